Source: an optimization exercise on an open RTL-to-GDS flow (aim: small area, a short achievable clock period and few clock cycles). Production flows keep margins and buffers that such runs may drop.
In this exercise RTL edits were held to simulation tests only and were not proved equivalent to the original.
Order is by start time. A run may have started before the one above it ended, and the first run may already hold edits.
The series may have gaps, and a smaller design here may also do less where the tests do not look.
No activity file was given, so power comes from the tool's default toggle rates.

==> flow/design.v <==
package mod_exp_pkg;
  localparam int MOD_EXP_WIDTH = 256;
  localparam int MM_RADIX_BITS = 3;
  localparam int RES_BLK       = 8;
endpackage
module mod_exp_mul_mod
#(
  parameter int W  = 258,
  parameter int BW = 257,
  parameter int NW = 256,
  parameter int K  = 3
) (
  input  logic [W-1:0]  s_i,
  input  logic [W-1:0]  c_i,
  input  logic          cin_i,
  input  logic [K-1:0]  a,
  input  logic [BW-1:0] b,
  input  logic [NW-1:0] n,
  input  logic [K-1:0]  np,
  output logic [W-1:0]  s_o,
  output logic [W-1:0]  c_o,
  output logic          cin_o
);
  localparam int M = W + K;
  logic [K-1:0] low_s, q_s;
  logic [M-1:0] e_r [K+2];    
  logic [M-1:0] q_r [K];      
  logic [M-1:0] ts_s, tc_s;
  always_comb begin
    low_s = K'(s_i[K-1:0] + c_i[K-1:0] + K'(cin_i) + a * b[K-1:0]);
    q_s   = K'(low_s * np);
  end
  always_comb begin
    e_r[0] = M'(s_i);
    e_r[1] = M'(c_i);
    for (int j = 0; j < K; j++) begin
      e_r[j+2] = a[j] ? (M'(b) << j) : '0;
      q_r[j]   = q_s[j] ? (M'(n) << j) : '0;
    end
    e_r[3][0] = cin_i;
  end
  function automatic logic [M-1:0] fa_s(input logic [M-1:0] x, input logic [M-1:0] y,
                                        input logic [M-1:0] z);
    fa_s = x ^ y ^ z;
  endfunction
  function automatic logic [M-1:0] fa_c(input logic [M-1:0] x, input logic [M-1:0] y,
                                        input logic [M-1:0] z);
    fa_c = ((x & y) | (x & z) | (y & z)) << 1;
  endfunction
  logic [M-1:0] xs_s, xc_s;
  always_comb begin
    logic [M-1:0] us, uc;
    xs_s = fa_s(e_r[0], e_r[1], e_r[2]);
    xc_s = fa_c(e_r[0], e_r[1], e_r[2]);
    for (int j = 3; j < K + 2; j++) begin
      us   = fa_s(xs_s, xc_s, e_r[j]);
      uc   = fa_c(xs_s, xc_s, e_r[j]);
      xs_s = us;
      xc_s = uc;
    end
  end
  generate
    if (K == 2) begin : g_q2
      logic [M-1:0] us, uc;
      always_comb begin
        us   = fa_s(xs_s, xc_s, q_r[0]);
        uc   = fa_c(xs_s, xc_s, q_r[0]);
        ts_s = fa_s(us, uc, q_r[1]);
        tc_s = fa_c(us, uc, q_r[1]);
      end
    end else if (K == 3) begin : g_q3
      logic [M-1:0] vs, vc, us, uc;
      always_comb begin
        vs   = fa_s(q_r[0], q_r[1], q_r[2]);
        vc   = fa_c(q_r[0], q_r[1], q_r[2]);
        us   = fa_s(xs_s, xc_s, vs);
        uc   = fa_c(xs_s, xc_s, vs);
        ts_s = fa_s(us, uc, vc);
        tc_s = fa_c(us, uc, vc);
      end
    end else begin : g_q4
      logic [M-1:0] vs, vc, us, uc, ws, wc;
      always_comb begin
        vs   = fa_s(q_r[0], q_r[1], q_r[2]);
        vc   = fa_c(q_r[0], q_r[1], q_r[2]);
        us   = fa_s(xs_s, xc_s, q_r[3]);
        uc   = fa_c(xs_s, xc_s, q_r[3]);
        ws   = fa_s(us, uc, vs);
        wc   = fa_c(us, uc, vs);
        ts_s = fa_s(ws, wc, vc);
        tc_s = fa_c(ws, wc, vc);
      end
    end
  endgenerate
  assign cin_o = |{ts_s[K-1:0], tc_s[K-1:0]};
  assign s_o   = ts_s[M-1:K];
  assign c_o   = tc_s[M-1:K];
endmodule
import mod_exp_pkg::*;
module mod_exp
#(
  parameter int EXP_BITS = 256,
  parameter int WIDTH    = mod_exp_pkg::MOD_EXP_WIDTH
) (
  input  logic                clk,
  input  logic                reset,
  input  logic                start,
  input  logic [WIDTH-1:0]    base,
  input  logic [EXP_BITS-1:0] exp,
  input  logic [WIDTH-1:0]    n,
  output logic [WIDTH-1:0]    result,
  output logic                done,
  output logic                busy
);
  localparam int K     = mod_exp_pkg::MM_RADIX_BITS;
  localparam int L     = (WIDTH + 2 + K - 1) / K;    
  localparam int KL    = K * L;                      
  localparam int W     = WIDTH + 2;                  
  localparam int XW    = WIDTH + 1;                  
  localparam int EH    = (3 * KL) / 2;               
  localparam int BLK   = mod_exp_pkg::RES_BLK;
  localparam int NBLK  = (W + BLK - 1) / BLK;
  localparam int IW    = $clog2(L + 1);
  localparam int DW    = $clog2(EH + 1);
  localparam int EW    = $clog2(EXP_BITS);
  localparam logic [2:0] ST_IDLE = 3'd0;
  localparam logic [2:0] ST_INIT = 3'd1;
  localparam logic [2:0] ST_LOAD = 3'd2;    
  localparam logic [2:0] ST_RES  = 3'd3;    
  localparam logic [2:0] ST_MM   = 3'd4;    
  localparam logic [2:0] OP_DBL = 3'd0;     
  localparam logic [2:0] OP_RED = 3'd1;     
  localparam logic [2:0] OP_R2  = 3'd2;     
  localparam logic [2:0] OP_BC  = 3'd3;     
  localparam logic [2:0] OP_SQR = 3'd4;     
  localparam logic [2:0] OP_MUL = 3'd5;     
  localparam logic [2:0] OP_ONE = 3'd6;     
  logic [2:0]          state_r, op_r;
  logic                done_r, busy_r;
  logic [WIDTH-1:0]    result_r, n_r;
  logic [XW-1:0]       base_r, x_r;
  logic [EXP_BITS-1:0] exp_r;
  logic [K-1:0]        np_r, a_r;
  logic [W-1:0]        s_r, c_r;
  logic                cin_r;
  logic [IW-1:0]       i_r;
  logic [DW-1:0]       dcnt_r;
  logic [EW-1:0]       ecnt_r;
  logic                norm_r, ezero_r;
  logic [XW-1:0] mm_b_s;
  logic [W-1:0]  mm_s_s, mm_c_s;
  logic          mm_cin_s;
  logic          bsel_x_s, bsel_b_s;
  assign bsel_x_s = (op_r == OP_R2) || (op_r == OP_SQR);
  assign bsel_b_s = (op_r == OP_BC) || (op_r == OP_MUL);
  assign mm_b_s   = bsel_x_s ? x_r : (bsel_b_s ? base_r : XW'(1));
  mod_exp_mul_mod #(
    .W  (W),
    .BW (XW),
    .NW (WIDTH),
    .K  (K)
  ) mul_mod (
    .s_i   (s_r),
    .c_i   (c_r),
    .cin_i (cin_r),
    .a     (a_r),
    .b     (mm_b_s),
    .n     (n_r),
    .np    (np_r),
    .s_o   (mm_s_s),
    .c_o   (mm_c_s),
    .cin_o (mm_cin_s)
  );
  logic [K*(L+1)-1:0] xpad_s;
  logic [K-1:0]       digit_s;
  assign xpad_s  = (K*(L+1))'(x_r);
  assign digit_s = xpad_s[K*(i_r+IW'(1)) +: K];
  logic [W-1:0]    rs_s, rc_s;
  logic [NBLK-1:0] rco_s;
  logic            rdone_s;
  for (genvar j = 0; j < NBLK; j++) begin : g_res
    localparam int LO = j * BLK;
    localparam int HI = (LO + BLK > W) ? W : LO + BLK;
    localparam int BN = HI - LO;
    logic [BN:0] t;
    logic        ci;
    if (j == 0) begin : g_c0
      assign ci = cin_r;
      assign rc_s[HI-1:LO] = '0;
    end else begin : g_cj
      assign ci = 1'b0;
      assign rc_s[HI-1:LO] = BN'(rco_s[j-1]);
    end
    assign t             = (BN+1)'(s_r[HI-1:LO]) + (BN+1)'(c_r[HI-1:LO]) + (BN+1)'(ci);
    assign rs_s[HI-1:LO] = t[BN-1:0];
    assign rco_s[j]      = t[BN];
  end
  assign rdone_s = ~|rco_s[NBLK-2:0];
  logic          sign_s;
  logic [XW-1:0] xnext_s;
  logic          last_dbl_s;
  logic [K-1:0]  np_s;
  assign sign_s     = rs_s[W-1];
  assign last_dbl_s = (dcnt_r == DW'(1));
  always_comb begin
    logic [7:0] inv;
    inv  = 8'(n_r[3:0]);
    inv  = 8'(inv * (8'd2 - 8'(n_r[3:0]) * inv));
    np_s = K'(-inv);
  end
  always_comb begin
    case (op_r)
      OP_DBL:  xnext_s = sign_s ? {x_r[XW-2:0], 1'b0} : rs_s[XW-1:0];
      default: xnext_s = rs_s[XW-1:0];
    endcase
  end
  always_ff @(posedge clk) begin
    if (reset) begin
      state_r  <= ST_IDLE;
      done_r   <= 1'b0;
      busy_r   <= 1'b0;
      result_r <= '0;
      norm_r   <= 1'b0;
    end else begin
      done_r <= 1'b0;
      if (norm_r) begin
        if (exp_r[EXP_BITS-1]) begin
          norm_r <= 1'b0;
        end else if (ecnt_r == '0) begin
          norm_r  <= 1'b0;
          ezero_r <= 1'b1;
        end else begin
          exp_r  <= exp_r << 1;
          ecnt_r <= ecnt_r - EW'(1);
        end
      end
      case (state_r)
        ST_IDLE: begin
          base_r <= XW'(base);
          exp_r  <= exp;
          n_r    <= n;
          busy_r <= start;
          if (start) begin
            state_r <= ST_INIT;
          end
        end
        ST_INIT: begin
          np_r    <= np_s;
          ecnt_r  <= EW'(EXP_BITS - 1);
          norm_r  <= 1'b1;
          ezero_r <= 1'b0;
          op_r    <= OP_DBL;
          state_r <= ST_LOAD;
          if (n_r[WIDTH-1]) begin
            x_r    <= {1'b0, ~n_r | WIDTH'(1)};      
            dcnt_r <= DW'(EH - WIDTH);
          end else begin
            x_r    <= XW'(1);
            dcnt_r <= DW'(EH);
          end
        end
        ST_LOAD: begin
          s_r     <= (op_r == OP_DBL) ? {x_r, 1'b0} : {1'b0, x_r};
          c_r     <= {2'b11, ~n_r | WIDTH'(1)};         
          cin_r   <= 1'b0;
          state_r <= ST_RES;
        end
        ST_MM: begin
          s_r   <= mm_s_s;
          c_r   <= mm_c_s;
          cin_r <= mm_cin_s;
          a_r   <= digit_s;
          i_r   <= i_r + IW'(1);
          if (i_r == IW'(L - 1)) begin
            state_r <= ST_RES;
          end
        end
        ST_RES: begin
          s_r   <= rs_s;
          c_r   <= rc_s;
          cin_r <= 1'b0;
          if (rdone_s) begin
            x_r   <= xnext_s;
            s_r   <= '0;
            c_r   <= '0;
            a_r   <= xnext_s[K-1:0];
            i_r   <= '0;
            case (op_r)
              OP_DBL: begin
                dcnt_r <= dcnt_r - DW'(1);
                if (last_dbl_s) begin
                  op_r    <= OP_R2;
                  state_r <= ST_MM;
                end else begin
                  state_r <= ST_LOAD;
                end
              end
              OP_R2: begin
                op_r    <= OP_BC;
                state_r <= ST_MM;
              end
              OP_RED: begin
                result_r <= sign_s ? x_r[WIDTH-1:0] : rs_s[WIDTH-1:0];
                done_r   <= 1'b1;
                state_r  <= ST_IDLE;
              end
              OP_ONE: begin
                op_r    <= OP_RED;
                state_r <= ST_LOAD;
              end
              default: begin
                if (op_r == OP_BC) begin
                  base_r <= xnext_s;
                end
                if (op_r == OP_BC && ezero_r) begin
                  result_r <= WIDTH'(1);
                  done_r   <= 1'b1;
                  state_r  <= ST_IDLE;
                end else if (op_r == OP_SQR && exp_r[EXP_BITS-1]) begin
                  op_r    <= OP_MUL;
                  state_r <= ST_MM;
                end else if (ecnt_r == '0) begin
                  op_r    <= OP_ONE;
                  state_r <= ST_MM;
                end else begin
                  exp_r   <= exp_r << 1;
                  ecnt_r  <= ecnt_r - EW'(1);
                  op_r    <= OP_SQR;
                  state_r <= ST_MM;
                end
              end
            endcase
          end
        end
        default: state_r <= ST_IDLE;
      endcase
    end
  end
  assign result = result_r;
  assign done   = done_r;
  assign busy   = busy_r;
endmodule
==> flow/run.sh <==
#!/bin/bash
# synth_recipe.tcl (not shown) runs the flow's synth.tcl, then flattens the netlist and writes it again
# the make line also repeats each setting of config.mk as NAME=value (left out here)
make -C /OpenROAD-flow-scripts/flow DESIGN_CONFIG=/design/flow/config.mk WORK_HOME=/design/flow/orfs CLKGATE_MAP_FILE= SYNTH_SCRIPT=/design/flow/synth_recipe.tcl finish
==> flow/config.mk <==
export PLATFORM = sky130hd
export DESIGN_NAME = mod_exp
export DESIGN_NICKNAME = mod_exp
export VERILOG_FILES = /design/flow/design.v
export SDC_FILE = /design/flow/constraint.sdc
export NUM_CORES = 4
export LEC_CHECK = 0
export CAP_MARGIN = 20
export CORE_MARGIN = 2
export CORE_UTILIZATION = 25
export PLACE_DENSITY = 0.4
export SETUP_SLACK_MARGIN = 0.3
export SLEW_MARGIN = 20
==> flow/constraint.sdc <==
create_clock -name core_clock -period 11.0 [get_ports {clk}]
set_input_delay 2.2000 -clock core_clock [delete_from_list [all_inputs] [get_ports {clk}]]
set_output_delay 2.2000 -clock core_clock [all_outputs]
set_load 0.01 [all_outputs]
==> notes.md, run 1 <==
post-synthesis register bit count: 1839
core area: 582000 µm²
hold_buf cts: 0
DP Worst Slack: 3620 ps
finished layout cell area: 174000 µm²
Fin Clk Skew: 100 ps
Mapped Area: 146000 µm²
RSZ-0062 raised after global routing: no
share of layout cells above drive strength 1: 5.04%
Worst EP arrival: 8170 ps
Die Span X: 768 µm
proportion of synthesized area in mux cells: 5.74%
Worst Path Buf+Inv: 5
top cell type's share of synthesized area: 32.4%
fraction of the mapped netlist area in simple logic gates: 13.9%
Main synth FF type: edfxtp_1
DP Area: 164000 µm²
CTS Sinks: 1839
critical path fanouts, max: 50
Layout Nets: 17800
die area: 590000 µm²
Ports: 1029
fin crit share: 68.2%
Final Hold Viols: 0
EDFF count, synth: 1577
CTS tree: done
Max Slew Vio Count: 0
setup ws final: 3500 ps
CP startpoint kind: register
die height: 768 µm
Leakage: 67.0 nW
CTS max path bufs: 4
drt drc: 0
Port Buffer Count: 1028
GR Overflow Total: 0
CTS H-tree lvls: 5
Compound-Gate Fraction of Synth Area: 12.2%
Fmax: 133 MHz
Syn. warnings: 4
max_slew headroom: 19.2%
final WL: 660000 µm
Reg2Reg Setup Slack: 3500 ps
CTS clk-pin slew, worst paths: 50 ps
initial antenna violation count: 133
CTS buffer count: 273
Clock Root Buffer: clkbuf_16
Filler Cells Inserted: 60800
Pwr per Cell Area: 173 nW/µm²
register area share after synthesis: 36.0%
CP Class: register to register
synthesized netlist cell count: 14700
Crit. End Element: register
slowest library cell on the worst path: buf_4
number of global-route vias before repair: 121000
Global Route Usage Sum: 21.8%
Detail Placement HPWL: 449000 µm
first-pass GRT wire length: 939000 µm
Starting Density: 25.1%
Peak VDD IR: 0.205 mV
vias per cell: 5.03
Slew @ Worst Pin: 1210 ps
Mean Syn Cell Area: 9.95 µm²
number of DRC markers in iteration 0: 9351
most frequent cells in the layout: 2690 x nand2_1, 1616 x inv_1, 1577 x edfxtp_1
largest net degree at the start of global routing: 199
commonest non-fill, non-tap cell in the layout: nand2_1
post-route antenna net violation count: 0
cell taking the most area after synthesis: edfxtp_1
Post-CTS Setup Repair Bufs: 0
endpoints failing setup: 0
CP top delay family: adder cells
largest cells by area after synthesis: edfxtp_1 32%, fa_1 22%, nand2_1 6.9%
WL/cell: 28.5 µm
Initial DRT Pass Iterations: 6
syn nets: 17300
Worst Hold Class: register to register
Clk Latency, worst-skew pair: 990 ps
row cnt: 280
area delta synth->final: 18.9%
CP peak stage delay: 800 ps
max_cap viols: 0
status: no timing/DRC/antenna violations
Adder-Cell Fraction of Synth Area: 23.9%
CP Data Required Time: 11670 ps
RD Place Congestion: 0.810
XOR/XNOR Fraction of Synth Area: 1.32%
post_cts resized: 0
largest family of logic cells by synthesized area: adder cells
Min Clock Period, post-route: 7500 ps
number of vias in the routed layout: 117000
Async SR Flop Fraction: 0%
Synth cell types: 71
-- routing by layer --
layer	GRT usage (%)	vias up	share of wire, %
li1	-	51400	-
met5	0	-	0.042
met4	6.84	46	3.3
met2	35.9	3666	47
met1	29.6	60800	44
met3	3.17	810	5.5
-- registers in the layout (all words and copies together) (netlist names), 3 cells and up --
signal / flops
s_r: 258
c_r: 258
dcnt_r: 9
base_r: 257
result_r: 256
op_r: 3
np_r: 3
x_r: 257
a_r: 3
state_r: 3
n_r: 256
exp_r: 256
ecnt_r: 8
i_r: 7
-- worst register-to-register path, cell delays in order (launching register included) --
cell and delay [ps]:
edfxtp_1 670, xor2_1 410, nand2_1 130, o22ai_1 210, nor2_1 100, ha_1 300, ha_1 280, inv_1 50
fa_1 490, inv_1 40, ha_1 180, xnor2_1 180, xnor2_1 150, xnor2_1 150, xor3_1 170, nand2_1 90
xnor2_2 570, buf_4 800, nand2_1 330, fa_1 560, inv_1 50, fa_1 530, inv_1 50, fa_1 490
o22ai_1 90, a21o_1 200
-- cells by family after synthesis --
group           after synthesis
buf+inv                    2638
xor+xnor                    218
simple gates               4529
fa+ha+maj                  1849
mux                         712
compound gates             2885
flops                      1839
-- Yosys cell counts (279+ instances only) --
library cell and n:
nand4_1 281, inv_1 1618, edfxtp_1 1577, a21oi_1 939, o22ai_1 473, fa_1 1570, nand3_1 835, nand2_1 2698
o21ai_0 545, clkbuf_1 857, mux2i_1 440, ha_1 279
-- final cells by class --
class	count	area [µm²]	share of cell area [%]
antenna	48	120	0.0692
clock buffer	390	7880	4.54
clock inverter	112	1220	0.704
multi-input combinational	10200	83700	48.2
sequential	1839	52600	30.3
timing repair buffer	1236	12300	7.08
tap	7755	9700	5.59
inverter	1619	6090	3.51
-- power breakdown --
| part | switching (mW) | internal [mW] |
|---|---|---|
| clock network | 3.92 | 5.37 |
| logic | 7.25 | 4.47 |
| registers | 0.671 | 8.38 |
-- stage by stage --
stage	std cells	TNS (ps)	hold WS (ps)	total power [mW]	util [%]
after detailed placement	22600	0	446	20.9	28.3
after CTS	23100	0	459	30.5	29.8
final	23200	0	457	30.1	29.8
after global routing	23200	0	471	32.4	29.8
after floorplan	14700	-1872000	475	16.9	-
after global placement	22600	0	444	20.9	28.3
-- worst paths after layout --
kind | startpoint | to | cells after the start
min reg2reg | result_r[2] | result_r[2] | 2
min | result_r[2] | result_r[2] | 2
max | op_r[1] | s_r[161] | 25
max reg2reg | op_r[1] | s_r[161] | 25
Testbench counts, summed over its fixed seeds: cycles 650,838.
==> run 2: changes to the inputs <==
==> flow/design.v (replaced) <==
package mod_exp_pkg;
  localparam int MOD_EXP_WIDTH = 256;
  localparam int MM_RADIX_BITS = 8;
  localparam int MM_DIGITS     = 34;
  localparam int R2_H          = 17;
  localparam int R2_SQ1        = 4;
  localparam int R2_TWO        = 0;
  localparam int R2_SQ2        = 0;
  localparam int RES_BLK       = 8;
endpackage
module mod_exp_mul_mod
#(
  parameter int W  = 266,
  parameter int BW = 265,
  parameter int NW = 264,
  parameter int K  = 8
) (
  input  logic [W-1:0]   s_i,
  input  logic [W-1:0]   c_i,
  input  logic           cin_i,
  input  logic [K-1:0]   a,
  input  logic [K-1:0]   q,
  input  logic [2*K-1:0] pab,
  input  logic [K-1:0]   pabn,
  input  logic [BW-1:0]  b,
  input  logic [NW-1:0]  nt,
  input  logic [K-1:0]   n1,
  output logic [W-1:0]   s_o,
  output logic [W-1:0]   c_o,
  output logic           cin_o,
  output logic [K-1:0]   q_o
);
  localparam int M = W + K;
  logic [M-1:0] s_w, c_w;
  assign s_w = M'(s_i);
  assign c_w = M'(c_i);
  logic [M-1:0] p0, q0;
  logic [M-1:0] p1, q1;
  logic [M-1:0] p2, q2;
  logic [M-1:0] p3, q3;
  logic [M-1:0] p4, q4;
  logic [M-1:0] p5, q5;
  logic [M-1:0] p6, q6;
  logic [M-1:0] p7, q7;
  assign p0 = a[0] ? (M'(b)) : '0;
  assign q0 = q[0] ? (M'(nt)) : '0;
  assign p1 = (a[1] ? (M'(b) << 1) : '0) | M'(cin_i);    
  assign q1 = q[1] ? (M'(nt) << 1) : '0;
  assign p2 = a[2] ? (M'(b) << 2) : '0;
  assign q2 = q[2] ? (M'(nt) << 2) : '0;
  assign p3 = a[3] ? (M'(b) << 3) : '0;
  assign q3 = q[3] ? (M'(nt) << 3) : '0;
  assign p4 = a[4] ? (M'(b) << 4) : '0;
  assign q4 = q[4] ? (M'(nt) << 4) : '0;
  assign p5 = a[5] ? (M'(b) << 5) : '0;
  assign q5 = q[5] ? (M'(nt) << 5) : '0;
  assign p6 = a[6] ? (M'(b) << 6) : '0;
  assign q6 = q[6] ? (M'(nt) << 6) : '0;
  assign p7 = a[7] ? (M'(b) << 7) : '0;
  assign q7 = q[7] ? (M'(nt) << 7) : '0;
  logic [M-1:0] fs0, fc0;    
  assign fs0 = s_w ^ c_w ^ p0;
  assign fc0 = M'(((s_w & c_w) | (s_w & p0) | (c_w & p0)) << 1);
  logic [M-1:0] fs1, fc1;    
  assign fs1 = p1 ^ p2 ^ p3;
  assign fc1 = M'(((p1 & p2) | (p1 & p3) | (p2 & p3)) << 1);
  logic [M-1:0] fs2, fc2;    
  assign fs2 = p4 ^ p5 ^ p6;
  assign fc2 = M'(((p4 & p5) | (p4 & p6) | (p5 & p6)) << 1);
  logic [M-1:0] fs3, fc3;    
  assign fs3 = p7 ^ q0 ^ q1;
  assign fc3 = M'(((p7 & q0) | (p7 & q1) | (q0 & q1)) << 1);
  logic [M-1:0] fs4, fc4;    
  assign fs4 = q2 ^ q3 ^ q4;
  assign fc4 = M'(((q2 & q3) | (q2 & q4) | (q3 & q4)) << 1);
  logic [M-1:0] fs5, fc5;    
  assign fs5 = q5 ^ q6 ^ q7;
  assign fc5 = M'(((q5 & q6) | (q5 & q7) | (q6 & q7)) << 1);
  logic [M-1:0] fs6, fc6;    
  assign fs6 = fs0 ^ fc0 ^ fs1;
  assign fc6 = M'(((fs0 & fc0) | (fs0 & fs1) | (fc0 & fs1)) << 1);
  logic [M-1:0] fs7, fc7;    
  assign fs7 = fc1 ^ fs2 ^ fc2;
  assign fc7 = M'(((fc1 & fs2) | (fc1 & fc2) | (fs2 & fc2)) << 1);
  logic [M-1:0] fs8, fc8;    
  assign fs8 = fs3 ^ fc3 ^ fs4;
  assign fc8 = M'(((fs3 & fc3) | (fs3 & fs4) | (fc3 & fs4)) << 1);
  logic [M-1:0] fs9, fc9;    
  assign fs9 = fc4 ^ fs5 ^ fc5;
  assign fc9 = M'(((fc4 & fs5) | (fc4 & fc5) | (fs5 & fc5)) << 1);
  logic [M-1:0] fs10, fc10;    
  assign fs10 = fs6 ^ fc6 ^ fs7;
  assign fc10 = M'(((fs6 & fc6) | (fs6 & fs7) | (fc6 & fs7)) << 1);
  logic [M-1:0] fs11, fc11;    
  assign fs11 = fc7 ^ fs8 ^ fc8;
  assign fc11 = M'(((fc7 & fs8) | (fc7 & fc8) | (fs8 & fc8)) << 1);
  logic [M-1:0] fs12, fc12;    
  assign fs12 = fs10 ^ fc10 ^ fs11;
  assign fc12 = M'(((fs10 & fc10) | (fs10 & fs11) | (fc10 & fs11)) << 1);
  logic [M-1:0] fs13, fc13;    
  assign fs13 = fc11 ^ fs9 ^ fc9;
  assign fc13 = M'(((fc11 & fs9) | (fc11 & fc9) | (fs9 & fc9)) << 1);
  logic [M-1:0] fs14, fc14;    
  assign fs14 = fs12 ^ fc12 ^ fs13;
  assign fc14 = M'(((fs12 & fc12) | (fs12 & fs13) | (fc12 & fs13)) << 1);
  logic [M-1:0] fs15, fc15;    
  assign fs15 = fs14 ^ fc14 ^ fc13;
  assign fc15 = M'(((fs14 & fc14) | (fs14 & fc13) | (fc14 & fc13)) << 1);
  assign cin_o = |{fs15[K-1:0], fc15[K-1:0]};
  assign s_o   = fs15[M-1:K];
  assign c_o   = fc15[M-1:K];
  logic [2*K-1:0] z_s;
  assign z_s = s_i[2*K-1:0] + c_i[2*K-1:0] + (2*K)'(cin_i) + pab;
  assign q_o = z_s[2*K-1:K] + pabn + (q[0] ? K'(n1 << 0) : K'(0)) + (q[1] ? K'(n1 << 1) : K'(0)) + (q[2] ? K'(n1 << 2) : K'(0)) + (q[3] ? K'(n1 << 3) : K'(0)) + (q[4] ? K'(n1 << 4) : K'(0)) + (q[5] ? K'(n1 << 5) : K'(0)) + (q[6] ? K'(n1 << 6) : K'(0)) + (q[7] ? K'(n1 << 7) : K'(0));
endmodule
module mod_exp_pmul
#(
  parameter int K = 8
) (
  input  logic [K-1:0]   a,
  input  logic [2*K-1:0] b,
  output logic [2*K-1:0] p
);
  assign p = (a[0] ? (2*K)'(b << 0) : (2*K)'(0)) + (a[1] ? (2*K)'(b << 1) : (2*K)'(0)) + (a[2] ? (2*K)'(b << 2) : (2*K)'(0)) + (a[3] ? (2*K)'(b << 3) : (2*K)'(0)) + (a[4] ? (2*K)'(b << 4) : (2*K)'(0)) + (a[5] ? (2*K)'(b << 5) : (2*K)'(0)) + (a[6] ? (2*K)'(b << 6) : (2*K)'(0)) + (a[7] ? (2*K)'(b << 7) : (2*K)'(0));
endmodule
module mod_exp_np
#(
  parameter int K = 8
) (
  input  logic [K-1:0] n,
  output logic [K-1:0] np
);
  always_comb begin
    case (n)
      8'd1: np = 8'd255;
      8'd3: np = 8'd85;
      8'd5: np = 8'd51;
      8'd7: np = 8'd73;
      8'd9: np = 8'd199;
      8'd11: np = 8'd93;
      8'd13: np = 8'd59;
      8'd15: np = 8'd17;
      8'd17: np = 8'd15;
      8'd19: np = 8'd229;
      8'd21: np = 8'd195;
      8'd23: np = 8'd89;
      8'd25: np = 8'd215;
      8'd27: np = 8'd237;
      8'd29: np = 8'd203;
      8'd31: np = 8'd33;
      8'd33: np = 8'd31;
      8'd35: np = 8'd117;
      8'd37: np = 8'd83;
      8'd39: np = 8'd105;
      8'd41: np = 8'd231;
      8'd43: np = 8'd125;
      8'd45: np = 8'd91;
      8'd47: np = 8'd49;
      8'd49: np = 8'd47;
      8'd51: np = 8'd5;
      8'd53: np = 8'd227;
      8'd55: np = 8'd121;
      8'd57: np = 8'd247;
      8'd59: np = 8'd13;
      8'd61: np = 8'd235;
      8'd63: np = 8'd65;
      8'd65: np = 8'd63;
      8'd67: np = 8'd149;
      8'd69: np = 8'd115;
      8'd71: np = 8'd137;
      8'd73: np = 8'd7;
      8'd75: np = 8'd157;
      8'd77: np = 8'd123;
      8'd79: np = 8'd81;
      8'd81: np = 8'd79;
      8'd83: np = 8'd37;
      8'd85: np = 8'd3;
      8'd87: np = 8'd153;
      8'd89: np = 8'd23;
      8'd91: np = 8'd45;
      8'd93: np = 8'd11;
      8'd95: np = 8'd97;
      8'd97: np = 8'd95;
      8'd99: np = 8'd181;
      8'd101: np = 8'd147;
      8'd103: np = 8'd169;
      8'd105: np = 8'd39;
      8'd107: np = 8'd189;
      8'd109: np = 8'd155;
      8'd111: np = 8'd113;
      8'd113: np = 8'd111;
      8'd115: np = 8'd69;
      8'd117: np = 8'd35;
      8'd119: np = 8'd185;
      8'd121: np = 8'd55;
      8'd123: np = 8'd77;
      8'd125: np = 8'd43;
      8'd127: np = 8'd129;
      8'd129: np = 8'd127;
      8'd131: np = 8'd213;
      8'd133: np = 8'd179;
      8'd135: np = 8'd201;
      8'd137: np = 8'd71;
      8'd139: np = 8'd221;
      8'd141: np = 8'd187;
      8'd143: np = 8'd145;
      8'd145: np = 8'd143;
      8'd147: np = 8'd101;
      8'd149: np = 8'd67;
      8'd151: np = 8'd217;
      8'd153: np = 8'd87;
      8'd155: np = 8'd109;
      8'd157: np = 8'd75;
      8'd159: np = 8'd161;
      8'd161: np = 8'd159;
      8'd163: np = 8'd245;
      8'd165: np = 8'd211;
      8'd167: np = 8'd233;
      8'd169: np = 8'd103;
      8'd171: np = 8'd253;
      8'd173: np = 8'd219;
      8'd175: np = 8'd177;
      8'd177: np = 8'd175;
      8'd179: np = 8'd133;
      8'd181: np = 8'd99;
      8'd183: np = 8'd249;
      8'd185: np = 8'd119;
      8'd187: np = 8'd141;
      8'd189: np = 8'd107;
      8'd191: np = 8'd193;
      8'd193: np = 8'd191;
      8'd195: np = 8'd21;
      8'd197: np = 8'd243;
      8'd199: np = 8'd9;
      8'd201: np = 8'd135;
      8'd203: np = 8'd29;
      8'd205: np = 8'd251;
      8'd207: np = 8'd209;
      8'd209: np = 8'd207;
      8'd211: np = 8'd165;
      8'd213: np = 8'd131;
      8'd215: np = 8'd25;
      8'd217: np = 8'd151;
      8'd219: np = 8'd173;
      8'd221: np = 8'd139;
      8'd223: np = 8'd225;
      8'd225: np = 8'd223;
      8'd227: np = 8'd53;
      8'd229: np = 8'd19;
      8'd231: np = 8'd41;
      8'd233: np = 8'd167;
      8'd235: np = 8'd61;
      8'd237: np = 8'd27;
      8'd239: np = 8'd241;
      8'd241: np = 8'd239;
      8'd243: np = 8'd197;
      8'd245: np = 8'd163;
      8'd247: np = 8'd57;
      8'd249: np = 8'd183;
      8'd251: np = 8'd205;
      8'd253: np = 8'd171;
      8'd255: np = 8'd1;
      default: np = '0;
    endcase
  end
endmodule
import mod_exp_pkg::*;
module mod_exp
#(
  parameter int EXP_BITS = 256,
  parameter int WIDTH    = mod_exp_pkg::MOD_EXP_WIDTH
) (
  input  logic                clk,
  input  logic                reset,
  input  logic                start,
  input  logic [WIDTH-1:0]    base,
  input  logic [EXP_BITS-1:0] exp,
  input  logic [WIDTH-1:0]    n,
  output logic [WIDTH-1:0]    result,
  output logic                done,
  output logic                busy
);
  localparam int K     = mod_exp_pkg::MM_RADIX_BITS;
  localparam int L     = mod_exp_pkg::MM_DIGITS;        
  localparam int KL    = K * L;
  localparam int W     = WIDTH + K + 2;                 
  localparam int XW    = WIDTH + K + 1;                 
  localparam int NTW   = WIDTH + K;                     
  localparam int EH    = KL + mod_exp_pkg::R2_H;        
  localparam int BLK   = mod_exp_pkg::RES_BLK;
  localparam int NBLK  = (W + BLK - 1) / BLK;
  localparam int IW    = $clog2(L + 1);
  localparam int DW    = $clog2(EH + 1);
  localparam int EW    = $clog2(EXP_BITS);
  localparam logic [3:0] ST_IDLE = 4'd0;
  localparam logic [3:0] ST_INIT = 4'd1;
  localparam logic [3:0] ST_NT   = 4'd2;    
  localparam logic [3:0] ST_LOAD = 4'd3;    
  localparam logic [3:0] ST_RES  = 4'd4;    
  localparam logic [3:0] ST_PRE  = 4'd5;    
  localparam logic [3:0] ST_MM   = 4'd6;    
  localparam logic [3:0] ST_R2N  = 4'd7;    
  localparam logic [3:0] ST_TOP  = 4'd8;    
  localparam logic [3:0] ST_DEC  = 4'd9;    
  localparam logic [3:0] OP_NT   = 4'd0;    
  localparam logic [3:0] OP_DBL  = 4'd1;    
  localparam logic [3:0] OP_RED  = 4'd2;    
  localparam logic [3:0] OP_R2   = 4'd3;    
  localparam logic [3:0] OP_BC1  = 4'd4;    
  localparam logic [3:0] OP_BC   = 4'd5;    
  localparam logic [3:0] OP_B2   = 4'd6;    
  localparam logic [3:0] OP_B3   = 4'd7;    
  localparam logic [3:0] OP_SQR  = 4'd8;    
  localparam logic [3:0] OP_MUL  = 4'd9;    
  localparam logic [3:0] OP_MUL3 = 4'd10;   
  localparam logic [3:0] OP_ONE  = 4'd11;   
  localparam logic [1:0] PL_NONE = 2'd0;    
  localparam logic [1:0] PL_MUL  = 2'd1;    
  localparam logic [1:0] PL_SQR3 = 2'd2;    
  localparam logic [1:0] PL_MUL3 = 2'd3;    
  logic [3:0]          state_r, op_r;
  logic [1:0]          pl_r;
  logic                done_r, busy_r;
  logic [WIDTH-1:0]    result_r, n_r;
  logic [NTW-1:0]      nt_r;
  logic [K-1:0]        n1_r;
  logic [XW-1:0]       base_r, b3_r, x_r;
  logic [EXP_BITS-1:0] exp_r;
  logic [K-1:0]        a_r, anx_r, q_r;
  logic [K-1:0]        annx_r;              
  logic [2*K-1:0]      pab_r, pab1_r;       
  logic [1:0]          asrc_r;              
  logic [W-1:0]        s_r, c_r;
  logic                cin_r;
  logic [IW-1:0]       i_r;
  logic [DW-1:0]       dcnt_r;
  logic [EW-1:0]       ecnt_r;
  logic                norm_r, ezero_r;
  logic                ph_r;                
  logic [2:0]          sq_r;                
  logic [W-1:0]   mm_s_s, mm_c_s;
  logic           mm_cin_s;
  logic [K-1:0]   mm_q_s;
  logic [2*K-1:0] pab0_s, pab1_s, pabn_s;
  localparam logic [1:0] A_X    = 2'd0;
  localparam logic [1:0] A_BASE = 2'd1;
  localparam logic [1:0] A_B3   = 2'd2;
  localparam logic [1:0] A_ONE  = 2'd3;
  mod_exp_mul_mod #(
    .W  (W),
    .BW (XW),
    .NW (NTW),
    .K  (K)
  ) mul_mod (
    .s_i   (s_r),
    .c_i   (c_r),
    .cin_i (cin_r),
    .a     (a_r),
    .q     (q_r),
    .pab   (pab_r),
    .pabn  (pab1_r[K-1:0]),
    .b     (x_r),
    .nt    (nt_r),
    .n1    (n1_r),
    .s_o   (mm_s_s),
    .c_o   (mm_c_s),
    .cin_o (mm_cin_s),
    .q_o   (mm_q_s)
  );
  logic [K*(L+3)-1:0] xpad_s, bpad_s, b3pad_s;
  logic [K-1:0]       digit_s, dig0_s, dig1_s, dig2_s;
  assign xpad_s  = (K*(L+3))'(x_r);
  assign bpad_s  = (K*(L+3))'(base_r);
  assign b3pad_s = (K*(L+3))'(b3_r);
  always_comb begin
    logic [K-1:0] dx, db, d3;
    dx = xpad_s[K*(32'(i_r)+3) +: K];
    db = bpad_s[K*(32'(i_r)+3) +: K];
    d3 = b3pad_s[K*(32'(i_r)+3) +: K];
    case (asrc_r)
      A_X:     digit_s = dx;
      A_BASE:  digit_s = db;
      A_B3:    digit_s = d3;
      default: digit_s = '0;
    endcase
    case (asrc_r)
      A_X:     {dig2_s, dig1_s, dig0_s} = x_r[3*K-1:0];
      A_BASE:  {dig2_s, dig1_s, dig0_s} = base_r[3*K-1:0];
      A_B3:    {dig2_s, dig1_s, dig0_s} = b3_r[3*K-1:0];
      default: {dig2_s, dig1_s, dig0_s} = (3*K)'(1);
    endcase
  end
  mod_exp_pmul #(.K(K)) pm0 (.a(dig0_s), .b(x_r[2*K-1:0]), .p(pab0_s));
  mod_exp_pmul #(.K(K)) pm1 (.a(dig1_s), .b(x_r[2*K-1:0]), .p(pab1_s));
  mod_exp_pmul #(.K(K)) pmn (.a(annx_r), .b(x_r[2*K-1:0]), .p(pabn_s));
  logic [W-1:0]    rs_s, rc_s;
  logic [NBLK-1:0] rco_s;
  logic            rdone_s;    
  logic            rpred_s;    
  logic            rfin_r;     
  logic [NBLK-1:0] rones_s;
  for (genvar j = 0; j < NBLK; j++) begin : g_res
    localparam int LO = j * BLK;
    localparam int HI = (LO + BLK > W) ? W : LO + BLK;
    localparam int BN = HI - LO;
    logic [BN:0] t;
    logic        ci;
    if (j == 0) begin : g_c0
      assign ci = cin_r;
      assign rc_s[HI-1:LO] = '0;
    end else begin : g_cj
      assign ci = 1'b0;
      assign rc_s[HI-1:LO] = BN'(rco_s[j-1]);
    end
    assign t             = (BN+1)'(s_r[HI-1:LO]) + (BN+1)'(c_r[HI-1:LO]) + (BN+1)'(ci);
    assign rs_s[HI-1:LO] = t[BN-1:0];
    assign rco_s[j]      = t[BN];
  end
  assign rdone_s = ~|rco_s[NBLK-2:0];
  for (genvar j = 0; j < NBLK; j++) begin : g_ones
    localparam int LO = j * BLK;
    localparam int HI = (LO + BLK > W) ? W : LO + BLK;
    assign rones_s[j] = (&rs_s[HI-1:LO]) & rc_s[LO];
  end
  assign rpred_s = ~|rones_s[NBLK-2:0];
  always_ff @(posedge clk) begin
    rfin_r <= (state_r == ST_RES) && !rfin_r && rpred_s;
  end
  logic          sign_s;
  logic [K-1:0]  np_s;
  assign sign_s = rs_s[W-1];
  mod_exp_np #(.K(K)) np_tab (.n(n_r[K-1:0]), .np(np_s));
  logic [3:0] dop_s;
  logic [1:0] dpl_s;
  logic       dsh1_s, dsh2_s;
  always_comb begin
    dop_s  = OP_SQR;
    dpl_s  = PL_NONE;
    dsh1_s = 1'b0;
    dsh2_s = 1'b0;
    if (ecnt_r == '0) begin
      dop_s = OP_ONE;
    end else if (!exp_r[EXP_BITS-2]) begin
      dsh1_s = 1'b1;
    end else if (ecnt_r != EW'(1) && exp_r[EXP_BITS-3]) begin
      dsh2_s = 1'b1;
      dpl_s  = PL_SQR3;
    end else begin
      dsh1_s = 1'b1;
      dpl_s  = PL_MUL;
    end
  end
  always_ff @(posedge clk) begin
    case (state_r)
      ST_INIT, ST_PRE: begin
        s_r   <= '0;
        c_r   <= '0;
        cin_r <= 1'b0;
      end
      ST_NT, ST_MM: begin
        s_r   <= mm_s_s;
        c_r   <= mm_c_s;
        cin_r <= mm_cin_s;
      end
      ST_LOAD: begin
        s_r   <= (op_r == OP_DBL) ? W'({x_r, 1'b0}) : W'(x_r);
        c_r   <= {{(W-NTW){1'b1}}, ~nt_r};
        cin_r <= 1'b1;
      end
      default: begin
        s_r   <= rs_s;
        c_r   <= rc_s;
        cin_r <= 1'b0;
      end
    endcase
  end
  always_ff @(posedge clk) begin
    begin
      done_r <= 1'b0;
      if (norm_r) begin
        if (exp_r[EXP_BITS-1]) begin
          norm_r <= 1'b0;
        end else if (ecnt_r == '0) begin
          norm_r  <= 1'b0;
          ezero_r <= 1'b1;
        end else begin
          exp_r  <= exp_r << 1;
          ecnt_r <= ecnt_r - EW'(1);
        end
      end
      case (state_r)
        ST_IDLE: begin
          base_r <= XW'(base);
          exp_r  <= exp;
          n_r    <= n;
          busy_r <= start;
          if (start) begin
            state_r <= ST_INIT;
          end
        end
        ST_INIT: begin
          ecnt_r  <= EW'(EXP_BITS - 1);
          norm_r  <= 1'b1;
          ezero_r <= 1'b0;
          x_r     <= XW'({n_r, K'(0)});
          asrc_r  <= A_X;
          a_r     <= np_s;
          q_r     <= '0;
          op_r    <= OP_NT;
          state_r <= ST_NT;
        end
        ST_NT: begin
          state_r <= ST_RES;
        end
        ST_LOAD: begin
          state_r <= ST_RES;
        end
        ST_PRE: begin
          a_r     <= dig0_s;
          anx_r   <= dig1_s;
          annx_r  <= dig2_s;
          pab_r   <= pab0_s;
          pab1_r  <= pab1_s;
          q_r     <= pab0_s[K-1:0];
          i_r     <= '0;
          state_r <= ST_MM;
        end
        ST_MM: begin
          a_r   <= anx_r;
          anx_r  <= annx_r;
          annx_r <= digit_s;
          q_r   <= mm_q_s;
          pab_r  <= pab1_r;
          pab1_r <= pabn_s;
          i_r   <= i_r + IW'(1);
          if (i_r == IW'(L - 1)) begin
            state_r <= ST_RES;
          end
        end
        ST_R2N: begin
          state_r <= ST_PRE;
          asrc_r  <= A_BASE;
          if (sq_r != 3'd0) begin
            sq_r   <= sq_r - 3'd1;
            op_r   <= OP_R2;
            asrc_r <= A_X;
          end else if (!ph_r && mod_exp_pkg::R2_TWO != 0) begin
            op_r <= OP_BC1;
            ph_r <= 1'b1;
            sq_r <= 3'(mod_exp_pkg::R2_SQ2);
          end else begin
            op_r <= OP_BC;
          end
        end
        ST_TOP: begin
          if (ecnt_r != '0 && exp_r[EXP_BITS-2]) begin
            exp_r  <= exp_r << 1;
            ecnt_r <= ecnt_r - EW'(1);
          end else begin
            x_r <= base_r;
          end
          state_r <= ST_DEC;
        end
        ST_DEC: begin
          op_r    <= dop_s;
          pl_r    <= dpl_s;
          asrc_r  <= (dop_s == OP_SQR) ? A_X : A_ONE;
          if (dsh1_s) begin
            exp_r  <= exp_r << 1;
            ecnt_r <= ecnt_r - EW'(1);
          end else if (dsh2_s) begin
            exp_r  <= exp_r << 2;
            ecnt_r <= ecnt_r - EW'(2);
          end
          state_r <= ST_PRE;
        end
        ST_RES: begin
          if (rfin_r) begin
            case (op_r)
              OP_NT: begin
                nt_r    <= rs_s[NTW-1:0];
                n1_r    <= rs_s[2*K-1:K] + K'(1);
                op_r    <= OP_DBL;
                state_r <= ST_LOAD;
                if (n_r[WIDTH-1]) begin
                  x_r    <= {{(XW-WIDTH){1'b0}}, ~n_r | WIDTH'(1)};   
                  dcnt_r <= DW'(EH - WIDTH);
                end else begin
                  x_r    <= XW'(1);
                  dcnt_r <= DW'(EH);
                end
              end
              OP_DBL: begin
                x_r    <= sign_s ? {x_r[XW-2:0], 1'b0} : rs_s[XW-1:0];
                dcnt_r <= dcnt_r - DW'(1);
                if (dcnt_r == DW'(1)) begin
                  ph_r    <= 1'b0;
                  sq_r    <= 3'(mod_exp_pkg::R2_SQ1);
                  state_r <= ST_R2N;
                end else begin
                  state_r <= ST_LOAD;
                end
              end
              OP_RED: begin
                x_r    <= sign_s ? x_r : rs_s[XW-1:0];
                nt_r   <= nt_r >> 1;
                sq_r   <= sq_r - 3'd1;
                state_r <= ST_LOAD;
                if (sq_r == 3'd0) begin
                  result_r <= sign_s ? x_r[WIDTH-1:0] : rs_s[WIDTH-1:0];
                  done_r   <= 1'b1;
                  state_r  <= ST_IDLE;
                end
              end
              OP_R2: begin
                x_r     <= rs_s[XW-1:0];
                state_r <= ST_R2N;
              end
              OP_BC1: begin
                base_r  <= rs_s[XW-1:0];
                state_r <= ST_R2N;
              end
              OP_BC: begin
                x_r     <= rs_s[XW-1:0];
                base_r  <= rs_s[XW-1:0];
                op_r    <= OP_B2;
                asrc_r  <= A_X;
                state_r <= ST_PRE;
                if (ezero_r) begin
                  result_r <= WIDTH'(1);
                  done_r   <= 1'b1;
                  state_r  <= ST_IDLE;
                end
              end
              OP_B2: begin
                x_r     <= rs_s[XW-1:0];
                op_r    <= OP_B3;
                asrc_r  <= A_BASE;
                state_r <= ST_PRE;
              end
              OP_B3: begin
                x_r     <= rs_s[XW-1:0];
                b3_r    <= rs_s[XW-1:0];
                state_r <= ST_TOP;
              end
              OP_ONE: begin
                x_r     <= rs_s[XW-1:0];
                nt_r    <= NTW'({n_r, (K-1)'(0)});
                sq_r    <= 3'(K - 1);
                op_r    <= OP_RED;
                state_r <= ST_LOAD;
              end
              default: begin
                x_r     <= rs_s[XW-1:0];
                state_r <= ST_PRE;
                if (op_r == OP_SQR && pl_r == PL_MUL) begin
                  op_r   <= OP_MUL;
                  asrc_r <= A_BASE;
                end else if (op_r == OP_SQR && pl_r == PL_SQR3) begin
                  pl_r   <= PL_MUL3;
                  asrc_r <= A_X;
                end else if (op_r == OP_SQR && pl_r == PL_MUL3) begin
                  op_r   <= OP_MUL3;
                  asrc_r <= A_B3;
                end else begin
                  op_r   <= dop_s;
                  pl_r   <= dpl_s;
                  asrc_r <= (dop_s == OP_SQR) ? A_X : A_ONE;
                  if (dsh1_s) begin
                    exp_r  <= exp_r << 1;
                    ecnt_r <= ecnt_r - EW'(1);
                  end else if (dsh2_s) begin
                    exp_r  <= exp_r << 2;
                    ecnt_r <= ecnt_r - EW'(2);
                  end
                end
              end
            endcase
          end
        end
        default: state_r <= ST_IDLE;
      endcase
    end
    if (reset) begin
      state_r  <= ST_IDLE;
      done_r   <= 1'b0;
      busy_r   <= 1'b0;
      result_r <= '0;
      norm_r   <= 1'b0;
    end
  end
  assign result = result_r;
  assign done   = done_r;
  assign busy   = busy_r;
endmodule
==> flow/config.mk (replaced) <==
export PLATFORM = sky130hd
export DESIGN_NAME = mod_exp
export DESIGN_NICKNAME = mod_exp
export VERILOG_FILES = /design/flow/design.v
export SDC_FILE = /design/flow/constraint.sdc
export NUM_CORES = 4
export LEC_CHECK = 0
export ABC_CLOCK_PERIOD_IN_PS = 4000
export CAP_MARGIN = 20
export CORE_MARGIN = 2
export CORE_UTILIZATION = 35
export PLACE_DENSITY = 0.5
export SETUP_SLACK_MARGIN = 5
export SLEW_MARGIN = 20
export TNS_END_PERCENT = 100
==> run 2 against run 1 <==
  * Still clean on timing, DRC and antenna
  * Cell area is 75% higher
  * First-iteration DRC count rose to 2.6 times the previous value
  * Wire length increased by 88%
  * Non-clock buffer count up 297
  * Sequential share of layout area down 9.2 points
==> notes.md, run 2 <==
Compound-Gate Fraction of Synth Area: 13.4%
slowest library cell on the worst path: fa_1
Detail Placement HPWL: 893000 µm
Slew @ Worst Pin: 1300 ps
CTS Sinks: 2483
largest family of logic cells by synthesized area: adder cells
post-synthesis register bit count: 2483
RD Place Congestion: 0.931
first-pass GRT wire length: 1760000 µm
critical path fanouts, max: 3
CP peak stage delay: 510 ps
Worst EP arrival: 7430 ps
Max Slew Vio Count: 0
CTS max path bufs: 4
Min Clock Period, post-route: 6660 ps
Min-Delay Path Depth: 2
number of DRC markers in iteration 0: 24500
most frequent cells in the layout: 5582 x inv_1, 4481 x fa_1, 3641 x and2_1
most numerous cell in the Yosys netlist: inv_1
Fmax: 150 MHz
commonest non-fill, non-tap cell in the layout: inv_1
CP startpoint kind: register
XOR/XNOR Fraction of Synth Area: 0.987%
Adder-Cell Fraction of Synth Area: 35.1%
CP Class: register to register
CTS buffer count: 338
fin crit share: 60.5%
Largest regs: c_r: 266 flops, s_r: 266 flops
core area: 770000 µm²
largest net degree at the start of global routing: 206
CP Data Required Time: 11780 ps
number of vias in the routed layout: 223000
syn nets: 34900
drt drc: 0
total negative slack: 0 ps
Initial DRT Pass Iterations: 7
Clk Latency, worst-skew pair: 1080 ps
Die Span X: 883 µm
Final Hold Viols: 0
area occupied by multi-input gates: 179000 µm²
cell taking the most area after synthesis: fa_1
max_slew headroom: 12.5%
number of global-route vias before repair: 232000
Reg area: 63900 µm²
proportion of synthesized area in mux cells: 1.36%
EDFF count, synth: 1413
Reg2Reg Depth: 26
Global Route Usage Sum: 31.4%
status: no timing/DRC/antenna violations
RSZ-0062 raised after global routing: yes
register area share after synthesis: 23.6%
max_cap viols: 0
Syn. warnings: 2
WL/cell: 31.2 µm
Starting Density: 35.1%
Port Buffer Count: 1028
synthesized netlist cell count: 29200
Worst path most repeated cell: fa_1
CTS tree: done
Synth cell types: 78
Crit. End Element: register
Worst Hold Class: register to register
Fin Clk Skew: 78.7 ps
die height: 883 µm
CTS H-tree lvls: 5
Ports: 1029
Layout Nets: 34700
share of layout cells above drive strength 1: 4.16%
Main synth FF type: edfxtp_1
Clock Root Buffer: clkbuf_16
top cell type's share of synthesized area: 33.2%
final WL: 1240000 µm
initial antenna violation count: 247
CTS clk-pin slew, worst paths: 60 ps
area delta synth->final: 12.1%
row cnt: 322
Mean Syn Cell Area: 9.26 µm²
Filler Cells Inserted: 77400
largest cells by area after synthesis: fa_1 33%, edfxtp_1 16%, and2_1 8.4%
hold_buf cts: 0
vias per cell: 5.61
fraction of the mapped netlist area in simple logic gates: 15.0%
top cells by count, synth: 5589 x inv_1, 4482 x fa_1, 3643 x and2_1
GR Overflow Total: 0
Mapped Area: 270000 µm²
die area: 780000 µm²
post-route antenna net violation count: 0
Async SR Flop Fraction: 0%
endpoints failing setup: 0
## run 2: cell types whose count changed in the layout (fill, tap and decap cells not counted), moves of 228 or more
cell,delta
dfxtp_1,+806
nand3_1,-774
nand4_1,-239
a22oi_1,+663
a221oi_1,+483
o21ai_0,+1075
and2_1,+3514
nor2_1,+758
inv_1,+3966
fa_1,+2911
nor3_1,+228
buf_4,+251
## run 2: repair_timing
item	in CTS	in global routing
setup buffers	11	17
endpoints found under the setup margin	114	95
pin swaps	23	20
resized for setup	27	21
## run 2: per-stage QoR
stage          cell area [µm²]  utilization, %  std cells  hold WS, ps  worst slack (ps)
3_5_place_dp            291000            37.8      38900          450              3880
2_1_floorplan           271000               -      29200          457               906
4_1_cts                 302000            39.3      39600          460              4210
5_1_grt                 303000            39.4      39700          482              4110
6_report                303000            39.4      39800          453              4340
3_3_place_gp            291000            37.8      38900          444              3680
## run 2: area by class of cell
| class | instances | area share [%] |
|---|---|---|
| multi-input cells | 19100 | 59.0 |
| inverters | 5591 | 6.92 |
| clock buffers | 469 | 3.14 |
| well taps | 10200 | 4.21 |
| repair buffers | 1533 | 4.92 |
| diodes | 217 | 0.179 |
| flip-flops and latches | 2483 | 21.1 |
| clock inverters | 161 | 0.607 |
## run 2: logic make-up (layout without fill, tap and decap cells)
group           after synthesis  count (layout)
other cells                   0             217
buf+inv                    7597            7754
compound gates             5545            5545
xor+xnor                    304             304
flops                      2483            2483
simple gates               8077            8077
fa+ha+maj                  4893            4893
mux                         315             315
## run 2: path summary, 6_finish.rpt
path / from / end / slack, ps
hold / removal: result_r[111] / result_r[111] / 450
setup / recovery: pab_r[6] / q_r[7] / 4340
setup reg to reg: pab_r[6] / q_r[7] / 4340
hold reg to reg: result_r[111] / result_r[111] / 450
## run 2: worst max-delay path: cells and delay by family, from the launching register on
kind	cells	cell delay (ps)
AOI/OAI and AO/OA	6	1130
DFF	1	410
buffers and inverters	4	190
and+or+nand+nor	1	160
xor gates and xnor gates	7	1040
adders and majority gates	8	3400
## run 2: metal layers
layer | global-route usage [%] | wire length (µm) | up-vias
met5 | 0 | 1250 | -
met4 | 16.7 | 78500 | 194
met3 | 8.78 | 130000 | 2369
met2 | 48.5 | 550000 | 11400
met1 | 39.9 | 481000 | 116000
li1 | - | - | 92900
Testbench counts for the RTL of run 2, summed over its fixed seeds: cycles 251,402.
Power of run 2 is not shown: default switching activity piles up to over one toggle a cycle in this logic, so the estimate is an artifact.
==> run 3: changes to the inputs <==
--- a/flow/design.v
+++ b/flow/design.v
@@ -18,11 +18,11 @@
   input  logic [W-1:0]   s_i,
   input  logic [W-1:0]   c_i,
   input  logic           cin_i,
-  input  logic [K-1:0]   a,
   input  logic [K-1:0]   q,
   input  logic [2*K-1:0] pab,
   input  logic [K-1:0]   pabn,
-  input  logic [BW-1:0]  b,
+  input  logic [W+K-1:0] ps,
+  input  logic [W+K-1:0] pc,
   input  logic [NW-1:0]  nt,
   input  logic [K-1:0]   n1,
   output logic [W-1:0]   s_o,
@@ -34,84 +34,137 @@
   logic [M-1:0] s_w, c_w;
   assign s_w = M'(s_i);
   assign c_w = M'(c_i);
-  logic [M-1:0] p0, q0;
-  logic [M-1:0] p1, q1;
-  logic [M-1:0] p2, q2;
-  logic [M-1:0] p3, q3;
-  logic [M-1:0] p4, q4;
-  logic [M-1:0] p5, q5;
-  logic [M-1:0] p6, q6;
-  logic [M-1:0] p7, q7;
-  assign p0 = a[0] ? (M'(b)) : '0;
+  logic [M-1:0] q0;
+  logic [M-1:0] q1;
+  logic [M-1:0] q2;
+  logic [M-1:0] q3;
+  logic [M-1:0] q4;
+  logic [M-1:0] q5;
+  logic [M-1:0] q6;
+  logic [M-1:0] q7;
   assign q0 = q[0] ? (M'(nt)) : '0;
-  assign p1 = (a[1] ? (M'(b) << 1) : '0) | M'(cin_i);    
-  assign q1 = q[1] ? (M'(nt) << 1) : '0;
-  assign p2 = a[2] ? (M'(b) << 2) : '0;
+  assign q1 = (q[1] ? (M'(nt) << 1) : '0) | M'(cin_i);    
   assign q2 = q[2] ? (M'(nt) << 2) : '0;
-  assign p3 = a[3] ? (M'(b) << 3) : '0;
   assign q3 = q[3] ? (M'(nt) << 3) : '0;
-  assign p4 = a[4] ? (M'(b) << 4) : '0;
   assign q4 = q[4] ? (M'(nt) << 4) : '0;
-  assign p5 = a[5] ? (M'(b) << 5) : '0;
   assign q5 = q[5] ? (M'(nt) << 5) : '0;
-  assign p6 = a[6] ? (M'(b) << 6) : '0;
   assign q6 = q[6] ? (M'(nt) << 6) : '0;
-  assign p7 = a[7] ? (M'(b) << 7) : '0;
   assign q7 = q[7] ? (M'(nt) << 7) : '0;
   logic [M-1:0] fs0, fc0;    
-  assign fs0 = s_w ^ c_w ^ p0;
-  assign fc0 = M'(((s_w & c_w) | (s_w & p0) | (c_w & p0)) << 1);
+  assign fs0 = s_w ^ c_w ^ ps;
+  assign fc0 = M'(((s_w & c_w) | (s_w & ps) | (c_w & ps)) << 1);
   logic [M-1:0] fs1, fc1;    
-  assign fs1 = p1 ^ p2 ^ p3;
-  assign fc1 = M'(((p1 & p2) | (p1 & p3) | (p2 & p3)) << 1);
+  assign fs1 = pc ^ q0 ^ q1;
+  assign fc1 = M'(((pc & q0) | (pc & q1) | (q0 & q1)) << 1);
   logic [M-1:0] fs2, fc2;    
-  assign fs2 = p4 ^ p5 ^ p6;
-  assign fc2 = M'(((p4 & p5) | (p4 & p6) | (p5 & p6)) << 1);
+  assign fs2 = q2 ^ q3 ^ q4;
+  assign fc2 = M'(((q2 & q3) | (q2 & q4) | (q3 & q4)) << 1);
   logic [M-1:0] fs3, fc3;    
-  assign fs3 = p7 ^ q0 ^ q1;
-  assign fc3 = M'(((p7 & q0) | (p7 & q1) | (q0 & q1)) << 1);
+  assign fs3 = q5 ^ q6 ^ q7;
+  assign fc3 = M'(((q5 & q6) | (q5 & q7) | (q6 & q7)) << 1);
   logic [M-1:0] fs4, fc4;    
-  assign fs4 = q2 ^ q3 ^ q4;
-  assign fc4 = M'(((q2 & q3) | (q2 & q4) | (q3 & q4)) << 1);
+  assign fs4 = fs0 ^ fc0 ^ fs1;
+  assign fc4 = M'(((fs0 & fc0) | (fs0 & fs1) | (fc0 & fs1)) << 1);
   logic [M-1:0] fs5, fc5;    
-  assign fs5 = q5 ^ q6 ^ q7;
-  assign fc5 = M'(((q5 & q6) | (q5 & q7) | (q6 & q7)) << 1);
+  assign fs5 = fc1 ^ fs2 ^ fc2;
+  assign fc5 = M'(((fc1 & fs2) | (fc1 & fc2) | (fs2 & fc2)) << 1);
   logic [M-1:0] fs6, fc6;    
-  assign fs6 = fs0 ^ fc0 ^ fs1;
-  assign fc6 = M'(((fs0 & fc0) | (fs0 & fs1) | (fc0 & fs1)) << 1);
+  assign fs6 = fs4 ^ fc4 ^ fs5;
+  assign fc6 = M'(((fs4 & fc4) | (fs4 & fs5) | (fc4 & fs5)) << 1);
   logic [M-1:0] fs7, fc7;    
-  assign fs7 = fc1 ^ fs2 ^ fc2;
-  assign fc7 = M'(((fc1 & fs2) | (fc1 & fc2) | (fs2 & fc2)) << 1);
+  assign fs7 = fc5 ^ fs3 ^ fc3;
+  assign fc7 = M'(((fc5 & fs3) | (fc5 & fc3) | (fs3 & fc3)) << 1);
   logic [M-1:0] fs8, fc8;    
-  assign fs8 = fs3 ^ fc3 ^ fs4;
-  assign fc8 = M'(((fs3 & fc3) | (fs3 & fs4) | (fc3 & fs4)) << 1);
+  assign fs8 = fs6 ^ fc6 ^ fs7;
+  assign fc8 = M'(((fs6 & fc6) | (fs6 & fs7) | (fc6 & fs7)) << 1);
   logic [M-1:0] fs9, fc9;    
-  assign fs9 = fc4 ^ fs5 ^ fc5;
-  assign fc9 = M'(((fc4 & fs5) | (fc4 & fc5) | (fs5 & fc5)) << 1);
-  logic [M-1:0] fs10, fc10;    
-  assign fs10 = fs6 ^ fc6 ^ fs7;
-  assign fc10 = M'(((fs6 & fc6) | (fs6 & fs7) | (fc6 & fs7)) << 1);
-  logic [M-1:0] fs11, fc11;    
-  assign fs11 = fc7 ^ fs8 ^ fc8;
-  assign fc11 = M'(((fc7 & fs8) | (fc7 & fc8) | (fs8 & fc8)) << 1);
-  logic [M-1:0] fs12, fc12;    
-  assign fs12 = fs10 ^ fc10 ^ fs11;
-  assign fc12 = M'(((fs10 & fc10) | (fs10 & fs11) | (fc10 & fs11)) << 1);
-  logic [M-1:0] fs13, fc13;    
-  assign fs13 = fc11 ^ fs9 ^ fc9;
-  assign fc13 = M'(((fc11 & fs9) | (fc11 & fc9) | (fs9 & fc9)) << 1);
-  logic [M-1:0] fs14, fc14;    
-  assign fs14 = fs12 ^ fc12 ^ fs13;
-  assign fc14 = M'(((fs12 & fc12) | (fs12 & fs13) | (fc12 & fs13)) << 1);
-  logic [M-1:0] fs15, fc15;    
-  assign fs15 = fs14 ^ fc14 ^ fc13;
-  assign fc15 = M'(((fs14 & fc14) | (fs14 & fc13) | (fc14 & fc13)) << 1);
-  assign cin_o = |{fs15[K-1:0], fc15[K-1:0]};
-  assign s_o   = fs15[M-1:K];
-  assign c_o   = fc15[M-1:K];
+  assign fs9 = fs8 ^ fc8 ^ fc7;
+  assign fc9 = M'(((fs8 & fc8) | (fs8 & fc7) | (fc8 & fc7)) << 1);
+  assign cin_o = |{fs9[K-1:0], fc9[K-1:0]};
+  assign s_o   = fs9[M-1:K];
+  assign c_o   = fc9[M-1:K];
   logic [2*K-1:0] z_s;
   assign z_s = s_i[2*K-1:0] + c_i[2*K-1:0] + (2*K)'(cin_i) + pab;
-  assign q_o = z_s[2*K-1:K] + pabn + (q[0] ? K'(n1 << 0) : K'(0)) + (q[1] ? K'(n1 << 1) : K'(0)) + (q[2] ? K'(n1 << 2) : K'(0)) + (q[3] ? K'(n1 << 3) : K'(0)) + (q[4] ? K'(n1 << 4) : K'(0)) + (q[5] ? K'(n1 << 5) : K'(0)) + (q[6] ? K'(n1 << 6) : K'(0)) + (q[7] ? K'(n1 << 7) : K'(0));
+  logic [K-1:0] qr0, qr1, qr2, qr3, qr4, qr5, qr6, qr7;
+  assign qr0 = q[0] ? K'(n1 << 0) : '0;
+  assign qr1 = q[1] ? K'(n1 << 1) : '0;
+  assign qr2 = q[2] ? K'(n1 << 2) : '0;
+  assign qr3 = q[3] ? K'(n1 << 3) : '0;
+  assign qr4 = q[4] ? K'(n1 << 4) : '0;
+  assign qr5 = q[5] ? K'(n1 << 5) : '0;
+  assign qr6 = q[6] ? K'(n1 << 6) : '0;
+  assign qr7 = q[7] ? K'(n1 << 7) : '0;
+  logic [K-1:0] us0, uc0;
+  assign us0 = pabn ^ qr0 ^ qr1;
+  assign uc0 = K'(((pabn & qr0) | (pabn & qr1) | (qr0 & qr1)) << 1);
+  logic [K-1:0] us1, uc1;
+  assign us1 = qr2 ^ qr3 ^ qr4;
+  assign uc1 = K'(((qr2 & qr3) | (qr2 & qr4) | (qr3 & qr4)) << 1);
+  logic [K-1:0] us2, uc2;
+  assign us2 = qr5 ^ qr6 ^ qr7;
+  assign uc2 = K'(((qr5 & qr6) | (qr5 & qr7) | (qr6 & qr7)) << 1);
+  logic [K-1:0] us3, uc3;
+  assign us3 = us0 ^ uc0 ^ us1;
+  assign uc3 = K'(((us0 & uc0) | (us0 & us1) | (uc0 & us1)) << 1);
+  logic [K-1:0] us4, uc4;
+  assign us4 = uc1 ^ us2 ^ uc2;
+  assign uc4 = K'(((uc1 & us2) | (uc1 & uc2) | (us2 & uc2)) << 1);
+  logic [K-1:0] us5, uc5;
+  assign us5 = us3 ^ uc3 ^ us4;
+  assign uc5 = K'(((us3 & uc3) | (us3 & us4) | (uc3 & us4)) << 1);
+  logic [K-1:0] us6, uc6;
+  assign us6 = us5 ^ uc5 ^ uc4;
+  assign uc6 = K'(((us5 & uc5) | (us5 & uc4) | (uc5 & uc4)) << 1);
+  assign q_o = z_s[2*K-1:K] + us6 + uc6;
+endmodule
+module mod_exp_prow
+#(
+  parameter int W  = 266,
+  parameter int BW = 265,
+  parameter int K  = 8
+) (
+  input  logic [K-1:0]   a,
+  input  logic [BW-1:0]  b,
+  output logic [W+K-1:0] ps,
+  output logic [W+K-1:0] pc
+);
+  localparam int M = W + K;
+  logic [M-1:0] p0;
+  assign p0 = a[0] ? (M'(b)) : '0;
+  logic [M-1:0] p1;
+  assign p1 = a[1] ? (M'(b) << 1) : '0;
+  logic [M-1:0] p2;
+  assign p2 = a[2] ? (M'(b) << 2) : '0;
+  logic [M-1:0] p3;
+  assign p3 = a[3] ? (M'(b) << 3) : '0;
+  logic [M-1:0] p4;
+  assign p4 = a[4] ? (M'(b) << 4) : '0;
+  logic [M-1:0] p5;
+  assign p5 = a[5] ? (M'(b) << 5) : '0;
+  logic [M-1:0] p6;
+  assign p6 = a[6] ? (M'(b) << 6) : '0;
+  logic [M-1:0] p7;
+  assign p7 = a[7] ? (M'(b) << 7) : '0;
+  logic [M-1:0] gs0, gc0;
+  assign gs0 = p0 ^ p1 ^ p2;
+  assign gc0 = M'(((p0 & p1) | (p0 & p2) | (p1 & p2)) << 1);
+  logic [M-1:0] gs1, gc1;
+  assign gs1 = p3 ^ p4 ^ p5;
+  assign gc1 = M'(((p3 & p4) | (p3 & p5) | (p4 & p5)) << 1);
+  logic [M-1:0] gs2, gc2;
+  assign gs2 = gs0 ^ gc0 ^ gs1;
+  assign gc2 = M'(((gs0 & gc0) | (gs0 & gs1) | (gc0 & gs1)) << 1);
+  logic [M-1:0] gs3, gc3;
+  assign gs3 = gc1 ^ p6 ^ p7;
+  assign gc3 = M'(((gc1 & p6) | (gc1 & p7) | (p6 & p7)) << 1);
+  logic [M-1:0] gs4, gc4;
+  assign gs4 = gs2 ^ gc2 ^ gs3;
+  assign gc4 = M'(((gs2 & gc2) | (gs2 & gs3) | (gc2 & gs3)) << 1);
+  logic [M-1:0] gs5, gc5;
+  assign gs5 = gs4 ^ gc4 ^ gc3;
+  assign gc5 = M'(((gs4 & gc4) | (gs4 & gc3) | (gc4 & gc3)) << 1);
+  assign ps = gs5;
+  assign pc = gc5;
 endmodule
 module mod_exp_pmul
 #(
@@ -302,6 +355,8 @@
   localparam logic [3:0] ST_R2N  = 4'd7;    
   localparam logic [3:0] ST_TOP  = 4'd8;    
   localparam logic [3:0] ST_DEC  = 4'd9;    
+  localparam logic [3:0] ST_NT0  = 4'd10;   
+  localparam logic [3:0] ST_PRE0 = 4'd11;   
   localparam logic [3:0] OP_NT   = 4'd0;    
   localparam logic [3:0] OP_DBL  = 4'd1;    
   localparam logic [3:0] OP_RED  = 4'd2;    
@@ -331,6 +386,7 @@
   logic [2*K-1:0]      pab_r, pab1_r;       
   logic [1:0]          asrc_r;              
   logic [W-1:0]        s_r, c_r;
+  logic [W+K-1:0]      ps_r, pc_r;          
   logic                cin_r;
   logic [IW-1:0]       i_r;
   logic [DW-1:0]       dcnt_r;
@@ -355,11 +411,11 @@
     .s_i   (s_r),
     .c_i   (c_r),
     .cin_i (cin_r),
-    .a     (a_r),
     .q     (q_r),
     .pab   (pab_r),
     .pabn  (pab1_r[K-1:0]),
-    .b     (x_r),
+    .ps    (ps_r),
+    .pc    (pc_r),
     .nt    (nt_r),
     .n1    (n1_r),
     .s_o   (mm_s_s),
@@ -367,31 +423,36 @@
     .cin_o (mm_cin_s),
     .q_o   (mm_q_s)
   );
-  logic [K*(L+3)-1:0] xpad_s, bpad_s, b3pad_s;
-  logic [K-1:0]       digit_s, dig0_s, dig1_s, dig2_s;
-  assign xpad_s  = (K*(L+3))'(x_r);
-  assign bpad_s  = (K*(L+3))'(base_r);
-  assign b3pad_s = (K*(L+3))'(b3_r);
+  logic [XW-1:0] asel_s;
+  logic [XW-1:0] am_r;
+  logic [K-1:0]  digit_s, dig0_s, dig1_s, dig2_s;
   always_comb begin
-    logic [K-1:0] dx, db, d3;
-    dx = xpad_s[K*(32'(i_r)+3) +: K];
-    db = bpad_s[K*(32'(i_r)+3) +: K];
-    d3 = b3pad_s[K*(32'(i_r)+3) +: K];
-    case (asrc_r)
-      A_X:     digit_s = dx;
-      A_BASE:  digit_s = db;
-      A_B3:    digit_s = d3;
-      default: digit_s = '0;
-    endcase
     case (asrc_r)
-      A_X:     {dig2_s, dig1_s, dig0_s} = x_r[3*K-1:0];
-      A_BASE:  {dig2_s, dig1_s, dig0_s} = base_r[3*K-1:0];
-      A_B3:    {dig2_s, dig1_s, dig0_s} = b3_r[3*K-1:0];
-      default: {dig2_s, dig1_s, dig0_s} = (3*K)'(1);
+      A_X:     asel_s = x_r;
+      A_BASE:  asel_s = base_r;
+      A_B3:    asel_s = b3_r;
+      default: asel_s = XW'(1);
     endcase
+    {dig2_s, dig1_s, dig0_s} = asel_s[3*K-1:0];
+    digit_s = am_r[K-1:0];
+  end
+  always_ff @(posedge clk) begin
+    if (state_r == ST_PRE0) begin
+      am_r <= asel_s >> (3*K);
+    end else if (state_r == ST_MM) begin
+      am_r <= am_r >> K;
+    end
   end
-  mod_exp_pmul #(.K(K)) pm0 (.a(dig0_s), .b(x_r[2*K-1:0]), .p(pab0_s));
-  mod_exp_pmul #(.K(K)) pm1 (.a(dig1_s), .b(x_r[2*K-1:0]), .p(pab1_s));
+  logic [K-1:0]   pa_s;
+  logic [W+K-1:0] ps_s, pc_s;
+  assign pa_s = (state_r == ST_MM) ? anx_r : a_r;
+  mod_exp_prow #(.W(W), .BW(XW), .K(K)) prow (.a(pa_s), .b(x_r), .ps(ps_s), .pc(pc_s));
+  always_ff @(posedge clk) begin
+    ps_r <= ps_s;
+    pc_r <= pc_s;
+  end
+  mod_exp_pmul #(.K(K)) pm0 (.a(a_r), .b(x_r[2*K-1:0]), .p(pab0_s));
+  mod_exp_pmul #(.K(K)) pm1 (.a(anx_r), .b(x_r[2*K-1:0]), .p(pab1_s));
   mod_exp_pmul #(.K(K)) pmn (.a(annx_r), .b(x_r[2*K-1:0]), .p(pabn_s));
   logic [W-1:0]    rs_s, rc_s;
   logic [NBLK-1:0] rco_s;
@@ -424,7 +485,11 @@
   end
   assign rpred_s = ~|rones_s[NBLK-2:0];
   always_ff @(posedge clk) begin
-    rfin_r <= (state_r == ST_RES) && !rfin_r && rpred_s;
+    rfin_r <= !reset && (state_r == ST_RES) && !rfin_r && rpred_s;
+  end
+  logic [11:0] opoh_r;
+  always_ff @(posedge clk) begin
+    opoh_r <= 12'(1) << op_r;
   end
   logic          sign_s;
   logic [K-1:0]  np_s;
@@ -452,7 +517,7 @@
   end
   always_ff @(posedge clk) begin
     case (state_r)
-      ST_INIT, ST_PRE: begin
+      ST_INIT, ST_NT0, ST_PRE0, ST_PRE: begin
         s_r   <= '0;
         c_r   <= '0;
         cin_r <= 1'b0;
@@ -507,6 +572,9 @@
           a_r     <= np_s;
           q_r     <= '0;
           op_r    <= OP_NT;
+          state_r <= ST_NT0;
+        end
+        ST_NT0: begin
           state_r <= ST_NT;
         end
         ST_NT: begin
@@ -515,10 +583,13 @@
         ST_LOAD: begin
           state_r <= ST_RES;
         end
-        ST_PRE: begin
+        ST_PRE0: begin
           a_r     <= dig0_s;
           anx_r   <= dig1_s;
           annx_r  <= dig2_s;
+          state_r <= ST_PRE;
+        end
+        ST_PRE: begin
           pab_r   <= pab0_s;
           pab1_r  <= pab1_s;
           q_r     <= pab0_s[K-1:0];
@@ -538,7 +609,7 @@
           end
         end
         ST_R2N: begin
-          state_r <= ST_PRE;
+          state_r <= ST_PRE0;
           asrc_r  <= A_BASE;
           if (sq_r != 3'd0) begin
             sq_r   <= sq_r - 3'd1;
@@ -572,114 +643,109 @@
             exp_r  <= exp_r << 2;
             ecnt_r <= ecnt_r - EW'(2);
           end
-          state_r <= ST_PRE;
-        end
-        ST_RES: begin
-          if (rfin_r) begin
-            case (op_r)
-              OP_NT: begin
-                nt_r    <= rs_s[NTW-1:0];
-                n1_r    <= rs_s[2*K-1:K] + K'(1);
-                op_r    <= OP_DBL;
-                state_r <= ST_LOAD;
-                if (n_r[WIDTH-1]) begin
-                  x_r    <= {{(XW-WIDTH){1'b0}}, ~n_r | WIDTH'(1)};   
-                  dcnt_r <= DW'(EH - WIDTH);
-                end else begin
-                  x_r    <= XW'(1);
-                  dcnt_r <= DW'(EH);
-                end
-              end
-              OP_DBL: begin
-                x_r    <= sign_s ? {x_r[XW-2:0], 1'b0} : rs_s[XW-1:0];
-                dcnt_r <= dcnt_r - DW'(1);
-                if (dcnt_r == DW'(1)) begin
-                  ph_r    <= 1'b0;
-                  sq_r    <= 3'(mod_exp_pkg::R2_SQ1);
-                  state_r <= ST_R2N;
-                end else begin
-                  state_r <= ST_LOAD;
-                end
-              end
-              OP_RED: begin
-                x_r    <= sign_s ? x_r : rs_s[XW-1:0];
-                nt_r   <= nt_r >> 1;
-                sq_r   <= sq_r - 3'd1;
-                state_r <= ST_LOAD;
-                if (sq_r == 3'd0) begin
-                  result_r <= sign_s ? x_r[WIDTH-1:0] : rs_s[WIDTH-1:0];
-                  done_r   <= 1'b1;
-                  state_r  <= ST_IDLE;
-                end
-              end
-              OP_R2: begin
-                x_r     <= rs_s[XW-1:0];
-                state_r <= ST_R2N;
-              end
-              OP_BC1: begin
-                base_r  <= rs_s[XW-1:0];
-                state_r <= ST_R2N;
-              end
-              OP_BC: begin
-                x_r     <= rs_s[XW-1:0];
-                base_r  <= rs_s[XW-1:0];
-                op_r    <= OP_B2;
-                asrc_r  <= A_X;
-                state_r <= ST_PRE;
-                if (ezero_r) begin
-                  result_r <= WIDTH'(1);
-                  done_r   <= 1'b1;
-                  state_r  <= ST_IDLE;
-                end
-              end
-              OP_B2: begin
-                x_r     <= rs_s[XW-1:0];
-                op_r    <= OP_B3;
-                asrc_r  <= A_BASE;
-                state_r <= ST_PRE;
-              end
-              OP_B3: begin
-                x_r     <= rs_s[XW-1:0];
-                b3_r    <= rs_s[XW-1:0];
-                state_r <= ST_TOP;
-              end
-              OP_ONE: begin
-                x_r     <= rs_s[XW-1:0];
-                nt_r    <= NTW'({n_r, (K-1)'(0)});
-                sq_r    <= 3'(K - 1);
-                op_r    <= OP_RED;
-                state_r <= ST_LOAD;
-              end
-              default: begin
-                x_r     <= rs_s[XW-1:0];
-                state_r <= ST_PRE;
-                if (op_r == OP_SQR && pl_r == PL_MUL) begin
-                  op_r   <= OP_MUL;
-                  asrc_r <= A_BASE;
-                end else if (op_r == OP_SQR && pl_r == PL_SQR3) begin
-                  pl_r   <= PL_MUL3;
-                  asrc_r <= A_X;
-                end else if (op_r == OP_SQR && pl_r == PL_MUL3) begin
-                  op_r   <= OP_MUL3;
-                  asrc_r <= A_B3;
-                end else begin
-                  op_r   <= dop_s;
-                  pl_r   <= dpl_s;
-                  asrc_r <= (dop_s == OP_SQR) ? A_X : A_ONE;
-                  if (dsh1_s) begin
-                    exp_r  <= exp_r << 1;
-                    ecnt_r <= ecnt_r - EW'(1);
-                  end else if (dsh2_s) begin
-                    exp_r  <= exp_r << 2;
-                    ecnt_r <= ecnt_r - EW'(2);
-                  end
-                end
-              end
-            endcase
-          end
+          state_r <= ST_PRE0;
         end
+        ST_RES: ;   
         default: state_r <= ST_IDLE;
       endcase
+      if (rfin_r && (opoh_r[OP_NT])) begin
+            nt_r    <= rs_s[NTW-1:0];
+            n1_r    <= rs_s[2*K-1:K] + K'(1);
+            op_r    <= OP_DBL;
+            state_r <= ST_LOAD;
+            if (n_r[WIDTH-1]) begin
+              x_r    <= {{(XW-WIDTH){1'b0}}, ~n_r | WIDTH'(1)};   
+              dcnt_r <= DW'(EH - WIDTH);
+            end else begin
+              x_r    <= XW'(1);
+              dcnt_r <= DW'(EH);
+            end
+      end
+      if (rfin_r && (opoh_r[OP_DBL])) begin
+            x_r    <= sign_s ? {x_r[XW-2:0], 1'b0} : rs_s[XW-1:0];
+            dcnt_r <= dcnt_r - DW'(1);
+            if (dcnt_r == DW'(1)) begin
+              ph_r    <= 1'b0;
+              sq_r    <= 3'(mod_exp_pkg::R2_SQ1);
+              state_r <= ST_R2N;
+            end else begin
+              state_r <= ST_LOAD;
+            end
+      end
+      if (rfin_r && (opoh_r[OP_RED])) begin
+            x_r    <= sign_s ? x_r : rs_s[XW-1:0];
+            nt_r   <= nt_r >> 1;
+            sq_r   <= sq_r - 3'd1;
+            state_r <= ST_LOAD;
+            if (sq_r == 3'd0) begin
+              result_r <= sign_s ? x_r[WIDTH-1:0] : rs_s[WIDTH-1:0];
+              done_r   <= 1'b1;
+              state_r  <= ST_IDLE;
+            end
+      end
+      if (rfin_r && (opoh_r[OP_R2])) begin
+            x_r     <= rs_s[XW-1:0];
+            state_r <= ST_R2N;
+      end
+      if (rfin_r && (opoh_r[OP_BC1])) begin
+            base_r  <= rs_s[XW-1:0];
+            state_r <= ST_R2N;
+      end
+      if (rfin_r && (opoh_r[OP_BC])) begin
+            x_r     <= rs_s[XW-1:0];
+            base_r  <= rs_s[XW-1:0];
+            op_r    <= OP_B2;
+            asrc_r  <= A_X;
+            state_r <= ST_PRE0;
+            if (ezero_r) begin
+              result_r <= WIDTH'(1);
+              done_r   <= 1'b1;
+              state_r  <= ST_IDLE;
+            end
+      end
+      if (rfin_r && (opoh_r[OP_B2])) begin
+            x_r     <= rs_s[XW-1:0];
+            op_r    <= OP_B3;
+            asrc_r  <= A_BASE;
+            state_r <= ST_PRE0;
+      end
+      if (rfin_r && (opoh_r[OP_B3])) begin
+            x_r     <= rs_s[XW-1:0];
+            b3_r    <= rs_s[XW-1:0];
+            state_r <= ST_TOP;
+      end
+      if (rfin_r && (opoh_r[OP_ONE])) begin
+            x_r     <= rs_s[XW-1:0];
+            nt_r    <= NTW'({n_r, (K-1)'(0)});
+            sq_r    <= 3'(K - 1);
+            op_r    <= OP_RED;
+            state_r <= ST_LOAD;
+      end
+      if (rfin_r && (opoh_r[OP_SQR] || opoh_r[OP_MUL] || opoh_r[OP_MUL3])) begin
+            x_r     <= rs_s[XW-1:0];
+            state_r <= ST_PRE0;
+            if (opoh_r[OP_SQR] && pl_r == PL_MUL) begin
+              op_r   <= OP_MUL;
+              asrc_r <= A_BASE;
+            end else if (opoh_r[OP_SQR] && pl_r == PL_SQR3) begin
+              pl_r   <= PL_MUL3;
+              asrc_r <= A_X;
+            end else if (opoh_r[OP_SQR] && pl_r == PL_MUL3) begin
+              op_r   <= OP_MUL3;
+              asrc_r <= A_B3;
+            end else begin
+              op_r   <= dop_s;
+              pl_r   <= dpl_s;
+              asrc_r <= (dop_s == OP_SQR) ? A_X : A_ONE;
+              if (dsh1_s) begin
+                exp_r  <= exp_r << 1;
+                ecnt_r <= ecnt_r - EW'(1);
+              end else if (dsh2_s) begin
+                exp_r  <= exp_r << 2;
+                ecnt_r <= ecnt_r - EW'(2);
+              end
+            end
+      end
     end
     if (reset) begin
       state_r  <= ST_IDLE;
==> flow/flow/run.sh (new file) <==
#!/bin/bash
set -euo pipefail
bash standard.sh SETUP_SLACK_MARGIN=6.0 "BUFFER_PORTS_ARGS=-buffer_cell sky130_fd_sc_hd__buf_2" finish > standard_flow.log 2>&1
==> flow/standard.sh (new file) <==
#!/bin/bash
# synth_recipe.tcl (not shown) runs the flow's synth.tcl, then flattens the netlist and writes it again
# the make line also repeats each setting of config.mk as NAME=value (left out here)
make -C /OpenROAD-flow-scripts/flow DESIGN_CONFIG=/design/flow/config.mk WORK_HOME=/design/flow/orfs CLKGATE_MAP_FILE= SYNTH_SCRIPT=/design/flow/synth_recipe.tcl "${@:-finish}"
--- a/flow/config.mk
+++ b/flow/config.mk
@@ -10,6 +10,5 @@
 export CORE_MARGIN = 2
 export CORE_UTILIZATION = 35
 export PLACE_DENSITY = 0.5
-export SETUP_SLACK_MARGIN = 5
 export SLEW_MARGIN = 20
 export TNS_END_PERCENT = 100
removed: flow/run.sh
==> run 3 against run 2 <==
  * Synthesized cell count is 1.5% higher
  * Sequential share of layout area rose by 4.5 points
  * First-iteration DRC count shrank 17%
  * Die area up 6.2%
  * Global-route usage shrank 3.9 points
==> notes.md, run 3 <==
number of global-route vias before repair: 231000
top cell type's share of synthesized area: 31.2%
number of DRC markers in iteration 0: 20200
largest net degree at the start of global routing: 187
critical path fanouts, max: 61
Starting Density: 35.1%
Ports: 1029
most numerous cell in the Yosys netlist: inv_1
area delta synth->final: 11.7%
Fmax: 201 MHz
CP Data Required Time: 11910 ps
CP startpoint kind: register
Worst path most repeated cell: fa_1
synthesized netlist cell count: 29600
Fin Clk Skew: 173 ps
post-route antenna net violation count: 0
CTS tree: done
endpoints failing setup: 0
RSZ-0062 raised after global routing: yes
core area: 818000 µm²
met2 Use GR: 43.7%
drt drc: 0
RD Place Congestion: 0.886
max reg flops: 272
EDFF count, synth: 1638
Final Hold Viols: 0
vias per cell: 5.36
Synth cell types: 93
Layout Nets: 35400
initial antenna violation count: 213
max_slew headroom: 16.8%
final WL: 1160000 µm
XOR/XNOR Fraction of Synth Area: 0.907%
share of layout cells above drive strength 1: 8.58%
Async SR Flop Fraction: 0%
register area share after synthesis: 28.5%
commonest non-fill, non-tap cell in the layout: inv_1
Crit. End Element: register
CTS clk-pin slew, worst paths: 60 ps
Mapped Area: 287000 µm²
CTS H-tree lvls: 5
largest family of logic cells by synthesized area: adder cells
status: no timing/DRC/antenna violations
CTS buffer count: 422
Largest regs: ps_r: 272 flops, pc_r: 268 flops
Worst Hold Class: register to register
Initial DRT Pass Iterations: 8
largest cells by area after synthesis: fa_1 31%, edfxtp_1 17%, dfxtp_1 11%
GR Overflow Total: 0
Adder-Cell Fraction of Synth Area: 33.0%
Compound-Gate Fraction of Synth Area: 10.5%
Min Clock Period, post-route: 4980 ps
most flop-heavy register: ps_r
slowest library cell on the worst path: nand2_1
Worst EP arrival: 5890 ps
row cnt: 332
Hold WS: 452 ps
Detail Placement HPWL: 814000 µm
fraction of the mapped netlist area in simple logic gates: 14.0%
ordered cell list for the critical path: nor2b_4 > nand2_8 > nand2_1 > nand2_8 > buf_6 > buf_16 > nand2_1 > fa_1 > fa_1 > inv_1 > fa_1
max_cap viols: 0
Mean Syn Cell Area: 9.69 µm²
first-pass GRT wire length: 1670000 µm
Max Slew Vio Count: 0
fin crit share: 45.3%
M3 GR Usage: 6.00%
Global Route Usage Sum: 27.5%
Main synth FF type: edfxtp_1
top cells by count, synth: 5752 x inv_1, 4478 x fa_1, 2622 x nand2_1
CTS max path bufs: 4
met1 GRT Util: 36.4%
Slew @ Worst Pin: 1240 ps
most frequent cells in the layout: 5747 x inv_1, 4475 x fa_1, 2603 x nand2_1
total negative slack: 0 ps
hold_buf cts: 0
number of vias in the routed layout: 220000
post-synthesis register bit count: 3276
CP peak stage delay: 630 ps
syn nets: 35300
WL/cell: 28.3 µm
cell taking the most area after synthesis: fa_1
Syn. warnings: 2
die area: 828000 µm²
Clk Latency, worst-skew pair: 1180 ps
CP Class: register to register
die height: 910 µm
Die Span X: 910 µm
Top Usage Layer GRT: met2
Port Buffer Count: 1028
Clock Root Buffer: clkbuf_16
CTS Sinks: 3276
proportion of synthesized area in mux cells: 2.92%
-- run 3: per-layer routing --
layer / up-vias / share of wire (%)
met5: - / 0.10
met3: 2087 / 8.4
met4: 184 / 5.0
li1: 93400 / -
met1: 115000 / 41
met2: 9571 / 46
-- run 3: cells by family after synthesis --
kind of cell	after synthesis
simple gates	7902
buf+inv	7690
fa+ha+maj	4895
compound gates	4756
flops	3276
mux	824
xor+xnor	295
-- run 3: timing repair --
action | CTS | global route
pin swaps | 11 | 36
setup buffers | 82 | 33
setup endpoints to repair | 902 | 662
cloned | 16 | 6
resized for setup | 89 | 86
-- run 3: critical path: cells and delay by family, from the launching register on --
kind / cells / cell delay (ps)
simple gates: 5 / 1810
fa+ha+maj: 3 / 1430
flops: 1 / 570
buf+inv: 3 / 540
-- run 3: final cells by class --
class,instances,area [µm²]
Timing Repair Buffer,1601,11400
Clock buffer,559,11800
Antenna cell,91,228
Inverter,5759,21700
Fill cell,81600,497000
Clock inverter,243,2960
Sequential cell,3276,82000
Tap cell,10900,13600
Multi-Input combinational cell,18700,177000
-- run 3: path summary, 6_finish.rpt --
path | start | to | slack (ps) | depth (start not counted)
setup reg to reg | state_r[2] | ps_r[125] | 6020 | 11
hold / removal | result_r[42] | result_r[42] | 450 | 2
hold reg to reg | result_r[42] | result_r[42] | 450 | 2
setup / recovery | state_r[2] | ps_r[125] | 6020 | 11
-- run 3: stage by stage --
step | std cells | worst slack, ps | cell area [µm²] | utilization (%)
2_1_floorplan | 29600 | 5650 | 287000 | -
3_3_place_gp | 40000 | 3130 | 304000 | 37.1
3_5_place_dp | 40000 | 4610 | 304000 | 37.1
4_1_cts | 40900 | 5990 | 320000 | 39.1
5_1_grt | 41000 | 5930 | 321000 | 39.2
6_report | 41100 | 6020 | 321000 | 39.2
Testbench counts for the RTL of run 3, summed over its fixed seeds: cycles 258,124.
Power of run 3 is left out for the same reason.
==> run 4: changes to the inputs <==
==> flow/flow/run.sh (replaced) <==
#!/bin/bash
set -euo pipefail
bash standard.sh SETUP_SLACK_MARGIN=6.5 "BUFFER_PORTS_ARGS=-buffer_cell sky130_fd_sc_hd__buf_2" finish > standard_flow.log 2>&1
==> run 4 against run 3 <==
  * Largest cell class unchanged
  * Die area unchanged
  * Via count grew 3.6%
  * Final cell count up 1.2%
  * Global-route usage rose by 2.2 points
  * Fmax rose by 2.8%
  * Still clean on timing, DRC and antenna
  * Cell area rose by 3.8%
  * Area after synthesis unchanged
  * Critical endpoint is now s_r[177]
  * First-iteration DRC count increased by 21%
  * Synthesized cell count unchanged
  * Sequential share of layout area is 0.93 points lower
  * Hold slack about the same
  * Setup slack improved by 140 ps
==> notes.md, run 4 <==
status: no timing/DRC/antenna violations
number of global-route vias before repair: 235000
post-route antenna net violation count: 0
Largest regs: ps_r: 272 flops, pc_r: 268 flops
CP peak stage delay: 550 ps
row cnt: 332
number of vias in the routed layout: 228000
register area share after synthesis: 28.5%
GR Overflow Total: 0
area delta synth->final: 16.0%
commonest non-fill, non-tap cell in the layout: inv_1
max_cap viols: 0
largest cells by area after synthesis: fa_1 31%, edfxtp_1 17%, dfxtp_1 11%
die area: 828000 µm²
CTS clk-pin slew, worst paths: 60 ps
Worst Path Buf+Inv: 10
slowest library cell on the worst path: fa_2
Clock Root Buffer: clkbuf_16
die height: 910 µm
Mean Syn Cell Area: 9.69 µm²
Slew @ Worst Pin: 1190 ps
CP Class: register to register
critical path fanouts, max: 7
Clk Latency, worst-skew pair: 1180 ps
Global Route Usage Sum: 29.7%
RD Place Congestion: 0.886
vias per cell: 5.48
drt drc: 0
Filler Cells Inserted: 80300
CTS tree: done
Mapped Area: 287000 µm²
max_slew headroom: 20.7%
CTS Sinks: 3276
Fmax: 206 MHz
syn nets: 35300
first-pass GRT wire length: 1780000 µm
CP startpoint kind: register
Initial DRT Pass Iterations: 8
Layout Nets: 35800
Port Buffer Count: 1028
EDFF count, synth: 1638
share of layout cells above drive strength 1: 14.1%
Syn. warnings: 2
final WL: 1270000 µm
Fin Clk Skew: 165 ps
ordered cell list for the critical path: buf_6 > buf_6 > buf_16 > buf_12 > buf_16 > buf_16 > buf_8 > and2_4 > fa_2 > inv_1 > fa_2 > fa_1 > inv_1 > fa_1 > inv_1 > fa_2 > o221ai_1 > o21a_1
core area: 818000 µm²
Min Clock Period, post-route: 4850 ps
Max Slew Vio Count: 0
total negative slack: 0 ps
post-synthesis register bit count: 3276
Die Span X: 910 µm
CP top delay family: adder cells
synthesized netlist cell count: 29600
endpoints failing setup: 0
Crit. End Element: register
CTS buffer count: 432
WL/cell: 30.7 µm
fin crit share: 44.1%
Starting Density: 35.1%
Main synth FF type: edfxtp_1
cell taking the most area after synthesis: fa_1
Worst EP arrival: 5810 ps
RSZ-0062 raised after global routing: yes
Worst Hold Class: register to register
CTS max path bufs: 4
top cells by count, synth: 5752 x inv_1, 4478 x fa_1, 2622 x nand2_1
most flop-heavy register: ps_r
Synth cell types: 93
Ports: 1029
initial antenna violation count: 276
Final Hold Viols: 0
most numerous cell in the Yosys netlist: inv_1
CTS H-tree lvls: 5
largest net degree at the start of global routing: 196
Async SR Flop Fraction: 0%
Detail Placement HPWL: 808000 µm
number of DRC markers in iteration 0: 24500
CP Data Required Time: 11960 ps
hold_buf cts: 0
top cell type's share of synthesized area: 31.2%
max reg flops: 272
most frequent cells in the layout: 5364 x inv_1, 4077 x fa_1, 2592 x nand2_1
run 4: cells by family after synthesis:
| group | synth area share (%) |
|---|---|
| simple gates | 14.0 |
| xor+xnor | 0.907 |
| compound gates | 10.5 |
| buf+inv | 10.1 |
| mux | 2.92 |
| flops | 28.5 |
| fa+ha+maj | 33.0 |
run 4: cell type report:
type	instances	area, µm²	area share [%]
well taps	10900	13600	4.08
diodes	159	398	0.119
inverters	5759	21700	6.50
repair buffers	2026	20200	6.08
flip-flops and latches	3276	82000	24.6
clock inverters	218	2610	0.782
clock buffers	599	12200	3.65
multi-input cells	18700	180000	54.2
run 4: worst paths after layout:
| path | cells after the start | start | slack, ps | end |
|---|---|---|---|---|
| worst max-delay path | 18 | q_r[0] | 6150 | s_r[177] |
| worst min-delay path | 2 | result_r[250] | 450 | result_r[250] |
| worst min register to register | 2 | result_r[250] | 450 | result_r[250] |
| worst max register to register | 18 | q_r[0] | 6150 | s_r[177] |
run 4: metrics by stage:
stage	instance area [µm²]	util (%)	worst slack (ps)	hold WS [ps]	instances
floorplan	288000	-	5650	439	29600
global placement	304000	37.2	2840	444	40000
detailed placement	304000	37.2	4530	446	40000
CTS	328000	40.1	6230	454	41200
global route	333000	40.7	6110	477	41500
finish	333000	40.7	6150	452	41600
run 4: layer usage:
layer / track usage [%] / wire (µm) / up-vias
met4: 13.5 / 72200 / 210
li1: - / - / 94400
met5: 0 / 1470 / -
met1: 38.9 / 502000 / 119000
met2: 47.0 / 574000 / 11800
met3: 6.72 / 125000 / 2642
run 4: what timing repair did:
action	CTS	global route
pin swaps	712	1084
gates cloned	153	36
resized for setup	842	1029
endpoints found under the setup margin	1673	1092
setup buffers	259	135
run 4: worst min-delay path, stage by stage (launching register included):
cell and delay, ps:
dfxtp_1 310, nand2_1 50, a21oi_1 50
Power of run 4 is left out for the same reason.
==> run 5: changes to the inputs <==
--- a/flow/config.mk
+++ b/flow/config.mk
@@ -8,7 +8,7 @@
 export ABC_CLOCK_PERIOD_IN_PS = 4000
 export CAP_MARGIN = 20
 export CORE_MARGIN = 2
-export CORE_UTILIZATION = 35
-export PLACE_DENSITY = 0.5
+export CORE_UTILIZATION = 40
+export PLACE_DENSITY = 0.55
 export SLEW_MARGIN = 20
 export TNS_END_PERCENT = 100
==> run 5 against run 4 <==
  * The layout now fails its checks (slew limit)
  * Fmax increased by 1.6%
  * Hold slack lost 2.1 ps
  * Sequential share of layout area grew 0.23 points
  * Clock-buffer cell count shrank 31
  * Sequential cell count is the same
  * Die area shrank 12%
==> notes.md, run 5 <==
CP peak stage delay: 530 ps
Main synth FF type: edfxtp_1
Starting Density: 40.1%
Port Buffer Count: 1028
drt drc: 0
CTS clk-pin slew, worst paths: 70 ps
most numerous cell in the Yosys netlist: inv_1
number of DRC markers in iteration 0: 26200
post-route antenna net violation count: 0
WL/cell: 30.6 µm
total negative slack: 0 ps
row cnt: 311
Synth cell types: 93
CTS tree: done
Worst Hold Class: register to register
cell taking the most area after synthesis: fa_1
area delta synth->final: 14.9%
Initial DRT Pass Iterations: 6
Fin Clk Skew: 133 ps
top cells by count, synth: 5752 x inv_1, 4478 x fa_1, 2622 x nand2_1
Die Span X: 851 µm
Fmax: 210 MHz
Final Hold Viols: 0
commonest non-fill, non-tap cell in the layout: inv_1
synthesized netlist cell count: 29600
first-pass GRT wire length: 1680000 µm
max_cap viols: 0
Async SR Flop Fraction: 0%
number of vias in the routed layout: 229000
vias per cell: 5.70
CP Class: register to register
largest cells by area after synthesis: fa_1 31%, edfxtp_1 17%, dfxtp_1 11%
max reg flops: 272
initial antenna violation count: 259
RSZ-0062 raised after global routing: yes
die height: 851 µm
CP Data Required Time: 11900 ps
most frequent cells in the layout: 5400 x inv_1, 4136 x fa_1, 2591 x nand2_1
Filler Cells Inserted: 67700
Mean Syn Cell Area: 9.69 µm²
die area: 725000 µm²
Layout Nets: 35700
CTS H-tree lvls: 5
Max Slew Vio Count: 31
Slew @ Worst Pin: 1610 ps
core area: 716000 µm²
GR Overflow Total: 0
Ports: 1029
EDFF count, synth: 1638
Detail Placement HPWL: 772000 µm
Worst path most repeated cell: fa_1
most flop-heavy register: ps_r
Crit. End Element: register
register area share after synthesis: 28.5%
status: complete, but fails checks
ordered cell list for the critical path: clkbuf_16 > and2_4 > fa_1 > inv_2 > fa_1 > inv_2 > fa_1 > ha_1 > inv_1 > fa_1 > inv_2 > ha_4 > o21ai_1 > nand2b_1 > a21o_1 > a21oi_2 > xnor2_1 > xnor2_1 > o22ai_1
RD Place Congestion: 0.903
final WL: 1230000 µm
Syn. warnings: 2
CP startpoint kind: register
Min Clock Period, post-route: 4770 ps
Clock Root Buffer: clkbuf_16
share of layout cells above drive strength 1: 13.6%
syn nets: 35300
post-synthesis register bit count: 3276
Mapped Area: 287000 µm²
endpoints failing setup: 0
CTS Sinks: 3276
fin crit share: 43.4%
top cell type's share of synthesized area: 31.2%
Largest regs: ps_r: 272 flops, pc_r: 268 flops
Failed Checks: slew limit
number of global-route vias before repair: 233000
largest net degree at the start of global routing: 186
CTS max path bufs: 4
slowest library cell on the worst path: fa_1
max_slew headroom: -7.58%
critical path fanouts, max: 4
Global Route Usage Sum: 31.8%
CTS buffer count: 413
Worst EP arrival: 5670 ps
Clk Latency, worst-skew pair: 1160 ps
run 5: changes by cell type in the layout (fill, tap and decap cells not counted), sizes merged:
cell and change:
nand2 -2, bufinv +4, clkinvlp +3, inv +2, buf -98, clkinv -11
diode +45, clkbuf +7, and2 +1, o21ai +2, nor2 +1, bufbuf -14
run 5: path summary, 6_finish.rpt:
check | startpoint | end | slack [ps] | depth (start not counted)
min reg2reg | result_r[66] | result_r[66] | 450 | 2
min | result_r[66] | result_r[66] | 450 | 2
max | q_r[1] | q_r[7] | 6230 | 19
max reg2reg | q_r[1] | q_r[7] | 6230 | 19
run 5: metrics by stage:
stage | area (µm²) | hold WS (ps) | instances | utilization, % | setup WS, ps
6_report | 330000 | 450 | 40200 | 46.1 | 6230
5_1_grt | 330000 | 471 | 40000 | 46.0 | 6080
4_1_cts | 322000 | 454 | 39700 | 45.0 | 6250
3_5_place_dp | 302000 | 446 | 38700 | 42.1 | 4630
3_3_place_gp | 302000 | 444 | 38700 | 42.1 | 3100
2_1_floorplan | 288000 | 439 | 29600 | - | 5650
run 5: cell families (layout without fill, tap and decap cells):
logic type / count (synthesis) / in the layout / share of synthesized area [%]
AO/OA/AOI/OAI: 4756 / 4758 / 10.5
XOR/XNOR: 295 / 295 / 0.907
adder cells (fa/ha/maj): 4895 / 4895 / 33.0
buffers and inverters: 7690 / 8495 / 10.1
flip-flops: 3276 / 3276 / 28.5
multiplexers: 824 / 824 / 2.92
other: 0 / 204 / 0
AND/OR/NAND/NOR: 7902 / 7908 / 14.0
run 5: final cells by class:
cell class,count,area (µm²),share of cell area (%)
multi-input combinational,18700,180000,54.6
tap,9546,11900,3.62
antenna,204,510,0.155
clock inverter,216,2660,0.807
sequential,3276,82000,24.9
inverter,5759,21700,6.57
clock buffer,568,11800,3.58
timing repair buffer,1952,19200,5.81
run 5: repair_timing:
item	4_1_cts	5_1_grt
cloned	112	97
gates resized for setup	444	1365
endpoints found under the setup margin	1728	1352
pin swaps	221	1190
setup buffers	157	169
hold buffers	0	0
run 5: critical path, delay by kind of cell (launching register included):
| kind | cells | cell delay [ps] |
|---|---|---|
| flip-flops | 1 | 470 |
| AO/OA/AOI/OAI | 4 | 500 |
| adder cells (fa/ha/maj) | 6 | 2520 |
| XOR/XNOR | 2 | 380 |
| buffers and inverters | 5 | 400 |
| AND/OR/NAND/NOR | 2 | 230 |
run 5: layer usage:
layer / global-route usage, % / wire length (µm)
met4: 16.7 / 80000
met3: 7.23 / 135000
met1: 41.8 / 466000
met5: 0 / 1090
met2: 49.2 / 546000
Power of run 5 is left out for the same reason.

what the ideal ports hide:
How much do the figures lean on ideal ports? The routed layouts below were timed once more, with nothing changed but the port constraints.
Step 1 sets driving cells, clkbuf_16 on the clock port and buf_2 on the other inputs (assumed; they add their load-dependent delay and slew).
Step 2 also shifts input and output timing later by t, the mid clock arrival at the registers, as if the neighbouring blocks saw the same clock.
Slacks: ideal ports / drivers / drivers and shift; pairs: ideal ports / drivers.
run | shift t [ns] | slack for setup (ns) | pins driven straight from the clock port
run 1 | 1.071 | 3.496 / 3.496 / 3.496 | 1
run 2 | 1.196 | 4.344 / 4.344 / 4.344 | 1
run 3 | 1.241 | 6.015 / 6.015 / 5.541 | 1
run 4 | 1.236 | 6.151 / 6.151 / 5.575 | 1
run 5 | 1.235 | 6.229 / 6.229 / 5.401 | 1
The setup slack of run 5, which loses most, moves by 0.000 ns with the drivers and by -0.828 ns with both steps.
